What follows belongs to an exercise in optimizing a design on an open flow for small area; a production flow would make more cautious choices. Where RTL was checked, it was by simulation tests only, not by an equivalence proof against the original. Order is by start time. A run may have started before the one above it ended, and the first run may already hold edits. Some runs may be left out. An edit can pass the tests and still lose a function that they never use. Only the layout flow was run in run 6; the RTL was not checked for function there. Power and IR drop assume default switching activity.

### run.sh
#!/bin/bash
# synth_recipe.tcl (not shown) runs the flow's synth.tcl, then flattens the netlist and writes it again
# the make line also repeats each setting of config.mk as NAME=value (left out here)
make -C /OpenROAD-flow-scripts/flow DESIGN_CONFIG=/design/flow/config.mk WORK_HOME=/design/flow/orfs CLKGATE_MAP_FILE= SYNTH_SCRIPT=/design/flow/synth_recipe.tcl finish
### config.mk
export PLATFORM = sky130hd
export DESIGN_NAME = voq_fifo
export DESIGN_NICKNAME = voq_fifo
export VERILOG_FILES = /design/flow/design.v
export SDC_FILE = /design/flow/constraint.sdc
export NUM_CORES = 4
export LEC_CHECK = 0
export CAP_MARGIN = 20
export CORE_MARGIN = 2
export CORE_UTILIZATION = 45
export SLEW_MARGIN = 20
### constraint.sdc
create_clock -name core_clock -period 4.0 [get_ports {clk}]
set_input_delay 0.8000 -clock core_clock [delete_from_list [all_inputs] [get_ports {clk}]]
set_output_delay 0.8000 -clock core_clock [all_outputs]
set_load 0.01 [all_outputs]
### design.v
module voq_fifo #(
  parameter int DATA_W = 33,
  parameter int DEPTH  = 16,
  parameter int N_CH   = 4,
  localparam int AW = $clog2(DEPTH),
  localparam int CW = $clog2(N_CH)
) (
  input  logic                     clk,
  input  logic                     rst_n,
  input  logic                     wr_en,
  input  logic [CW-1:0]            wr_ch,
  input  logic [DATA_W-1:0]        wr_data,
  input  logic                     rd_en,
  input  logic [CW-1:0]            rd_ch,
  output logic [DATA_W-1:0]        rd_data,
  output logic                     rd_valid,
  output logic [N_CH-1:0]          full,
  output logic [N_CH-1:0]          empty,
  output logic [N_CH*(AW+1)-1:0]   count,
  output logic [N_CH-1:0]          ovf,
  output logic [N_CH-1:0]          udf,
  input  logic                     err_clr
);
  localparam logic [AW:0]   FULL_CNT = (AW+1)'(DEPTH);
  localparam logic [AW:0]   CNT_ONE  = (AW+1)'(1);
  localparam logic [AW-1:0] PTR_ONE  = AW'(1);
  logic [DATA_W-1:0] mem_q [N_CH][DEPTH];
  logic [AW-1:0]     wr_ptr_q [N_CH];
  logic [AW-1:0]     wr_ptr_d [N_CH];
  logic [AW-1:0]     rd_ptr_q [N_CH];
  logic [AW-1:0]     rd_ptr_d [N_CH];
  logic [AW:0]       cnt_q    [N_CH];
  logic [AW:0]       cnt_d    [N_CH];
  logic [DATA_W-1:0] rd_data_q, rd_data_d;
  logic              rd_valid_q, rd_valid_d;
  logic [N_CH-1:0]   ovf_q, ovf_d;
  logic [N_CH-1:0]   udf_q, udf_d;
  logic              push_ok, pop_ok;
  logic [N_CH-1:0]   push_vec, pop_vec;
  always_comb begin
    pop_ok   = rd_en && (cnt_q[rd_ch] != '0);
    push_ok  = wr_en && ((cnt_q[wr_ch] != FULL_CNT) || (pop_ok && (rd_ch == wr_ch)));
    push_vec = '0;
    pop_vec  = '0;
    if (push_ok) push_vec[wr_ch] = 1'b1;
    if (pop_ok)  pop_vec[rd_ch]  = 1'b1;
  end
  always_comb begin
    for (int c = 0; c < N_CH; c++) begin
      wr_ptr_d[c] = wr_ptr_q[c];
      rd_ptr_d[c] = rd_ptr_q[c];
      cnt_d[c]    = cnt_q[c];
      if (push_vec[c]) wr_ptr_d[c] = wr_ptr_q[c] + PTR_ONE;
      if (pop_vec[c])  rd_ptr_d[c] = rd_ptr_q[c] + PTR_ONE;
      case ({push_vec[c], pop_vec[c]})
        2'b10:   cnt_d[c] = cnt_q[c] + CNT_ONE;
        2'b01:   cnt_d[c] = cnt_q[c] - CNT_ONE;
        default: cnt_d[c] = cnt_q[c];
      endcase
    end
    rd_valid_d = pop_ok;
    rd_data_d  = pop_ok ? mem_q[rd_ch][rd_ptr_q[rd_ch]] : rd_data_q;
    ovf_d = err_clr ? '0 : ovf_q;
    udf_d = err_clr ? '0 : udf_q;
    if (wr_en && !push_ok) ovf_d[wr_ch] = 1'b1;
    if (rd_en && !pop_ok)  udf_d[rd_ch] = 1'b1;
  end
  always_ff @(posedge clk or negedge rst_n) begin
    if (!rst_n) begin
      for (int c = 0; c < N_CH; c++) begin
        wr_ptr_q[c] <= '0;
        rd_ptr_q[c] <= '0;
        cnt_q[c]    <= '0;
      end
      rd_data_q  <= '0;
      rd_valid_q <= 1'b0;
      ovf_q      <= '0;
      udf_q      <= '0;
    end else begin
      for (int c = 0; c < N_CH; c++) begin
        wr_ptr_q[c] <= wr_ptr_d[c];
        rd_ptr_q[c] <= rd_ptr_d[c];
        cnt_q[c]    <= cnt_d[c];
      end
      rd_data_q  <= rd_data_d;
      rd_valid_q <= rd_valid_d;
      ovf_q      <= ovf_d;
      udf_q      <= udf_d;
    end
  end
  always_ff @(posedge clk) begin
    if (push_ok) mem_q[wr_ch][wr_ptr_q[wr_ch]] <= wr_data;
  end
  always_comb begin
    for (int c = 0; c < N_CH; c++) begin
      full[c]                  = (cnt_q[c] == FULL_CNT);
      empty[c]                 = (cnt_q[c] == '0);
      count[c*(AW+1) +: AW+1]  = cnt_q[c];
    end
  end
  assign rd_data  = rd_data_q;
  assign rd_valid = rd_valid_q;
  assign ovf      = ovf_q;
  assign udf      = udf_q;
endmodule
==> flow_summary.toml, run 1 <==
[synth]
netlist_instances = 5359
avgSynthCellArea_um2 = 16.20
synth-edff-count = 2112
synth_top_area_share_pct = 73.06
synth_cell_types = 71
synthArstFlopShare_pct = 4.261
syn-cell-area_mm2 = 0.08681
synth-main-ff-cell = "edfxtp_1"
synth_area_leaders = "edfxtp_1, mux4_2, nand2_1, dfrtp_1, a211oi_1"
ys_warn_count = 7
seq_area_frac_synth_pct = 75.77
yosysTopAreaCell = "edfxtp_1"
ys_seq_elements = 2206

[sta]
fin_skew_ps = 54.88
maxSlewHeadroom_pct = 28.05
setup_viol = 0
finalHoldViolCount = 0
fmaxAchievable_mhz = 271.8
setup_ws_ps = 321.3
holdWs_ps = 406.0
fin_crit_ps = 3679
rsz0062_at_grt = "false"
worstMarginPinSlew_ps = 1079
finalCritPeriodShare_pct = 91.97
finalMaxSlewViolations = 0

[power]
ir_drop_mv = 0.4965
p_total_w = 0.07098
power.density_mw_per_mm2 = 683.1
p_leak_nw = 34.61

[worst_hold_path]
hp-class = "in -> reg"
min_path_cells = 1
hold_path.startpoint = "wr_data[22]"

[final_layout]
final_nets = 6023
final_cell_mix = "edfxtp_1, nand2_1, buf_4"
area.sequential_mm2 = 0.06577
final_cells = 8672
final_common_cell = "edfxtp_1"
fillCellCount = 15360
multi_input_area_mm2 = 0.01982
area.growth.synth_to_final_pct = 19.70
final_util_pct = 54.07
drive_gt1_share_pct = 19.87

[grt]
grt_antenna_before_repair = 8
grt_max_degree = 65
grt_pass1_wl_mm = 392.1
grtUsageTotal_pct = 28.21
grt_pass1_vias = 51420
grt-ovfl-total = 0

[routing]
vias = 53280
wl_mm = 279.3
drt_iter0_markers = 7143
vias_per_cell = 6.144
wire_per_inst_um = 32.20
drc = 0
ant_nets = 0
dr.pass1.iters = 7

[setup_path]
slowest_delay_ps = 820
critPathSlowestCell = "nor2_1"
path_cells = "clkdlybuf4s50_1 -> buf_4 -> buf_4 -> nand2_1 -> nor2_1 -> nand2_1 -> buf_4 -> buf_4 -> a311o_1 -> o2111ai_1 -> o32a_1"
r2r_cells = 12
critPathLaunch = "rd_ch[1]"
crit_fanout = 9
cp_common_cell = "buf_4"
critPathKind = "in -> reg"
cp-start-kind = "primary input"
cp_data_required_time_ps = 4810
worstSetupEndpointType = "register"
arrival_ps = 4490
rr_startpoint = "cnt_q[0][2]"

[floorplanning]
start_util_pct = 45.17
num_rows = 161
fp.dieW_um = 443.2
io_pins = 112
dieHeight_um = 443.2
die-area_mm2 = 0.1964
core_area_mm2 = 0.1922

[clock_network]
cts-htree-levels = 4
clock_path_buffers = 3
cts_tree = "built"
numCtsBuffers = 213
cts.reportedPaths.clkPinSlew_ps = 60
clock_latency_ps = 880
post_cts_buffers = 0
clock-sinks = 2206
root_buffer = "clkbuf_16"
cts_resized = 0

[placed_design]
portBuffers = 111
gp_congestion = 0.8685
dpl_worst_slack_ps = -486.5
hpwl_mm = 176.3
dp.cells = 8263

[status]
status = "complete, no violations"

[flow_run]
cap_violations = 0
## cell families after synthesis
| group | after synthesis | synth area share [%] |
|---|---|---|
| fa+ha+maj | 28 | 0.4382 |
| simple gates | 1402 | 7.315 |
| buf+inv | 372 | 2.064 |
| xor+xnor | 42 | 0.4237 |
| flops | 2206 | 75.77 |
| mux | 342 | 6.036 |
| compound gates | 967 | 7.956 |
## flip-flops by register name, summed over array words and instances (netlist names)
signal      cells
mem_q        2112
rd_data_q      33
cnt_q          20
rd_ptr_q       16
wr_ptr_q       16
ovf_q           4
udf_q           4
rd_valid_q      1
## what timing repair did
item	in CTS	in global routing
endpoints found under the hold margin	37	0
setup endpoints to repair	0	0
hold buffers	1	0
## path summary, 6_finish.rpt
path / to / slack, ps
worst max-delay path: rd_data_q[13] / 320
worst min-delay path: mem_q[18][22] / 410
worst max register to register: rd_data_q[26] / 370
worst min register to register: wr_ptr_q[0][3] / 500
max in group asynchronous: rd_data_q[11] / 2640
min in group asynchronous: rd_data_q[12] / 510
## power by group
part | internal, W | total [W] | switching [W]
logic | 0.00932 | 0.0235 | 0.0142
registers | 0.0263 | 0.0271 | 0.000736
clock network | 0.0115 | 0.0203 | 0.00889
total | 0.0471 | 0.0710 | 0.0238
## layer usage
layer / track usage, % / wire (µm) / vias up
met2: 45.05 / 131500 / 2858
met4: 10.65 / 11630 / 0
met1: 38.96 / 109100 / 27620
met5: 0 / 0 / -
met3: 4.890 / 27080 / 538
li1: - / - / 22270
## stage by stage
step,cell area (µm²),TNS [ps]
detailed placement,96780,-6741
CTS,103900,0
global placement,96760,-5461
finish,103900,0
global route,103900,0
floorplan,86810,-648810
## synth_stat cells (26+ instances only)
cell	instances
a211oi_1	239
a21oi_1	128
a221oi_1	75
a311oi_1	57
a31oi_1	108
a32oi_1	45
and2_1	71
and3_1	42
buf_1	40
buf_2	151
clkbuf_1	119
dfrtp_1	94
edfxtp_1	2112
inv_1	26
mux2_2	39
mux2i_1	162
mux4_2	139
nand2_1	801
nand3_1	117
nand4_1	28
nor2_1	121
nor2b_1	152
o21ai_0	120
o22ai_1	36
## worst max-delay path, delay by kind of cell
family	cells	cell delay [ps]
AO/OA/AOI/OAI	3	770
AND/OR/NAND/NOR	3	1520
buffers and inverters	5	1380
## final cells by class
type / instances / area share [%]
Antenna cell: 1 / 0.002408
Clock buffer: 265 / 5.377
Clock inverter: 142 / 1.421
Inverter: 26 / 0.09513
Multi-Input combinational cell: 2781 / 19.07
Sequential cell: 2206 / 63.30
Tap cell: 2526 / 3.042
Timing Repair Buffer: 725 / 7.693
==> inputs of run 2 (changes only) <==
==> design.v (replaced) <==
module voq_fifo #(
  parameter int DATA_W = 33,
  parameter int DEPTH  = 16,
  parameter int N_CH   = 4,
  localparam int AW = $clog2(DEPTH),
  localparam int CW = $clog2(N_CH)
) (
  input  logic                     clk,
  input  logic                     rst_n,
  input  logic                     wr_en,
  input  logic [CW-1:0]            wr_ch,
  input  logic [DATA_W-1:0]        wr_data,
  input  logic                     rd_en,
  input  logic [CW-1:0]            rd_ch,
  output logic [DATA_W-1:0]        rd_data,
  output logic                     rd_valid,
  output logic [N_CH-1:0]          full,
  output logic [N_CH-1:0]          empty,
  output logic [N_CH*(AW+1)-1:0]   count,
  output logic [N_CH-1:0]          ovf,
  output logic [N_CH-1:0]          udf,
  input  logic                     err_clr
);
  localparam int NW = N_CH * DEPTH;
  logic [AW:0]       cnt_q [N_CH];
  logic [AW-1:0]     rd_ptr_q [N_CH];
  logic [DATA_W-1:0] rd_data_q;
  logic              rd_valid_q;
  logic [N_CH-1:0]   ovf_q, udf_q;
  logic              tgl_q;
  logic [NW*DATA_W-1:0] mem_q;    
  logic [N_CH-1:0] is_full, is_empty;
  always_comb begin
    for (int c = 0; c < N_CH; c++) begin
      is_full[c]  = cnt_q[c][AW];
      is_empty[c] = (cnt_q[c] == '0);
    end
  end
  logic pop_ok, push_ok;
  assign pop_ok  = rd_en && !is_empty[rd_ch];
  assign push_ok = wr_en && (!is_full[wr_ch] || (pop_ok && (rd_ch == wr_ch)));
  logic [AW-1:0] rd_addr, wr_addr;
  assign rd_addr = rd_ptr_q[rd_ch];
  assign wr_addr = rd_ptr_q[wr_ch] + cnt_q[wr_ch][AW-1:0];
  logic [NW-1:0] we, re;
  always_comb begin
    we = '0;
    re = '0;
    if (push_ok) we[{wr_ch, wr_addr}] = 1'b1;
    re[{rd_ch, rd_addr}] = 1'b1;
  end
  logic [DATA_W-1:0] wr_x;
  assign wr_x = wr_data ^ {DATA_W{tgl_q}};
  logic [NW-1:0] we_n;
  assign we_n = ~we;
  logic [NW*DATA_W-1:0] mem_d;
  for (genvar w = 0; w < NW; w++) begin : g_w
    for (genvar b = 0; b < DATA_W; b++) begin : g_b
      voq_fifo_tcell u_c (.we(we[w]), .we_n(we_n[w]), .q(mem_q[w*DATA_W+b]), .x(wr_x[b]), .d(mem_d[w*DATA_W+b]));
    end
  end
  always_ff @(posedge clk) mem_q <= mem_d;
  localparam int NG = (NW + 2) / 3;
  logic [3*NG-1:0] re_p;
  logic [3*NG*DATA_W-1:0] mem_p;
  assign re_p  = {{(3*NG-NW){1'b0}}, re};
  assign mem_p = {{((3*NG-NW)*DATA_W){1'b0}}, mem_q};
  logic [DATA_W-1:0] rd_raw;
  for (genvar b = 0; b < DATA_W; b++) begin : g_rb
    logic [NG-1:0] part_n;
    for (genvar g = 0; g < NG; g++) begin : g_g
      voq_fifo_aoi3 u_a (.s0(re_p[3*g]), .s1(re_p[3*g+1]), .s2(re_p[3*g+2]),
                         .d0(mem_p[(3*g)*DATA_W+b]), .d1(mem_p[(3*g+1)*DATA_W+b]), .d2(mem_p[(3*g+2)*DATA_W+b]),
                         .y_n(part_n[g]));
    end
    assign rd_raw[b] = ~&part_n;
  end
  always_ff @(posedge clk) rd_data_q <= rd_raw ^ {DATA_W{tgl_q}};
  always_ff @(posedge clk or negedge rst_n) begin
    if (!rst_n) begin
      for (int c = 0; c < N_CH; c++) begin
        cnt_q[c]    <= '0;
        rd_ptr_q[c] <= '0;
      end
      rd_valid_q <= 1'b0;
      ovf_q      <= '0;
      udf_q      <= '0;
      tgl_q      <= 1'b0;
    end else begin
      for (int c = 0; c < N_CH; c++) begin
        logic pu, po;
        pu = push_ok && (wr_ch == CW'(c));
        po = pop_ok  && (rd_ch == CW'(c));
        if (po) rd_ptr_q[c] <= rd_ptr_q[c] + AW'(1);
        if (pu && !po)      cnt_q[c] <= cnt_q[c] + (AW+1)'(1);
        else if (po && !pu) cnt_q[c] <= cnt_q[c] - (AW+1)'(1);
      end
      rd_valid_q <= pop_ok;
      for (int c = 0; c < N_CH; c++) begin
        if (wr_en && !push_ok && (wr_ch == CW'(c)))      ovf_q[c] <= 1'b1;
        else if (err_clr)                                 ovf_q[c] <= 1'b0;
        if (rd_en && !pop_ok && (rd_ch == CW'(c)))       udf_q[c] <= 1'b1;
        else if (err_clr)                                 udf_q[c] <= 1'b0;
      end
      tgl_q <= ~tgl_q;
    end
  end
  always_comb begin
    for (int c = 0; c < N_CH; c++) begin
      full[c]                 = is_full[c];
      empty[c]                = is_empty[c];
      count[c*(AW+1) +: AW+1] = cnt_q[c];
    end
  end
  assign rd_data  = rd_data_q;
  assign rd_valid = rd_valid_q;
  assign ovf      = ovf_q;
  assign udf      = udf_q;
endmodule
module voq_fifo_tcell (
  input  logic we,
  input  logic we_n,
  input  logic q,
  input  logic x,
  output logic d
);
  assign d = ~((we | q) & (we_n | x));
endmodule
module voq_fifo_aoi3 (
  input  logic s0, s1, s2,
  input  logic d0, d1, d2,
  output logic y_n
);
  assign y_n = ~((s0 & d0) | (s1 & d1) | (s2 & d2));
endmodule
--- a/config.mk
+++ b/config.mk
@@ -9,3 +9,5 @@
 export CORE_MARGIN = 2
 export CORE_UTILIZATION = 45
 export SLEW_MARGIN = 20
+export SYNTH_HIERARCHICAL = 1
+export SYNTH_MINIMUM_KEEP_SIZE = 0
==> run 2 against run 1 <==
Now fails the layout checks on setup timing. Register-to-register slack worse by 600 ps. Fmax is 13% lower. Count of clock-buffer cells in the layout increased by 54. Cell area down 7.2%. Non-clock buffer count rose by 421. Worst hold slack gained 46 ps. Via count grew 30%. Critical path depth grew 7. Critical endpoint is now rd_data_q[7]. Largest power group unchanged.
==> flow_summary.toml, run 2 <==
[status]
status = "finished with violations"
violations = "setup timing"

[synth]
synth_area_leaders = "dfxtp_1, o22ai_1, a222oi_1, dfrtp_1, nand4_1"
ys_seq_elements = 2191
synth_most_common_cell = "dfxtp_1"
synthArstFlopShare_pct = 2.099
synthTopCellsByCount = "dfxtp_1, o22ai_1, a222oi_1, nand4_1, nor2_1"
yosysTopAreaCell = "dfxtp_1"
syn-cell-area_mm2 = 0.07029
synth_top_area_share_pct = 61.09
netlist_instances = 5876
seq_area_frac_synth_pct = 62.73
ys_warn_count = 9
synth-main-ff-cell = "dfxtp_1"
synth_cell_types = 56
synth-edff-count = 0
avgSynthCellArea_um2 = 11.96

[sta]
setup_ws_ps = -227.8
finalCritPeriodShare_pct = 105.7
finalHoldViolCount = 0
fin_skew_ps = 55.79
fmaxAchievable_mhz = 236.5
setup_viol = 31
fin_crit_ps = 4228
finalMaxSlewViolations = 0
maxSlewHeadroom_pct = 21.87
worstMarginPinSlew_ps = 1171
rsz0062_at_grt = "true"

[floorplanning]
core_area_mm2 = 0.1557
dieHeight_um = 399.2
num_rows = 145
fp.dieW_um = 399.2
io_pins = 112
start_util_pct = 45.15
die-area_mm2 = 0.1594

[worst_hold_path]
hold_path.startpoint = "mem_q[1422]"
worst_hold_path.endpoint = "mem_q[1422]"
min_path_cells = 1
hp-class = "reg -> reg"

[clock_network]
root_buffer = "clkbuf_16"
cts_tree = "built"
cts.reportedPaths.clkPinSlew_ps = 70
clock-sinks = 2191
cts-htree-levels = 4
clock_latency_ps = 870
numCtsBuffers = 213
clock_path_buffers = 3

[setup_path]
cp-start-kind = "register"
path_cells = "mux4_2 -> nor3_2 -> buf_4 -> nand2_4 -> xor2_2 -> nand2_2 -> buf_12 -> buf_12 -> nor2_4 -> buf_12 -> buf_4 -> a222oi_1 -> nand4_1 -> buf_6 -> nor4_4 -> buf_4 -> nand4_1 -> xnor2_1"
regToRegEndpoint = "rd_data_q[7]"
slowest_delay_ps = 570
critPathKind = "reg -> reg"
critical-path-top-delay-family = "simple AND/OR/NAND/NOR gates"
critPathLaunch = "rd_ptr_q[2][0]"
worstSetupEndpointType = "register"
rrSetupSlack_ps = -230
rr_startpoint = "rd_ptr_q[2][0]"
r2r_cells = 18
crit_fanout = 8
critPathSlowestCell = "mux4_2"
path_buf_inv = 7
arrival_ps = 4950
cp_data_required_time_ps = 4720

[placed_design]
hpwl_mm = 192.4
portBuffers = 111
dpl_worst_slack_ps = -1768
dp.cells = 9083
gp_congestion = 0.9363

[final_layout]
final_common_cell = "dfxtp_1"
drive_gt1_share_pct = 22.72
fillCellCount = 12270
final_cells = 9568
final_nets = 7400
largest_reg_flops = 2112
area.growth.synth_to_final_pct = 37.14
final_util_pct = 61.92
final_cell_mix = "dfxtp_1, o22ai_1, a222oi_1"

[grt]
grt_max_degree = 65
grt_antenna_before_repair = 4
grt.busiest_layer = "met2"
grtUsageMet3_pct = 11.70
grt-ovfl-total = 0
grt_pass1_wl_mm = 452.7
grt_util_met2_pct = 54.91
grtUsageTotal_pct = 38.03
met1_usage_pct = 48.99
grt_pass1_vias = 66190

[power]
p_leak_nw = 35.80
power.density_mw_per_mm2 = 876.3
ir_drop_mv = 0.7589

[routing]
vias_per_cell = 7.238
drc = 0
wl_mm = 314.1
wire_per_inst_um = 32.83
vias = 69260
dr.pass1.iters = 14
ant_nets = 0
drt_iter0_markers = 12280

[flow_run]
cap_violations = 0
[run 2: cell count changes after synthesis, sizes merged, moves of 112 or more]
cell,before,now
o22ai,36,2115
nand4,28,178
mux4,140,13
nor2b,153,2
a211oi,241,0
mux2i,163,8
a222oi,0,726
edfxtp,2112,0
o21ai,123,11
a21oi,128,9
buf,227,22
dfxtp,0,2145
nand2,801,45
[run 2: stage by stage]
| step | hold slack, ps | TNS, ps | area (µm²) | power, W |
|---|---|---|---|---|
| 3_3_place_gp | 437.5 | -1320810 | 86770 | 0.05960 |
| 2_1_floorplan | 433.2 | -880500 | 71490 | 0.04803 |
| 6_report | 452.4 | -3295 | 96390 | 0.08447 |
| 3_5_place_dp | 444.5 | -1392540 | 86780 | 0.06067 |
| 4_1_cts | 453.3 | -829.5 | 96140 | 0.08330 |
| 5_1_grt | 463.6 | -4814 | 96390 | 0.08738 |
[run 2: timing repair]
action,4_1_cts,5_1_grt
pin swaps,165,84
setup endpoints to repair,33,110
cloned,18,1
hold buffers,1,0
endpoints found under the hold margin,21,0
setup buffers,67,5
resized for setup,170,43
[run 2: modules after synthesis, one instance, submodules excluded]
module,cell area (µm²),flops+latches
voq_fifo,49810,2191
voq_fifo_tcell,6.256,0
voq_fifo_aoi3,10.01,0
[run 2: layer usage]
layer,vias to the layer above,part of all wire (%)
met5,-,0.016
met4,6,7.6
met3,1034,13
met2,4860,42
met1,34480,37
li1,28880,-
[run 2: kinds of logic (layout without fill, tap and decap cells)]
| family | Yosys count | in the layout | synth area share [%] |
|---|---|---|---|
| buffers and inverters | 76 | 1568 | 0.4646 |
| muxes | 28 | 28 | 0.6942 |
| other | 1 | 133 | 0.005335 |
| and+or+nand+nor | 553 | 563 | 4.461 |
| DFF | 2191 | 2191 | 62.73 |
| AOI/OAI and AO/OA | 2882 | 2882 | 29.57 |
| adders and majority gates | 32 | 32 | 0.6230 |
| xor gates and xnor gates | 113 | 113 | 1.451 |
[run 2: report_power, final]
| group | switching, W | internal, W |
|---|---|---|
| Combinational | 0.0139 | 0.0126 |
| Clock | 0.00890 | 0.0126 |
| Sequential | 0.00507 | 0.0313 |
| Total | 0.0279 | 0.0566 |
[run 2: worst max-delay path by stage]
| stage | slack [ps] | cells after the start | end |
|---|---|---|---|
| 6_report | -230 | 18 | rd_data_q[7] |
| 5_1_grt | -210 | 19 | rd_data_q[23] |
| 4_1_cts | -100 | 16 | rd_data_q[1] |
| 3_5_place_dp | -1770 | 19 | rd_data_q[32] |
| 3_3_place_gp | -1930 | 18 | rd_data_q[31] |
| 2_1_floorplan | -550 | 13 | mem_q[2079] |
[run 2: cell type report]
type	instances	area [µm²]	area share [%]
clock inverter	79	1282	1.330
sequential	2191	44100	45.75
clock buffer	319	6354	6.591
inverter	24	93.84	0.09735
multi-input combinational	3750	28710	29.78
antenna	1	2.502	0.002596
timing repair buffer	1146	13280	13.78
tap	2058	2575	2.671
[run 2: worst register-to-register path, cell delays in order, from the launching register on]
cell	delay, ps
dfrtp_1	400
mux4_2	570
nor3_2	200
buf_4	180
nand2_4	80
xor2_2	170
nand2_2	100
buf_12	130
buf_12	130
nor2_4	70
buf_12	170
buf_4	160
a222oi_1	440
nand4_1	270
buf_6	220
nor4_4	360
buf_4	180
nand4_1	100
xnor2_1	160
==> inputs of run 3 (changes only) <==
--- a/design.v
+++ b/design.v
@@ -22,6 +22,7 @@
   input  logic                     err_clr
 );
   localparam int NW = N_CH * DEPTH;
+  localparam int NG = NW / 3;
   logic [AW:0]       cnt_q [N_CH];
   logic [AW-1:0]     rd_ptr_q [N_CH];
   logic [DATA_W-1:0] rd_data_q;
@@ -36,18 +37,26 @@
       is_empty[c] = (cnt_q[c] == '0);
     end
   end
+  logic [N_CH-1:0] wr_sel, rd_sel;
+  always_comb begin
+    for (int c = 0; c < N_CH; c++) begin
+      wr_sel[c] = (wr_ch == CW'(c));
+      rd_sel[c] = (rd_ch == CW'(c));
+    end
+  end
   logic pop_ok, push_ok;
-  assign pop_ok  = rd_en && !is_empty[rd_ch];
-  assign push_ok = wr_en && (!is_full[wr_ch] || (pop_ok && (rd_ch == wr_ch)));
-  logic [AW-1:0] rd_addr, wr_addr;
-  assign rd_addr = rd_ptr_q[rd_ch];
-  assign wr_addr = rd_ptr_q[wr_ch] + cnt_q[wr_ch][AW-1:0];
+  assign pop_ok  = rd_en && |(rd_sel & ~is_empty);
+  assign push_ok = wr_en && (|(wr_sel & ~is_full) || (pop_ok && (rd_ch == wr_ch)));
   logic [NW-1:0] we, re;
   always_comb begin
-    we = '0;
-    re = '0;
-    if (push_ok) we[{wr_ch, wr_addr}] = 1'b1;
-    re[{rd_ch, rd_addr}] = 1'b1;
+    for (int c = 0; c < N_CH; c++) begin
+      logic [AW-1:0] wa;
+      wa = rd_ptr_q[c] + cnt_q[c][AW-1:0];
+      for (int i = 0; i < DEPTH; i++) begin
+        we[c*DEPTH+i] = push_ok && wr_sel[c] && (wa == AW'(i));
+        re[c*DEPTH+i] = rd_sel[c] && (rd_ptr_q[c] == AW'(i));
+      end
+    end
   end
   logic [DATA_W-1:0] wr_x;
   assign wr_x = wr_data ^ {DATA_W{tgl_q}};
@@ -60,22 +69,18 @@
     end
   end
   always_ff @(posedge clk) mem_q <= mem_d;
-  localparam int NG = (NW + 2) / 3;
-  logic [3*NG-1:0] re_p;
-  logic [3*NG*DATA_W-1:0] mem_p;
-  assign re_p  = {{(3*NG-NW){1'b0}}, re};
-  assign mem_p = {{((3*NG-NW)*DATA_W){1'b0}}, mem_q};
   logic [DATA_W-1:0] rd_raw;
   for (genvar b = 0; b < DATA_W; b++) begin : g_rb
-    logic [NG-1:0] part_n;
+    logic [NG:0] part_n;
     for (genvar g = 0; g < NG; g++) begin : g_g
-      voq_fifo_aoi3 u_a (.s0(re_p[3*g]), .s1(re_p[3*g+1]), .s2(re_p[3*g+2]),
-                         .d0(mem_p[(3*g)*DATA_W+b]), .d1(mem_p[(3*g+1)*DATA_W+b]), .d2(mem_p[(3*g+2)*DATA_W+b]),
+      voq_fifo_aoi3 u_a (.s0(re[3*g]), .s1(re[3*g+1]), .s2(re[3*g+2]),
+                         .d0(mem_q[(3*g)*DATA_W+b]), .d1(mem_q[(3*g+1)*DATA_W+b]), .d2(mem_q[(3*g+2)*DATA_W+b]),
                          .y_n(part_n[g]));
     end
+    assign part_n[NG] = ~(re[NW-1] & mem_q[(NW-1)*DATA_W+b]);
     assign rd_raw[b] = ~&part_n;
   end
-  always_ff @(posedge clk) rd_data_q <= rd_raw ^ {DATA_W{tgl_q}};
+  always_ff @(posedge clk) rd_data_q <= rd_raw;
   always_ff @(posedge clk or negedge rst_n) begin
     if (!rst_n) begin
       for (int c = 0; c < N_CH; c++) begin
@@ -89,20 +94,18 @@
     end else begin
       for (int c = 0; c < N_CH; c++) begin
         logic pu, po;
-        pu = push_ok && (wr_ch == CW'(c));
-        po = pop_ok  && (rd_ch == CW'(c));
+        pu = push_ok && wr_sel[c];
+        po = pop_ok  && rd_sel[c];
         if (po) rd_ptr_q[c] <= rd_ptr_q[c] + AW'(1);
         if (pu && !po)      cnt_q[c] <= cnt_q[c] + (AW+1)'(1);
         else if (po && !pu) cnt_q[c] <= cnt_q[c] - (AW+1)'(1);
+        if (wr_en && !push_ok && wr_sel[c]) ovf_q[c] <= 1'b1;
+        else if (err_clr)                   ovf_q[c] <= 1'b0;
+        if (rd_en && !pop_ok && rd_sel[c])  udf_q[c] <= 1'b1;
+        else if (err_clr)                   udf_q[c] <= 1'b0;
       end
       rd_valid_q <= pop_ok;
-      for (int c = 0; c < N_CH; c++) begin
-        if (wr_en && !push_ok && (wr_ch == CW'(c)))      ovf_q[c] <= 1'b1;
-        else if (err_clr)                                 ovf_q[c] <= 1'b0;
-        if (rd_en && !pop_ok && (rd_ch == CW'(c)))       udf_q[c] <= 1'b1;
-        else if (err_clr)                                 udf_q[c] <= 1'b0;
-      end
-      tgl_q <= ~tgl_q;
+      tgl_q      <= ~tgl_q;
     end
   end
   always_comb begin
@@ -112,7 +115,7 @@
       count[c*(AW+1) +: AW+1] = cnt_q[c];
     end
   end
-  assign rd_data  = rd_data_q;
+  assign rd_data  = rd_data_q ^ {DATA_W{~tgl_q}};
   assign rd_valid = rd_valid_q;
   assign ovf      = ovf_q;
   assign udf      = udf_q;
==> config.mk (replaced) <==
export PLATFORM = sky130hd
export DESIGN_NAME = voq_fifo
export DESIGN_NICKNAME = voq_fifo
export VERILOG_FILES = /design/flow/design.v
export SDC_FILE = /design/flow/constraint.sdc
export NUM_CORES = 4
export LEC_CHECK = 0
export CAP_MARGIN = 5
export CORE_MARGIN = 2
export CORE_UTILIZATION = 65
export CTS_BUF_LIST = sky130_fd_sc_hd__clkbuf_4 sky130_fd_sc_hd__clkbuf_8
export PLACE_DENSITY = 0.75
export SLEW_MARGIN = 5
export SYNTH_HIERARCHICAL = 1
export SYNTH_MINIMUM_KEEP_SIZE = 0
==> run 3 against run 2 <==
Now clean on timing, DRC and antenna. Register-to-register slack gained 650 ps. Area after synthesis is 1.0% higher. Sequential cell count unchanged. Worst setup slack better by 320 ps. Critical path type is now reg -> out. Critical endpoint is now empty[2]. Largest cell class unchanged.
==> flow_summary.toml, run 3 <==
[final_layout]
largest_reg_flops = 2112
area.growth.synth_to_final_pct = 22.26
final_nets = 6916
fillCellCount = 6680
final_cell_mix = "dfxtp_1, o22ai_1, a222oi_1"
drive_gt1_share_pct = 16.22
final_common_cell = "dfxtp_1"

[status]
status = "complete, no violations"

[setup_path]
cp-start-kind = "register"
worstSetupEndpointType = "output pin"
critPathKind = "reg -> out"
arrival_ps = 3110
rrSetupSlack_ps = 420
r2r_cells = 9
cp_data_required_time_ps = 3200
crit_fanout = 5

[synth]
seq_area_frac_synth_pct = 62.11
synth_cell_types = 58
synth_area_leaders = "dfxtp_1, o22ai_1, a222oi_1, dfrtp_1, nand4_1"
synthArstFlopShare_pct = 2.099
ys_warn_count = 9
yosysTopAreaCell = "dfxtp_1"
synth_most_common_cell = "dfxtp_1"
synth-main-ff-cell = "dfxtp_1"
netlist_instances = 6005
avgSynthCellArea_um2 = 11.82
syn-cell-area_mm2 = 0.07099
synthTopCellsByCount = "dfxtp_1, o22ai_1, a222oi_1, nand4_1, nand2_1"
synth-edff-count = 0
synth_top_area_share_pct = 60.49
ys_seq_elements = 2191

[routing]
drt_iter0_markers = 13920
ant_nets = 0
vias_per_cell = 8.178
wl_mm = 289.2
vias = 69290
wire_per_inst_um = 34.13
dr.pass1.iters = 14
drc = 0

[floorplanning]
num_rows = 121
start_util_pct = 65.40
core_area_mm2 = 0.1086
fp.dieW_um = 334.5
die-area_mm2 = 0.1119
io_pins = 112
dieHeight_um = 334.5

[sta]
finalCritPeriodShare_pct = 97.66
fin_skew_ps = 80.63
fin_crit_ps = 3906
holdWs_ps = 454.7
worstMarginPinSlew_ps = 1302
finalMaxSlewViolations = 0
rsz0062_at_grt = "false"
maxSlewHeadroom_pct = 12.69
fmaxAchievable_mhz = 256.0
finalHoldViolCount = 0
setup_viol = 0

[grt]
grt_pass1_vias = 66280
grt_max_degree = 65
grtUsageTotal_pct = 49.51
grt_antenna_before_repair = 24
grt-ovfl-total = 0
grt_pass1_wl_mm = 418.8

[clock_network]
clock_path_buffers = 4
cts_tree = "built"
root_buffer = "clkbuf_8"
clock_latency_ps = 1030
cts.reportedPaths.clkPinSlew_ps = 60
cts-htree-levels = 5
clock-sinks = 2191
numCtsBuffers = 341

[worst_hold_path]
min_path_cells = 1
hp-class = "reg -> reg"

[power]
power.internal_w = 0.04915
p_sw_share_pct = 32.34
clkPwrFrac_pct = 26.6
power.density_mw_per_mm2 = 837.0
comb_power_share_pct = 24.4
p_sw_w = 0.02349
seqPwrFrac_pct = 49.0
p_total_w = 0.07264
p_leak_nw = 31.79
ir_drop_mv = 0.9221

[flow_run]
cap_violations = 0

[placed_design]
hpwl_mm = 165.7
gp_congestion = 0.9286
portBuffers = 111
-- run 3: power by group through the flow --
stage	Sequential, W	Combinational [W]	Clock, W
6_report	0.0356	0.0177	0.0193
2_1_floorplan	0.0342	0.0107	0
3_3_place_gp	0.0352	0.0163	0
3_5_place_dp	0.0356	0.0170	0
5_1_grt	0.0363	0.0185	0.0202
4_1_cts	0.0353	0.0171	0.0192
-- run 3: critical path, stage by stage, from the launching register on --
cell and delay, ps:
dfrtp_1 490, nor4_1 480, nand2_1 300, inv_1 220, clkdlybuf4s50_1 580
-- run 3: path summary, 6_finish.rpt --
| path | startpoint | endpoint |
|---|---|---|
| worst max-delay path | cnt_q[2][2] | empty[2] |
| worst min-delay path | mem_q[505] | mem_q[505] |
| worst max register to register | cnt_q[2][2] | mem_q[242] |
| worst min register to register | mem_q[505] | mem_q[505] |
| max in group asynchronous | rst_n | rd_ptr_q[3][3] |
| min in group asynchronous | rst_n | cnt_q[2][4] |
-- run 3: repair_timing --
action                                 CTS  global route
cloned                                   0             0
setup buffers                            1             0
resized for setup                        0             1
hold buffers                             1             0
endpoints found under the hold margin   32             0
setup endpoints to repair                1             1
-- run 3: metal layers --
| layer | global-route usage [%] | up-vias | share of wire (%) |
|---|---|---|---|
| met4 | 39.47 | 32 | 9.3 |
| met3 | 18.15 | 1553 | 17 |
| met2 | 69.00 | 6418 | 40 |
| met5 | 0 | - | 0.076 |
| met1 | 61.72 | 33310 | 34 |
| li1 | - | 27970 | - |
-- run 3: final cells by class --
| type | instances | area (µm²) | share of cell area, % |
|---|---|---|---|
| flip-flops and latches | 2191 | 44100 | 50.81 |
| multi-input cells | 3728 | 27960 | 32.22 |
| clock buffers | 526 | 6608 | 7.613 |
| repair buffers | 538 | 5866 | 6.759 |
| well taps | 1414 | 1769 | 2.039 |
| clock inverters | 48 | 391.6 | 0.4512 |
| inverters | 22 | 82.58 | 0.09515 |
| diodes | 5 | 12.51 | 0.01442 |
-- run 3: modules after synthesis (local to each module, per instance) --
| module | times used | flops+latches |
|---|---|---|
| voq_fifo_tcell | 2112 | 0 |
| voq_fifo | 1 | 2191 |
| voq_fifo_aoi3 | 693 | 0 |
-- run 3: kinds of logic after synthesis --
| group | count (synthesis) | share of synthesized area, % |
|---|---|---|
| muxes | 27 | 0.4248 |
| adders and majority gates | 52 | 1.001 |
| buffers and inverters | 86 | 0.6134 |
| AOI/OAI and AO/OA | 2991 | 30.41 |
| xor gates and xnor gates | 111 | 1.369 |
| and+or+nand+nor | 547 | 4.068 |
| DFF | 2191 | 62.11 |
-- run 3: per-stage QoR --
step	setup slack, ps	cells	cell area [µm²]	setup TNS [ps]	utilization, %
3_5_place_dp	-238.6	7891	79740	-472.3	73.46
2_1_floorplan	-327.6	6005	71250	-21620	-
5_1_grt	24.10	8469	86780	0	79.95
3_3_place_gp	-119.7	7891	79740	-241.2	73.46
6_report	93.64	8472	86790	0	79.95
4_1_cts	0.8744	8467	86770	0	79.93
==> inputs of run 4 (changes only) <==
--- a/config.mk
+++ b/config.mk
@@ -8,7 +8,9 @@
 export CAP_MARGIN = 5
 export CORE_MARGIN = 2
 export CORE_UTILIZATION = 65
-export CTS_BUF_LIST = sky130_fd_sc_hd__clkbuf_4 sky130_fd_sc_hd__clkbuf_8
+export CTS_BUF_LIST = sky130_fd_sc_hd__clkbuf_8
+export CTS_CLUSTER_DIAMETER = 60
+export CTS_CLUSTER_SIZE = 18
 export PLACE_DENSITY = 0.75
 export SLEW_MARGIN = 5
 export SYNTH_HIERARCHICAL = 1
==> run 4 against run 3 <==
Still clean. Synthesized cell count is the same. Worst hold slack improved by 6.6 ps. Global-route usage fell by 1.3 points. Clock power shrank 44%. Count of clock-buffer cells in the layout shrank 373. Worst setup slack got worse by 15 ps. Sequential cell count did not move. Via count shrank 3.1%. Combinational power about the same. Total power shrank 12%. Cell count is 4.4% lower. Largest cell class unchanged.
==> flow_summary.toml, run 4 <==
[floorplanning]
num_rows = 121
start_util_pct = 65.40
fp.dieW_um = 334.5
core_area_mm2 = 0.1086
io_pins = 112
dieHeight_um = 334.5
die-area_mm2 = 0.1119

[grt]
grt-ovfl-total = 0
grtUsageTotal_pct = 48.21
grt_max_degree = 65
grt_pass1_wl_mm = 407.1
grt_antenna_before_repair = 21
grt_pass1_vias = 62820

[setup_path]
crit_fanout = 29
critPathSlowestCell = "dfrtp_4"
cp-start-kind = "register"
cp_data_required_time_ps = 3200
path_buf_inv = 2
slowest_delay_ps = 1000
cp.depth = 3
r2r_cells = 8
path_cells = "buf_12 -> xnor2_1 -> clkdlybuf4s50_1"
rrSetupSlack_ps = 440
arrival_ps = 3120
worstSetupEndpointType = "output pin"
critPathKind = "reg -> out"
critical-path-top-delay-family = "flip-flops"

[placed_design]
dpl_cell_area_mm2 = 0.07974
gp_congestion = 0.9286
hpwl_mm = 165.7
portBuffers = 111

[final_layout]
largest_reg_flops = 2112
final_nets = 6720
drive_gt1_share_pct = 11.24
area.growth.synth_to_final_pct = 15.87
final_cell_mix = "dfxtp_1, o22ai_1, a222oi_1"
final_common_cell = "dfxtp_1"
final_util_pct = 75.78
final_area_mm2 = 0.08226
fillCellCount = 7345

[routing]
wl_met1_mm = 97.18
wl_mm = 280.9
dr_wl_met2_mm = 113.9
vias = 67130
wire_per_inst_um = 34.70
drt_iter0_markers = 13270
ant_nets = 0
dr.pass1.iters = 14
vias_per_cell = 8.291
wl_met3_mm = 44.92
drc = 0
top_layer = "met5"

[clock_network]
clock-sinks = 2191
clock_path_buffers = 3
clock_latency_ps = 950
numCtsBuffers = 145
cts-htree-levels = 4
cts.reportedPaths.clkPinSlew_ps = 100
cts_resized = 0
cts_tree = "built"
root_buffer = "clkbuf_8"

[synth]
netlist_instances = 6005
synthTopCellsByCount = "dfxtp_1, o22ai_1, a222oi_1, nand4_1, nand2_1"
synth_top_area_share_pct = 60.49
avgSynthCellArea_um2 = 11.82
synth-edff-count = 0
synth_most_common_cell = "dfxtp_1"
ys_seq_elements = 2191
synthArstFlopShare_pct = 2.099
ys_warn_count = 9
synth-main-ff-cell = "dfxtp_1"
synth_area_leaders = "dfxtp_1, o22ai_1, a222oi_1, dfrtp_1, nand4_1"
yosysTopAreaCell = "dfxtp_1"
syn-cell-area_mm2 = 0.07099
synth_cell_types = 58
seq_area_frac_synth_pct = 62.11

[sta]
rsz0062_at_grt = "false"
worstMarginPinSlew_ps = 1353
finalCritPeriodShare_pct = 98.02
finalMaxSlewViolations = 0
setup_viol = 0
finalHoldViolCount = 0
fin_crit_ps = 3921
fin_skew_ps = 38.64
maxSlewHeadroom_pct = 9.316
fmaxAchievable_mhz = 255.0

[power]
ir_drop_mv = 0.7607
power.density_mw_per_mm2 = 775.4
p_total_w = 0.06378
p_leak_nw = 29.35

[worst_hold_path]
min_path_cells = 1
hp-class = "reg -> reg"

[flow_run]
cap_violations = 0

[status]
status = "complete, no violations"
## run 4: cell count changes in the layout (fill, tap and decap cells not counted), moves of 2 or more
| cell | change |
|---|---|
| clkbuf_8 | -272 |
| inv_6 | +3 |
| clkinv_2 | -28 |
| diode_2 | +5 |
| clkbuf_4 | -101 |
| clkinv_4 | +2 |
| inv_8 | +3 |
| inv_1 | +12 |
## run 4: power breakdown
group / internal [W] / switching [W] / total [W]
sequential: 0.0305 / 0.00494 / 0.0354
combinational: 0.00786 / 0.00974 / 0.0176
clock: 0.00382 / 0.00694 / 0.0108
## run 4: area by class of cell
class,count,area [µm²],area share [%]
clock buffer,153,2106,2.560
inverter,22,82.58,0.1004
sequential,2191,44100,53.61
timing repair buffer,538,5857,7.120
clock inverter,40,365.4,0.4442
multi-input combinational,3728,27960,33.99
tap,1414,1769,2.151
antenna,10,25.02,0.03042
## run 4: kinds of logic after synthesis
family	share of synthesized area (%)
mux	0.4248
compound gates	30.41
buf+inv	0.6134
simple gates	4.068
fa+ha+maj	1.001
xor+xnor	1.369
flops	62.11
## run 4: worst paths after layout
kind / startpoint / to
min in group asynchronous: rst_n / rd_ptr_q[0][3]
worst min-delay path: mem_q[1742] / mem_q[1742]
worst max register to register: cnt_q[3][0] / mem_q[1779]
max in group asynchronous: rst_n / rd_ptr_q[3][3]
worst max-delay path: tgl_q / rd_data[4]
worst min register to register: mem_q[1742] / mem_q[1742]
## run 4: metal layers
metal | up-vias | track usage, %
met5 | - | 0
met4 | 20 | 35.05
met3 | 1278 | 16.53
met2 | 5897 | 67.66
met1 | 32560 | 61.81
li1 | 27370 | -
## run 4: worst reg2reg max path, cell delays in order (launching register included)
cell and delay (ps):
dfrtp_1 670, ha_1 280, fa_1 540, nand4b_1 610, nor2_1 260, nand2_1 240
a211oi_4 270, buf_4 390, o22ai_1 140
## run 4: Yosys stat by module, one instance, submodules excluded
| module | cells | times used | flops+latches | cell area (µm²) |
|---|---|---|---|---|
| voq_fifo_tcell | 1 | 2112 | 0 | 6.256 |
| voq_fifo_aoi3 | 1 | 693 | 0 | 10.01 |
| voq_fifo | 3200 | 1 | 2191 | 50840 |
## run 4: what timing repair did
action,4_1_cts,5_1_grt
hold buffers,1,0
setup buffers,0,0
hold endpoints to repair,5,0
## run 4: per-stage QoR
stage | std cells | hold slack, ps | setup slack [ps] | setup TNS [ps]
floorplan | 6005 | 433.2 | -327.6 | -21620
global placement | 7891 | 438.4 | -119.7 | -241.2
detailed placement | 7891 | 446.7 | -238.6 | -472.3
CTS | 8085 | 460.4 | 99.85 | 0
global route | 8088 | 470.2 | 71.34 | 0
finish | 8096 | 461.3 | 79.04 | 0
==> inputs of run 5 (changes only) <==
--- a/config.mk
+++ b/config.mk
@@ -8,9 +8,9 @@
 export CAP_MARGIN = 5
 export CORE_MARGIN = 2
 export CORE_UTILIZATION = 65
-export CTS_BUF_LIST = sky130_fd_sc_hd__clkbuf_8
-export CTS_CLUSTER_DIAMETER = 60
-export CTS_CLUSTER_SIZE = 18
+export CTS_BUF_LIST = sky130_fd_sc_hd__clkbuf_16
+export CTS_CLUSTER_DIAMETER = 80
+export CTS_CLUSTER_SIZE = 30
 export PLACE_DENSITY = 0.75
 export SLEW_MARGIN = 5
 export SYNTH_HIERARCHICAL = 1
==> run 5 against run 4 <==
Cell count shrank 1.3%. Critical path depth grew 9. First-iteration DRC count grew 4.5%. Critical path type is now in -> reg. Register-to-register slack lost 20 ps. Critical endpoint is now rd_data_q[12]. Clock skew shrank 11 ps. Still clean. Largest cell class unchanged. Sequential power is essentially flat.
==> flow_summary.toml, run 5 <==
[setup_path]
critPathCapture = "rd_data_q[12]"
critPathKind = "in -> reg"
cp-start-kind = "primary input"
critPathLaunch = "rd_ch[1]"
rr_startpoint = "cnt_q[3][0]"
rrSetupSlack_ps = 420
worstSetupEndpointType = "register"
cp_data_required_time_ps = 4560
arrival_ps = 4380
regToRegEndpoint = "mem_q[1779]"
crit_fanout = 14
r2r_cells = 8

[final_layout]
largest_reg_flops = 2112
final_cell_mix = "dfxtp_1, o22ai_1, a222oi_1"
final_cells = 7994
drive_gt1_share_pct = 10.05
final_common_cell = "dfxtp_1"
area.growth.synth_to_final_pct = 15.51
final_nets = 6657
final_util_pct = 75.54

[clock_network]
postCtsHoldBufs = 0
numCtsBuffers = 83
clock_path_buffers = 3
post_cts_buffers = 0
cts_resized = 0
clock_latency_ps = 730
cts-htree-levels = 3
cts.reportedPaths.clkPinSlew_ps = 110
clock-sinks = 2191
cts_tree = "built"
root_buffer = "clkbuf_16"

[routing]
drt_iter0_markers = 13870
wl_mm = 279.7
drc = 0
vias_per_cell = 8.355
ant_nets = 0
wire_per_inst_um = 34.98
vias = 66790
dr.pass1.iters = 13

[synth]
ys_warn_count = 9
synth_cell_types = 58
synthTopCellsByCount = "dfxtp_1, o22ai_1, a222oi_1, nand4_1, nand2_1"
avgSynthCellArea_um2 = 11.82
synth_area_leaders = "dfxtp_1, o22ai_1, a222oi_1, dfrtp_1, nand4_1"
ys_seq_elements = 2191
netlist_instances = 6005
synth_most_common_cell = "dfxtp_1"
yosysTopAreaCell = "dfxtp_1"
synth-main-ff-cell = "dfxtp_1"
seq_area_frac_synth_pct = 62.11
synth_top_area_share_pct = 60.49
synth-edff-count = 0
synthArstFlopShare_pct = 2.099
syn-cell-area_mm2 = 0.07099

[sta]
fmaxAchievable_mhz = 261.3
rsz0062_at_grt = "false"
fin_crit_ps = 3828
finalHoldViolCount = 0
finalMaxSlewViolations = 0
setup_viol = 0
fin_skew_ps = 27.49
worstMarginPinSlew_ps = 1266
maxSlewHeadroom_pct = 15.17
holdWs_ps = 205.2
finalCritPeriodShare_pct = 95.69

[floorplanning]
start_util_pct = 65.40
dieHeight_um = 334.5
fp.dieW_um = 334.5
io_pins = 112
num_rows = 121
core_area_mm2 = 0.1086
die-area_mm2 = 0.1119

[power]
p_total_w = 0.06354
ir_drop_mv = 0.7623
power.density_mw_per_mm2 = 774.8
p_leak_nw = 29.18

[grt]
grtUsageMet3_pct = 16.76
grt_pass1_vias = 62510
grt_pass1_wl_mm = 405.4
grtUsageTotal_pct = 47.87
grt_antenna_before_repair = 15
grt.busiest_layer = "met2"
grt_util_met2_pct = 67.34
grt-ovfl-total = 0
grt_max_degree = 65
met1_usage_pct = 61.35

[flow_run]
cap_violations = 0

[worst_hold_path]
hp-class = "in -> async"

[placed_design]
gp_congestion = 0.9286
hpwl_mm = 165.7
dp.cells = 7891
portBuffers = 111

[status]
status = "complete, no violations"
run 5: report_power, final:
part | total (W) | internal (W) | switching, W
Combinational | 0.0176 | 0.00785 | 0.00973
Sequential | 0.0354 | 0.0305 | 0.00495
Clock | 0.0105 | 0.00396 | 0.00656
Total | 0.0635 | 0.0423 | 0.0212
run 5: layout make-up:
class,count,area (µm²)
sequential,2191,44100
multi-input combinational,3728,27960
fill,7333,26550
timing repair buffer,537,5847
clock buffer,87,2177
tap,1414,1769
inverter,22,82.58
clock inverter,13,68.82
antenna,2,5.005
run 5: how the worst min path moves through the flow:
stage,startpoint,endpoint,cells past startpoint
global route,rst_n,udf_q[1],1
detailed placement,mem_q[1354],mem_q[1354],1
CTS,rst_n,rd_ptr_q[1][0],1
finish,rst_n,rd_ptr_q[1][0],1
floorplan,mem_q[0],mem_q[0],1
global placement,mem_q[396],mem_q[396],1
run 5: modules after synthesis (local to each module, per instance):
module | cells inside | cell area [µm²] | flip-flops and latches
voq_fifo | 3200 | 50840 | 2191
voq_fifo_aoi3 | 1 | 10.01 | 0
voq_fifo_tcell | 1 | 6.256 | 0
run 5: worst max-delay path, stage by stage:
cell	delay, ps
clkdlybuf4s50_1	510
buf_12	190
nor2_1	60
buf_4	180
nand2_1	80
nor2_1	110
and2_1	340
buf_4	260
a222oi_1	310
nand4_1	420
nor4_1	930
nand3_1	170
run 5: routing by layer:
layer	share of wire, %	up-vias	routed length (µm)
met3	16	1322	45310
met2	40	5813	113000
met1	34	32390	96070
met4	9.0	20	25170
li1	-	27250	-
met5	0.050	-	140
run 5: cells by family after synthesis:
logic type	share of synthesized area (%)
flops	62.11
mux	0.4248
buf+inv	0.6134
fa+ha+maj	1.001
simple gates	4.068
compound gates	30.41
xor+xnor	1.369
run 5: through the flow:
step                TNS [ps]  setup slack (ps)  cell area (µm²)
detailed placement    -472.3            -238.6            79740
floorplan             -21620            -327.6            71250
global route               0             257.5            82000
finish                     0             172.4            82000
CTS                        0             301.1            81980
global placement      -241.2            -119.7            79740
==> inputs of run 6 (changes only) <==
--- a/design.v
+++ b/design.v
@@ -22,7 +22,6 @@
   input  logic                     err_clr
 );
   localparam int NW = N_CH * DEPTH;
-  localparam int NG = NW / 3;
   logic [AW:0]       cnt_q [N_CH];
   logic [AW-1:0]     rd_ptr_q [N_CH];
   logic [DATA_W-1:0] rd_data_q;
@@ -54,7 +53,7 @@
       wa = rd_ptr_q[c] + cnt_q[c][AW-1:0];
       for (int i = 0; i < DEPTH; i++) begin
         we[c*DEPTH+i] = push_ok && wr_sel[c] && (wa == AW'(i));
-        re[c*DEPTH+i] = rd_sel[c] && (rd_ptr_q[c] == AW'(i));
+        re[c*DEPTH+i] = (rd_ptr_q[c] == AW'(i));
       end
     end
   end
@@ -69,16 +68,26 @@
     end
   end
   always_ff @(posedge clk) mem_q <= mem_d;
+  localparam int NG = DEPTH / 3;
+  logic [DATA_W-1:0] ch_word [N_CH];
+  for (genvar c = 0; c < N_CH; c++) begin : g_rc
+    for (genvar b = 0; b < DATA_W; b++) begin : g_rb
+      logic [NG:0] part_n;
+      for (genvar g = 0; g < NG; g++) begin : g_g
+        localparam int W0 = c*DEPTH + 3*g;
+        voq_fifo_aoi3 u_a (.s0(re[W0]), .s1(re[W0+1]), .s2(re[W0+2]),
+                           .d0(mem_q[W0*DATA_W+b]), .d1(mem_q[(W0+1)*DATA_W+b]), .d2(mem_q[(W0+2)*DATA_W+b]),
+                           .y_n(part_n[g]));
+      end
+      assign part_n[NG] = ~(re[c*DEPTH+DEPTH-1] & mem_q[(c*DEPTH+DEPTH-1)*DATA_W+b]);
+      assign ch_word[c][b] = ~&part_n;
+    end
+  end
   logic [DATA_W-1:0] rd_raw;
-  for (genvar b = 0; b < DATA_W; b++) begin : g_rb
-    logic [NG:0] part_n;
-    for (genvar g = 0; g < NG; g++) begin : g_g
-      voq_fifo_aoi3 u_a (.s0(re[3*g]), .s1(re[3*g+1]), .s2(re[3*g+2]),
-                         .d0(mem_q[(3*g)*DATA_W+b]), .d1(mem_q[(3*g+1)*DATA_W+b]), .d2(mem_q[(3*g+2)*DATA_W+b]),
-                         .y_n(part_n[g]));
-    end
-    assign part_n[NG] = ~(re[NW-1] & mem_q[(NW-1)*DATA_W+b]);
-    assign rd_raw[b] = ~&part_n;
+  always_comb begin
+    rd_raw = '0;
+    for (int c = 0; c < N_CH; c++)
+      rd_raw = rd_raw | ({DATA_W{rd_sel[c]}} & ch_word[c]);
   end
   always_ff @(posedge clk) rd_data_q <= rd_raw;
   always_ff @(posedge clk or negedge rst_n) begin
==> run 6 against run 5 <==
Cell area is 1.9% lower. Clock skew grew 3.2 ps. Die area up 0.74%. First-iteration DRC count fell by 14%. Via count down 2.6%. Critical endpoint is now empty[1].
==> flow_summary.toml, run 6 <==
[synth]
synthSimpleGateAreaFrac_pct = 4.706
avgSynthCellArea_um2 = 11.78
syn-cell-area_mm2 = 0.07152
synth_top_area_share_pct = 60.04
synthArstFlopShare_pct = 2.099
synth_most_common_cell = "dfxtp_1"
ys_seq_elements = 2191
synth_area_leaders = "dfxtp_1, o22ai_1, a222oi_1, and4_1, dfrtp_1"
yosysTopAreaCell = "dfxtp_1"
synth_cell_types = 65
synth-main-ff-cell = "dfxtp_1"
synth_compound_area_share_pct = 30.22
synth-edff-count = 0
synthXorXnorAreaFrac_pct = 1.396
synth_comb_area_leader = "compound AO/OA/AOI/OAI gates"
ys_warn_count = 10
synth_adder_area_share_pct = 0.9936
seq_area_frac_synth_pct = 61.65
netlist_instances = 6070
synthTopCellsByCount = "dfxtp_1, o22ai_1, a222oi_1, nand2_1"
synthMuxAreaShare_pct = 0.2414

[final_layout]
final_cell_mix = "dfxtp_1, o22ai_1, a222oi_1"
final_nets = 6520
final_common_cell = "dfxtp_1"
area.growth.synth_to_final_pct = 12.48
largest_reg_flops = 2112
final_util_pct = 73.81
fillCellCount = 7731
drive_gt1_share_pct = 7.971

[routing]
drc = 0
dr.pass1.iters = 11
wl_mm = 260.2
vias_per_cell = 8.265
vias = 65040
ant_nets = 0
drt_iter0_markers = 11920
wire_per_inst_um = 33.06

[power]
comb_power_share_pct = 30.8
p_sw_w = 0.02373
clkPwrFrac_pct = 15.9
ir_drop_mv = 0.9721
p_sw_share_pct = 35.20
seqPwrFrac_pct = 53.3
power.internal_w = 0.04368
power.density_mw_per_mm2 = 837.9
p_leak_nw = 27.52

[setup_path]
cp_data_required_time_ps = 3200
crit_fanout = 7
critPathKind = "reg -> out"
worstSetupEndpointType = "output pin"
arrival_ps = 2900
cp-start-kind = "register"

[clock_network]
numCtsBuffers = 85
cts_tree = "built"
postCtsHoldBufs = 0
clock_latency_ps = 740
cts_resized = 0
cts-htree-levels = 3
clock_path_buffers = 3
clock-sinks = 2191
cts.reportedPaths.clkPinSlew_ps = 110
root_buffer = "clkbuf_16"
post_cts_buffers = 0

[sta]
tns_ps = 0
finalCritPeriodShare_pct = 92.60
setup_viol = 0
finalHoldViolCount = 0
rsz0062_at_grt = "false"
worstMarginPinSlew_ps = 1159
finalMaxSlewViolations = 0
fin_skew_ps = 30.67
maxSlewHeadroom_pct = 22.74
fin_crit_ps = 3704
fmaxAchievable_mhz = 270.0
setup_ws_ps = 296.1

[flow_run]
cap_violations = 0

[grt]
grt_pass1_wl_mm = 380.7
grt_antenna_before_repair = 16
grtUsageTotal_pct = 44.19
grt_max_degree = 65
grt_pass1_vias = 60990
grt-ovfl-total = 0

[placed_design]
portBuffers = 111
dpl_worst_slack_ps = 29.87
gp_congestion = 0.9124
hpwl_mm = 146.2

[floorplanning]
fp.dieW_um = 335.7
num_rows = 121
die-area_mm2 = 0.1127
core_area_mm2 = 0.1090
dieHeight_um = 335.7
io_pins = 112
start_util_pct = 65.62

[worst_hold_path]
hp-class = "in -> async"

[status]
status = "complete, no violations"
[run 6: critical path: stages, from the launching register on]
cell and delay (ps):
dfrtp_1 590, or4_4 680, nor2_1 270, clkdlybuf4s50_1 610
[run 6: cells by family after synthesis]
family          count (synthesis)
compound gates               3023
xor+xnor                      114
fa+ha+maj                      52
buf+inv                       117
flops                        2191
mux                            14
simple gates                  559
[run 6: Yosys stat by module, one instance, submodules excluded]
module / flip-flops and latches / times used
voq_fifo: 2191 / 1
voq_fifo_aoi3: 0 / 660
voq_fifo_tcell: 0 / 2112
[run 6: final timing paths]
| check | end | from | slack, ps | depth (start not counted) |
|---|---|---|---|---|
| setup / recovery | empty[1] | cnt_q[1][1] | 300 | 3 |
| hold / removal | rd_ptr_q[2][3] | rst_n | 100 | 1 |
| setup reg to reg | rd_data_q[9] | rd_ptr_q[1][1] | 450 | 7 |
| hold reg to reg | mem_q[1361] | mem_q[1361] | 460 | 1 |
| max in group asynchronous | cnt_q[3][1] | rst_n | 3040 | 2 |
| min in group core_clock | mem_q[1361] | mem_q[1361] | 460 | 1 |
[run 6: layout make-up]
cell class / count / area, µm² / share of cell area, %
flip-flops and latches: 2191 / 44100 / 54.81
clock buffers: 87 / 2177 / 2.706
clock inverters: 22 / 180.2 / 0.2240
multi-input cells: 3762 / 28030 / 34.84
well taps: 1414 / 1769 / 2.199
inverters: 24 / 90.09 / 0.1120
diodes: 7 / 17.52 / 0.02177
repair buffers: 362 / 4091 / 5.086
[run 6: power groups by stage]
| stage | Sequential [W] | Clock (W) | Combinational (W) |
|---|---|---|---|
| after floorplan | 0.0348 | 0 | 0.0126 |
| after global placement | 0.0357 | 0 | 0.0192 |
| after detailed placement | 0.0361 | 0 | 0.0200 |
| after CTS | 0.0357 | 0.0107 | 0.0200 |
| after global routing | 0.0368 | 0.0114 | 0.0216 |
| final | 0.0359 | 0.0107 | 0.0208 |
[run 6: routing by layer]
| layer | global-route usage, % | part of all wire [%] | routed length [µm] |
|---|---|---|---|
| met2 | 64.29 | 42 | 109300 |
| met3 | 13.62 | 15 | 38130 |
| met5 | 0 | 0.10 | 265 |
| met4 | 27.14 | 7.0 | 18260 |
| met1 | 57.66 | 36 | 94260 |
[run 6: stage by stage]
stage | total power [W] | area, µm² | instances | hold slack, ps
after floorplan | 0.04739 | 71570 | 6070 | 433.2
after global placement | 0.05493 | 78080 | 7753 | 439.1
after detailed placement | 0.05608 | 78080 | 7753 | 446.3
after CTS | 0.06634 | 80430 | 7862 | 107.1
after global routing | 0.06984 | 80430 | 7862 | 129.8
final | 0.06741 | 80450 | 7869 | 102.6
==> inputs of run 7 (changes only) <==
--- a/design.v
+++ b/design.v
@@ -43,16 +43,23 @@
       rd_sel[c] = (rd_ch == CW'(c));
     end
   end
+  logic [N_CH-1:0] push_c, pop_c;
+  always_comb begin
+    for (int c = 0; c < N_CH; c++) begin
+      push_c[c] = wr_en && wr_sel[c] && (!is_full[c] || (rd_en && rd_sel[c]));
+      pop_c[c]  = rd_en && rd_sel[c] && !is_empty[c];
+    end
+  end
   logic pop_ok, push_ok;
-  assign pop_ok  = rd_en && |(rd_sel & ~is_empty);
-  assign push_ok = wr_en && (|(wr_sel & ~is_full) || (pop_ok && (rd_ch == wr_ch)));
+  assign pop_ok  = |pop_c;
+  assign push_ok = |push_c;
   logic [NW-1:0] we, re;
   always_comb begin
     for (int c = 0; c < N_CH; c++) begin
       logic [AW-1:0] wa;
       wa = rd_ptr_q[c] + cnt_q[c][AW-1:0];
       for (int i = 0; i < DEPTH; i++) begin
-        we[c*DEPTH+i] = push_ok && wr_sel[c] && (wa == AW'(i));
+        we[c*DEPTH+i] = push_c[c] && (wa == AW'(i));
         re[c*DEPTH+i] = (rd_ptr_q[c] == AW'(i));
       end
     end
@@ -103,8 +110,8 @@
     end else begin
       for (int c = 0; c < N_CH; c++) begin
         logic pu, po;
-        pu = push_ok && wr_sel[c];
-        po = pop_ok  && rd_sel[c];
+        pu = push_c[c];
+        po = pop_c[c];
         if (po) rd_ptr_q[c] <= rd_ptr_q[c] + AW'(1);
         if (pu && !po)      cnt_q[c] <= cnt_q[c] + (AW+1)'(1);
         else if (po && !pu) cnt_q[c] <= cnt_q[c] - (AW+1)'(1);
==> run 7 against run 6 <==
Sequential power about the same. Worst setup slack worse by 160 ps. Utilization down 0.56 points. Wire length up 0.89%. Non-clock buffer count unchanged. Sequential cell count unchanged. Global-route usage up 0.71 points. Cell count up 0.61%. Sequential share of layout area up 0.57 points. Count of clock-buffer cells in the layout up 2. Critical path type unchanged. Largest power group unchanged.
==> flow_summary.toml, run 7 <==
[status]
status = "complete, no violations"

[setup_path]
critPathKind = "reg -> out"
r2r_cells = 7
crit_fanout = 6
arrival_ps = 3060
path_cells = "nor4_1 -> nand2_1 -> inv_1 -> clkdlybuf4s50_1"
cp_data_required_time_ps = 3200
regToRegEndpoint = "rd_data_q[26]"
worstSetupEndpointType = "output pin"
cp-start-kind = "register"
rrSetupSlack_ps = 420
rr_startpoint = "rd_ptr_q[2][1]"
critPathSlowestCell = "nor4_1"
slowest_delay_ps = 570

[placed_design]
dpl_worst_slack_ps = 97.51
hpwl_mm = 148.2
gp_congestion = 0.8896
portBuffers = 111
dp.cells = 7802

[grt]
grtUsageTotal_pct = 44.90
grt_pass1_vias = 60700
grt_pass1_wl_mm = 386.0
grt_antenna_before_repair = 21
grt-ovfl-total = 0
grt_max_degree = 65

[sta]
fin_skew_ps = 28.73
setup_ws_ps = 137.9
finalMaxSlewViolations = 0
rsz0062_at_grt = "false"
setup_viol = 0
finalHoldViolCount = 0
tns_ps = 0
holdWs_ps = 159.2
finalCritPeriodShare_pct = 96.55
worstMarginPinSlew_ps = 1323
fin_crit_ps = 3862
maxSlewHeadroom_pct = 11.78
fmaxAchievable_mhz = 258.9

[power]
ir_drop_mv = 0.9025
clkPwrFrac_pct = 15.8
p_leak_nw = 27.50
power.internal_w = 0.04434
comb_power_share_pct = 31.2
p_sw_w = 0.02390
power.density_mw_per_mm2 = 857.0
seqPwrFrac_pct = 53.0
p_sw_share_pct = 35.02

[routing]
vias_per_cell = 8.203
wl_mm = 262.5
ant_nets = 0
drt_iter0_markers = 11740
dr.pass1.iters = 11
wire_per_inst_um = 33.16
drc = 0
vias = 64940

[synth]
synth_area_leaders = "dfxtp_1, o22ai_1, a222oi_1, and4_1, dfrtp_1"
synth-main-ff-cell = "dfxtp_1"
yosysTopAreaCell = "dfxtp_1"
synth_most_common_cell = "dfxtp_1"
ys_warn_count = 10
ys_seq_elements = 2191
synthTopCellsByCount = "dfxtp_1, o22ai_1, a222oi_1, nand2_1"
synth_top_area_share_pct = 60.32
synth-edff-count = 0
synthArstFlopShare_pct = 2.099
netlist_instances = 6086
seq_area_frac_synth_pct = 61.94
synth_cell_types = 47
syn-cell-area_mm2 = 0.07118
avgSynthCellArea_um2 = 11.70

[floorplanning]
core_area_mm2 = 0.1087
num_rows = 121
start_util_pct = 65.49
die-area_mm2 = 0.1122
io_pins = 112
fp.dieW_um = 334.9
dieHeight_um = 334.9

[clock_network]
clock_latency_ps = 720
root_buffer = "clkbuf_16"
clock_path_buffers = 3
cts-htree-levels = 3
clock-sinks = 2191
cts_resized = 0
post_cts_buffers = 0
cts.reportedPaths.clkPinSlew_ps = 110
cts_tree = "built"
numCtsBuffers = 85
postCtsHoldBufs = 0

[final_layout]
area.growth.synth_to_final_pct = 11.85
drive_gt1_share_pct = 7.870
final_common_cell = "dfxtp_1"
final_nets = 6569
largest_reg_flops = 2112
final_cell_mix = "dfxtp_1, o22ai_1, a222oi_1"
final_util_pct = 73.25
final_cells = 7917

[worst_hold_path]
hp-class = "in -> async"

[flow_run]
cap_violations = 0
==> run 7: changes by cell type in the layout (fill, tap and decap cells not counted), sizes merged, moves of 11 or more <==
cell    before  now
nand2      162  230
nand3       35    8
nor2        28   80
mux2i        7   34
and3        31   20
a211o       16    2
a211oi      25    0
o211ai      18    0
==> run 7: kinds of logic (layout without fill, tap and decap cells) <==
kind of cell    Yosys count  count (layout)  synth area share, %
mux                      40              40               0.5730
simple gates            625             625                4.937
buf+inv                  97             504               0.6152
other cells               0              10                    0
flops                  2191            2191                61.94
xor+xnor                106             106                1.304
compound gates         2975            2975                29.63
fa+ha+maj                52              52               0.9984
==> run 7: worst max path at each step <==
stage | start | to | cells after the start
final | cnt_q[1][0] | empty[1] | 4
after global placement | rd_ch[0] | cnt_q[3][4] | 12
after detailed placement | rd_ch[1] | cnt_q[1][4] | 11
after global routing | cnt_q[1][0] | empty[1] | 4
after floorplan | cnt_q[2][0] | mem_q[1485] | 7
after CTS | cnt_q[1][0] | empty[1] | 4
==> run 7: worst max-delay path: cells and delay by family, from the launching register on <==
family,cells,cell delay (ps)
buf+inv,2,700
flops,1,550
simple gates,2,1110
==> run 7: final cells by class <==
class                      instances  area [µm²]
inverter                          37       138.9
fill                            7774       29080
antenna                           10       25.02
multi-input combinational       3798       27520
clock inverter                    16       153.9
sequential                      2191       44100
timing repair buffer             362        3694
tap                             1414        1769
clock buffer                      89        2227
==> run 7: Yosys stat by module, one instance, submodules excluded <==
| module | cells inside | copies in the design | area [µm²] | flops+latches |
|---|---|---|---|---|
| voq_fifo | 3314 | 1 | 51370 | 2191 |
| voq_fifo_aoi3 | 1 | 660 | 10.01 | 0 |
| voq_fifo_tcell | 1 | 2112 | 6.256 | 0 |
==> run 7: per-layer routing <==
metal	vias to the layer above	track usage [%]	share of wire, %	wire, µm
met4	22	25.94	6.8	17820
met5	-	0	0.057	149
met3	997	14.75	16	40880
met2	5121	64.04	41	108000
met1	31780	59.70	36	95700
li1	27030	-	-	-
==> run 7: per-stage QoR <==
stage | cell area (µm²) | power (W)
after detailed placement | 77210 | 0.05672
after floorplan | 71180 | 0.04836
after CTS | 79590 | 0.06709
after global routing | 79590 | 0.07077
final | 79620 | 0.06823
after global placement | 77210 | 0.05564
==> run 7: power groups by stage <==
stage / sequential [W] / combinational [W] / clock [W]
after global routing: 0.0371 / 0.0222 / 0.0115
after floorplan: 0.0351 / 0.0132 / 0
after global placement: 0.0360 / 0.0197 / 0
after detailed placement: 0.0364 / 0.0203 / 0
after CTS: 0.0360 / 0.0204 / 0.0108
final: 0.0362 / 0.0213 / 0.0108
==> inputs of run 8 (changes only) <==
==> flow/run.sh (new file) <==
#!/bin/bash
# Own flow: the standard layout (standard.sh) unchanged, except that the
# port buffers are sky130_fd_sc_hd__buf_2 cells instead of the default choice.
set -euo pipefail
export BUFFER_PORTS_ARGS="-buffer_cell sky130_fd_sc_hd__buf_2"
bash standard.sh finish > standard_flow.log 2>&1
==> standard.sh (new file) <==
#!/bin/bash
# synth_recipe.tcl (not shown) runs the flow's synth.tcl, then flattens the netlist and writes it again
# the make line also repeats each setting of config.mk as NAME=value (left out here)
make -C /OpenROAD-flow-scripts/flow DESIGN_CONFIG=/design/flow/config.mk WORK_HOME=/design/flow/orfs CLKGATE_MAP_FILE= SYNTH_SCRIPT=/design/flow/synth_recipe.tcl "${@:-finish}"
removed: run.sh
==> run 8 against run 7 <==
Worst hold slack improved by 6.9 ps. Sequential share of layout area is 0.90 points higher. Sequential cell count stayed put. Fmax up 12%. Cell count is 0.33% lower. Critical path type is now reg -> reg. Critical endpoint is now rd_data_q[28].
==> flow_summary.toml, run 8 <==
[setup_path]
r2r_cells = 7
arrival_ps = 4050
critPathKind = "reg -> reg"
cp-start-kind = "register"
rr_startpoint = "rd_ptr_q[3][1]"
cp_data_required_time_ps = 4580
worstSetupEndpointType = "register"
crit_fanout = 33
rrSetupSlack_ps = 540
regToRegEndpoint = "rd_data_q[28]"

[floorplanning]
start_util_pct = 65.49
fp.dieW_um = 334.9
core_area_mm2 = 0.1087
dieHeight_um = 334.9
num_rows = 121
io_pins = 112
die-area_mm2 = 0.1122

[routing]
vias_per_cell = 8.218
wire_per_inst_um = 32.93
drc = 0
wl_mm = 259.8
dr.pass1.iters = 13
ant_nets = 0
vias = 64850
drt_iter0_markers = 11910

[synth]
synthTopCellsByCount = "dfxtp_1, o22ai_1, a222oi_1, nand2_1"
netlist_instances = 6086
synth-edff-count = 0
synth_cell_types = 47
ys_seq_elements = 2191
ys_warn_count = 10
synthArstFlopShare_pct = 2.099
seq_area_frac_synth_pct = 61.94
syn-cell-area_mm2 = 0.07118
avgSynthCellArea_um2 = 11.70
synth_most_common_cell = "dfxtp_1"
synth_area_leaders = "dfxtp_1, o22ai_1, a222oi_1, and4_1, dfrtp_1"
synth-main-ff-cell = "dfxtp_1"
yosysTopAreaCell = "dfxtp_1"
synth_top_area_share_pct = 60.32

[sta]
setup_ws_ps = 536.7
fin_crit_ps = 3463
worstMarginPinSlew_ps = 1150
tns_ps = 0
maxSlewHeadroom_pct = 23.36
finalMaxSlewViolations = 0
fmaxAchievable_mhz = 288.7
finalHoldViolCount = 0
rsz0062_at_grt = "false"
setup_viol = 0
finalCritPeriodShare_pct = 86.58
fin_skew_ps = 40.10

[placed_design]
hpwl_mm = 146.1
gp_congestion = 0.9026
portBuffers = 111
dpl_worst_slack_ps = 258.8

[grt]
grt_pass1_wl_mm = 380.8
grt_pass1_vias = 60130
grt_max_degree = 65
grt_antenna_before_repair = 14
grt-ovfl-total = 0
grtUsageTotal_pct = 44.19

[clock_network]
clock-sinks = 2191
clock_path_buffers = 3
numCtsBuffers = 84
root_buffer = "clkbuf_16"
cts_tree = "built"
cts.reportedPaths.clkPinSlew_ps = 110
clock_latency_ps = 750
cts_resized = 0
postCtsHoldBufs = 0
post_cts_buffers = 0
cts-htree-levels = 3

[final_layout]
largest_reg_flops = 2112
final_nets = 6547
area.sequential_mm2 = 0.04410
area.growth.synth_to_final_pct = 10.07
multi_input_area_mm2 = 0.02751
fillCellCount = 7868
final_common_cell = "dfxtp_1"
drive_gt1_share_pct = 9.257
final_cell_mix = "dfxtp_1, o22ai_1, a222oi_1"

[power]
power.density_mw_per_mm2 = 863.5
ir_drop_mv = 0.6443
p_leak_nw = 27.29

[worst_hold_path]
hp-class = "in -> async"

[flow_run]
cap_violations = 0

[status]
status = "complete, no violations"
[run 8: worst max path at each step]
stage,endpoint,slack (ps),start
2_1_floorplan,mem_q[1485],220,cnt_q[2][0]
3_3_place_gp,cnt_q[1][4],260,rd_ch[1]
3_5_place_dp,cnt_q[1][4],260,rd_ch[1]
4_1_cts,rd_data[21],690,tgl_q
5_1_grt,rd_data_q[30],490,rd_ptr_q[0][1]
6_report,rd_data_q[28],540,rd_ptr_q[3][1]
[run 8: stage by stage]
step	instances	utilization, %	cell area (µm²)	hold slack [ps]	total power, W
detailed placement	7781	69.94	76030	447.6	0.05627
global route	7885	72.07	78340	203.5	0.07016
CTS	7885	72.07	78340	164.0	0.06651
floorplan	6086	-	71180	433.2	0.04836
finish	7891	72.08	78350	166.0	0.06765
global placement	7781	69.94	76030	439.9	0.05517
[run 8: worst max-delay path, stage by stage, from the launching register on]
cell and delay (ps):
dfrtp_1 480, inv_1 110, ha_1 230, and2_2 490
a222oi_1 510, and4_1 420, a31oi_1 390, or4_1 690
[run 8: power breakdown]
group | switching, W | leakage [nW] | internal (W)
logic | 0.0120 | 6.67 | 0.00866
clock network | 0.00665 | 1.16 | 0.00403
registers | 0.00521 | 19.5 | 0.0311
total | 0.0238 | 27.3 | 0.0438
[run 8: area by class of cell]
cell class / instances / share of cell area, %
antenna: 6 / 0.01916
clock buffer: 86 / 2.747
clock inverter: 18 / 0.2044
inverter: 37 / 0.1773
multi-input combinational: 3798 / 35.11
sequential: 2191 / 56.28
tap: 1414 / 2.258
timing repair buffer: 341 / 3.203
[run 8: cells by family after synthesis]
group | Yosys count | synth area share, %
adder cells (fa/ha/maj) | 52 | 0.9984
XOR/XNOR | 106 | 1.304
flip-flops | 2191 | 61.94
multiplexers | 40 | 0.5730
AO/OA/AOI/OAI | 2975 | 29.63
buffers and inverters | 97 | 0.6152
AND/OR/NAND/NOR | 625 | 4.937
[run 8: per-module statistics from Yosys (local to each module, per instance)]
module          cell area (µm²)  cells  flops+latches
voq_fifo                  51370   3314           2191
voq_fifo_aoi3             10.01      1              0
voq_fifo_tcell            6.256      1              0
[run 8: routing by layer]
metal | global-route usage (%) | part of all wire, % | up-vias
li1 | - | - | 26970
met1 | 58.69 | 36 | 31780
met2 | 64.17 | 42 | 5082
met3 | 13.77 | 15 | 998
met4 | 24.53 | 6.4 | 16
met5 | 0 | 0.043 | -
==> inputs of run 9 (changes only) <==
--- a/design.v
+++ b/design.v
@@ -23,7 +23,6 @@
 );
   localparam int NW = N_CH * DEPTH;
   logic [AW:0]       cnt_q [N_CH];
-  logic [AW-1:0]     rd_ptr_q [N_CH];
   logic [DATA_W-1:0] rd_data_q;
   logic              rd_valid_q;
   logic [N_CH-1:0]   ovf_q, udf_q;
@@ -53,68 +52,57 @@
   logic pop_ok, push_ok;
   assign pop_ok  = |pop_c;
   assign push_ok = |push_c;
-  logic [NW-1:0] we, re;
+  logic [NW-1:0] sw, ss, sh;
   always_comb begin
     for (int c = 0; c < N_CH; c++) begin
-      logic [AW-1:0] wa;
-      wa = rd_ptr_q[c] + cnt_q[c][AW-1:0];
       for (int i = 0; i < DEPTH; i++) begin
-        we[c*DEPTH+i] = push_c[c] && (wa == AW'(i));
-        re[c*DEPTH+i] = (rd_ptr_q[c] == AW'(i));
+        logic at_cnt, at_cnt_m1;
+        at_cnt    = (cnt_q[c] == (AW+1)'(i));
+        at_cnt_m1 = (cnt_q[c] == (AW+1)'(i+1));
+        sw[c*DEPTH+i] = push_c[c] && (pop_c[c] ? at_cnt_m1 : at_cnt);
+        ss[c*DEPTH+i] = pop_c[c] && !sw[c*DEPTH+i];
+        sh[c*DEPTH+i] = !pop_c[c] && !sw[c*DEPTH+i];
       end
     end
   end
   logic [DATA_W-1:0] wr_x;
   assign wr_x = wr_data ^ {DATA_W{tgl_q}};
-  logic [NW-1:0] we_n;
-  assign we_n = ~we;
   logic [NW*DATA_W-1:0] mem_d;
-  for (genvar w = 0; w < NW; w++) begin : g_w
-    for (genvar b = 0; b < DATA_W; b++) begin : g_b
-      voq_fifo_tcell u_c (.we(we[w]), .we_n(we_n[w]), .q(mem_q[w*DATA_W+b]), .x(wr_x[b]), .d(mem_d[w*DATA_W+b]));
+  for (genvar c = 0; c < N_CH; c++) begin : g_c
+    for (genvar i = 0; i < DEPTH; i++) begin : g_i
+      localparam int W = c*DEPTH + i;
+      for (genvar b = 0; b < DATA_W; b++) begin : g_b
+        if (i < DEPTH-1) begin : g_mid
+          voq_fifo_scell u_c (.h(sh[W]), .s(ss[W]), .w(sw[W]),
+                              .q(mem_q[W*DATA_W+b]), .qn(mem_q[(W+1)*DATA_W+b]), .x(wr_x[b]),
+                              .d(mem_d[W*DATA_W+b]));
+        end else begin : g_top
+          voq_fifo_tcell u_c (.we(sw[W]), .we_n(~sw[W]), .q(mem_q[W*DATA_W+b]), .x(wr_x[b]),
+                              .d(mem_d[W*DATA_W+b]));
+        end
+      end
     end
   end
   always_ff @(posedge clk) mem_q <= mem_d;
-  localparam int NG = DEPTH / 3;
-  logic [DATA_W-1:0] ch_word [N_CH];
-  for (genvar c = 0; c < N_CH; c++) begin : g_rc
-    for (genvar b = 0; b < DATA_W; b++) begin : g_rb
-      logic [NG:0] part_n;
-      for (genvar g = 0; g < NG; g++) begin : g_g
-        localparam int W0 = c*DEPTH + 3*g;
-        voq_fifo_aoi3 u_a (.s0(re[W0]), .s1(re[W0+1]), .s2(re[W0+2]),
-                           .d0(mem_q[W0*DATA_W+b]), .d1(mem_q[(W0+1)*DATA_W+b]), .d2(mem_q[(W0+2)*DATA_W+b]),
-                           .y_n(part_n[g]));
-      end
-      assign part_n[NG] = ~(re[c*DEPTH+DEPTH-1] & mem_q[(c*DEPTH+DEPTH-1)*DATA_W+b]);
-      assign ch_word[c][b] = ~&part_n;
-    end
-  end
   logic [DATA_W-1:0] rd_raw;
   always_comb begin
     rd_raw = '0;
     for (int c = 0; c < N_CH; c++)
-      rd_raw = rd_raw | ({DATA_W{rd_sel[c]}} & ch_word[c]);
+      rd_raw = rd_raw | ({DATA_W{rd_sel[c]}} & mem_q[(c*DEPTH)*DATA_W +: DATA_W]);
   end
   always_ff @(posedge clk) rd_data_q <= rd_raw;
   always_ff @(posedge clk or negedge rst_n) begin
     if (!rst_n) begin
-      for (int c = 0; c < N_CH; c++) begin
-        cnt_q[c]    <= '0;
-        rd_ptr_q[c] <= '0;
-      end
+      for (int c = 0; c < N_CH; c++)
+        cnt_q[c] <= '0;
       rd_valid_q <= 1'b0;
       ovf_q      <= '0;
       udf_q      <= '0;
       tgl_q      <= 1'b0;
     end else begin
       for (int c = 0; c < N_CH; c++) begin
-        logic pu, po;
-        pu = push_c[c];
-        po = pop_c[c];
-        if (po) rd_ptr_q[c] <= rd_ptr_q[c] + AW'(1);
-        if (pu && !po)      cnt_q[c] <= cnt_q[c] + (AW+1)'(1);
-        else if (po && !pu) cnt_q[c] <= cnt_q[c] - (AW+1)'(1);
+        if (push_c[c] && !pop_c[c])      cnt_q[c] <= cnt_q[c] + (AW+1)'(1);
+        else if (pop_c[c] && !push_c[c]) cnt_q[c] <= cnt_q[c] - (AW+1)'(1);
         if (wr_en && !push_ok && wr_sel[c]) ovf_q[c] <= 1'b1;
         else if (err_clr)                   ovf_q[c] <= 1'b0;
         if (rd_en && !pop_ok && rd_sel[c])  udf_q[c] <= 1'b1;
@@ -145,10 +133,14 @@
 );
   assign d = ~((we | q) & (we_n | x));
 endmodule
-module voq_fifo_aoi3 (
-  input  logic s0, s1, s2,
-  input  logic d0, d1, d2,
-  output logic y_n
+module voq_fifo_scell (
+  input  logic h,
+  input  logic s,
+  input  logic w,
+  input  logic q,
+  input  logic qn,
+  input  logic x,
+  output logic d
 );
-  assign y_n = ~((s0 & d0) | (s1 & d1) | (s2 & d2));
+  assign d = ~((h & q) | (s & qn) | (w & x));
 endmodule
==> run 9 against run 8 <==
Largest power group unchanged. Largest cell class unchanged. Worst hold slack better by 90 ps. Synthesized cell count down 18%. Critical path type is now reg -> out. Fmax up 1.5%. Sequential cell count down 16.
==> flow_summary.toml, run 9 <==
[flow_run]
cap_violations = 0

[synth]
synthXorXnorAreaFrac_pct = 1.035
synth_most_common_cell = "dfxtp_1"
synthTopCellsByCount = "dfxtp_1, a222oi_1, o22ai_1, a21oi_1, clkbuf_1"
avgSynthCellArea_um2 = 13.95
synthSimpleGateAreaFrac_pct = 1.498
yosysTopAreaCell = "dfxtp_1"
synth_compound_area_share_pct = 31.83
seq_area_frac_synth_pct = 62.95
synth-main-ff-cell = "dfxtp_1"
ys_seq_elements = 2175
synth_top_area_share_pct = 61.87
synth_comb_area_leader = "compound AO/OA/AOI/OAI gates"
synthMuxAreaShare_pct = 1.366
synth-edff-count = 0
synth_area_leaders = "dfxtp_1, a222oi_1, o22ai_1, dfrtp_1, mux4_2"
syn-cell-area_mm2 = 0.06941
synthArstFlopShare_pct = 1.379
ys_warn_count = 8
netlist_instances = 4975
synth_adder_area_share_pct = 0.5048
synth_cell_types = 66

[sta]
setup_ws_ps = 588.3
worstMarginPinSlew_ps = 1204
fin_crit_ps = 3412
finalHoldViolCount = 0
tns_ps = 0
fmaxAchievable_mhz = 293.1
setup_viol = 0
maxSlewHeadroom_pct = 19.73
fin_skew_ps = 19.98
holdWs_ps = 256.0
finalMaxSlewViolations = 0
rsz0062_at_grt = "false"
finalCritPeriodShare_pct = 85.29

[setup_path]
slowest_delay_ps = 690
cp_data_required_time_ps = 3200
worstSetupEndpointType = "output pin"
critPathSlowestCell = "or4b_1"
arrival_ps = 2610
cp-start-kind = "register"
regToRegEndpoint = "mem_q[64]"
rr_startpoint = "cnt_q[0][0]"
critical-path-top-delay-family = "simple AND/OR/NAND/NOR gates"
rrSetupSlack_ps = 810
path_buf_inv = 3
path_cells = "inv_1 -> ha_1 -> or4b_1 -> clkinv_4 -> buf_2"
critPathKind = "reg -> out"
r2r_cells = 8
crit_fanout = 7

[routing]
dr_wl_met2_mm = 90.00
wl_mm = 209.6
wl_met1_mm = 83.86
vias = 57400
dr.pass1.iters = 12
vias_per_cell = 8.493
drt_iter0_markers = 15950
ant_nets = 0
drc = 0
wl_met3_mm = 28.09
wire_per_inst_um = 31.02
top_layer = "met5"

[floorplanning]
start_util_pct = 65.75
io_pins = 112
die-area_mm2 = 0.1094
num_rows = 119
fp.dieW_um = 330.8
core_area_mm2 = 0.1056
dieHeight_um = 330.8

[clock_network]
postCtsHoldBufs = 0
clock_path_buffers = 3
cts_tree = "built"
numCtsBuffers = 83
cts_resized = 0
cts.reportedPaths.clkPinSlew_ps = 110
post_cts_buffers = 0
cts-htree-levels = 3
clock_latency_ps = 710
clock-sinks = 2175
root_buffer = "clkbuf_16"

[power]
p_sw_share_pct = 29.59
p_sw_w = 0.01809
ir_drop_mv = 0.5437
seqPwrFrac_pct = 62.5
power.density_mw_per_mm2 = 789.4
p_leak_nw = 27.26
power.internal_w = 0.04304
clkPwrFrac_pct = 16.8
comb_power_share_pct = 20.7

[final_layout]
final_nets = 5421
area.growth.synth_to_final_pct = 11.56
final_common_cell = "dfxtp_1"
largest_reg_flops = 2112
final_cell_mix = "dfxtp_1, a222oi_1, buf_4"
final_util_pct = 73.35
fillCellCount = 7237
drive_gt1_share_pct = 14.24

[grt]
grt_pass1_vias = 52000
grt-ovfl-total = 0
grt_max_degree = 65
grt_pass1_wl_mm = 320.6
grt_antenna_before_repair = 8
grtUsageTotal_pct = 36.69

[placed_design]
gp_congestion = 0.9411
dpl_worst_slack_ps = 357.8
portBuffers = 111
hpwl_mm = 126.9

[worst_hold_path]
hp-class = "in -> async"

[status]
status = "complete, no violations"
-- run 9: changes by cell type in the layout (fill, tap and decap cells not counted), moves of 46 or more --
cell	delta
a21oi_2	+93
a222oi_1	+1320
a31oi_1	-132
and2_2	-46
and4_1	-132
nand2_1	-216
nor2_2	-50
o22ai_1	-1982
-- run 9: area by class of cell --
type	instances	area (µm²)	area share (%)
inverter	42	165.2	0.2133
timing repair buffer	376	2820	3.642
antenna	1	2.502	0.003232
sequential	2175	43700	56.43
multi-input combinational	2673	26740	34.54
tap	1391	1740	2.248
clock inverter	13	88.84	0.1147
clock buffer	87	2177	2.812
-- run 9: power groups by stage --
stage                     clock network [W]  logic [W]  registers, W
final                                0.0103     0.0127        0.0382
after global routing                 0.0111     0.0137        0.0389
after CTS                            0.0104     0.0125        0.0378
after detailed placement                  0     0.0125        0.0383
after global placement                    0     0.0119        0.0380
after floorplan                           0     0.0100        0.0354
-- run 9: cell families after synthesis --
kind of cell	count (synthesis)
and+or+nand+nor	174
adders and majority gates	28
DFF	2175
muxes	53
buffers and inverters	127
xor gates and xnor gates	82
AOI/OAI and AO/OA	2336
-- run 9: worst max-delay path by stage --
stage,end,slack (ps),start,depth (start not counted)
2_1_floorplan,mem_q[1650],60,rd_ch[0],5
3_3_place_gp,mem_q[311],360,rd_ch[0],5
3_5_place_dp,mem_q[83],360,rd_ch[0],5
4_1_cts,mem_q[77],500,cnt_q[0][0],8
5_1_grt,empty[0],490,cnt_q[0][0],5
6_report,empty[0],590,cnt_q[0][0],5
-- run 9: layer usage --
| metal | up-vias | GRT usage (%) |
|---|---|---|
| li1 | 24600 | - |
| met1 | 28540 | 54.00 |
| met2 | 3812 | 53.62 |
| met3 | 431 | 8.055 |
| met4 | 14 | 12.14 |
| met5 | - | 0 |
-- run 9: metrics by stage --
| stage | std cells | power [W] | area, µm² |
|---|---|---|---|
| CTS | 6757 | 0.06073 | 77390 |
| detailed placement | 6657 | 0.05077 | 75120 |
| global route | 6758 | 0.06375 | 77430 |
| floorplan | 4975 | 0.04547 | 69440 |
| global placement | 6657 | 0.04985 | 75100 |
| finish | 6758 | 0.06112 | 77430 |
-- run 9: Yosys stat by module, one instance, submodules excluded --
module / flip-flops and latches / cells inside
voq_fifo: 2175 / 2863
voq_fifo_scell: 0 / 1
voq_fifo_tcell: 0 / 1
==> inputs of run 10 (changes only) <==
--- a/design.v
+++ b/design.v
@@ -56,10 +56,10 @@
   always_comb begin
     for (int c = 0; c < N_CH; c++) begin
       for (int i = 0; i < DEPTH; i++) begin
-        logic at_cnt, at_cnt_m1;
-        at_cnt    = (cnt_q[c] == (AW+1)'(i));
-        at_cnt_m1 = (cnt_q[c] == (AW+1)'(i+1));
-        sw[c*DEPTH+i] = push_c[c] && (pop_c[c] ? at_cnt_m1 : at_cnt);
+        logic free_now, free_popped;
+        free_now    = (cnt_q[c] <= (AW+1)'(i));
+        free_popped = (cnt_q[c] <= (AW+1)'(i+1));
+        sw[c*DEPTH+i] = pop_c[c] ? free_popped : free_now;
         ss[c*DEPTH+i] = pop_c[c] && !sw[c*DEPTH+i];
         sh[c*DEPTH+i] = !pop_c[c] && !sw[c*DEPTH+i];
       end
==> run 10 against run 9 <==
Still clean. Area after synthesis shrank 0.25%. Via count is 0.75% lower. First-iteration DRC count is 0.29% lower. Sequential power rose by 9.2%. Critical endpoint unchanged.
==> flow_summary.toml, run 10 <==
[routing]
drt_iter0_markers = 15900
wire_per_inst_um = 30.40
wl_mm = 204.8
vias_per_cell = 8.454
vias = 56970
drc = 0
dr.pass1.iters = 22
ant_nets = 0

[floorplanning]
dieHeight_um = 330.4
core_area_mm2 = 0.1054
num_rows = 119
start_util_pct = 65.68
die-area_mm2 = 0.1091
io_pins = 112
fp.dieW_um = 330.4

[setup_path]
regToRegEndpoint = "mem_q[873]"
arrival_ps = 2650
critPathKind = "reg -> out"
r2r_cells = 7
cp_data_required_time_ps = 3200
crit_fanout = 18
rrSetupSlack_ps = 570
rr_startpoint = "cnt_q[1][0]"
cp-start-kind = "register"
worstSetupEndpointType = "output pin"

[synth]
synth_most_common_cell = "dfxtp_1"
netlist_instances = 4978
synth_cell_types = 74
synth_area_leaders = "dfxtp_1, a222oi_1, o22ai_1, dfrtp_1, mux4_2"
synthTopCellsByCount = "dfxtp_1, a222oi_1, o22ai_1, nor2_1, a21oi_1"
synth-main-ff-cell = "dfxtp_1"
synth_top_area_share_pct = 62.02
yosysTopAreaCell = "dfxtp_1"
synth-edff-count = 0
ys_seq_elements = 2175
syn-cell-area_mm2 = 0.06924
synthArstFlopShare_pct = 1.379
avgSynthCellArea_um2 = 13.91
seq_area_frac_synth_pct = 63.11
ys_warn_count = 8

[clock_network]
cts.reportedPaths.clkPinSlew_ps = 110
post_cts_buffers = 0
clock_path_buffers = 3
cts-htree-levels = 3
clock-sinks = 2175
cts_resized = 0
cts_tree = "built"
root_buffer = "clkbuf_16"
numCtsBuffers = 83
postCtsHoldBufs = 0
clock_latency_ps = 700

[final_layout]
largest_reg_flops = 2112
final_cell_mix = "dfxtp_1, a222oi_1, buf_4"
final_nets = 5396
area.growth.synth_to_final_pct = 10.88
final_common_cell = "dfxtp_1"
drive_gt1_share_pct = 13.12
area.sequential_mm2 = 0.04370
final_util_pct = 72.83
fillCellCount = 7313
multi_input_area_mm2 = 0.02636

[flow_run]
cap_violations = 0

[power]
ir_drop_mv = 0.5824
clkPwrFrac_pct = 13.6
p_leak_nw = 27.19
comb_power_share_pct = 32.0
p_sw_w = 0.02635
seqPwrFrac_pct = 54.5
power.density_mw_per_mm2 = 997.4
power.internal_w = 0.05022
p_sw_share_pct = 34.41

[grt]
grt_pass1_wl_mm = 315.6
grt-ovfl-total = 0
grt_max_degree = 65
grtUsageTotal_pct = 36.00
grt_antenna_before_repair = 5
grt_pass1_vias = 52090

[placed_design]
gp_congestion = 0.9160
portBuffers = 111
hpwl_mm = 124.1
dpl_worst_slack_ps = 512.8

[sta]
setup_ws_ps = 550.2
finalMaxSlewViolations = 0
fmaxAchievable_mhz = 289.9
rsz0062_at_grt = "false"
setup_viol = 0
finalHoldViolCount = 0
worstMarginPinSlew_ps = 1277
finalCritPeriodShare_pct = 86.25
fin_skew_ps = 36.70
fin_crit_ps = 3450
maxSlewHeadroom_pct = 14.81

[status]
status = "complete, no violations"

[worst_hold_path]
hp-class = "in -> async"
## run 10: cell types whose count changed after synthesis, sizes merged, moves of 6 or more
cell / previous run / this run
nor3: 33 / 11
nand4: 12 / 5
nand3: 19 / 11
nor2b: 16 / 3
a21o: 3 / 11
nand2b: 15 / 3
a21oi: 113 / 71
o21ba: 0 / 7
nor2: 19 / 113
or2: 2 / 11
a2111oi: 6 / 0
a21boi: 11 / 2
a211oi: 21 / 8
## run 10: worst max path at each step
stage / start / end / slack [ps]
floorplan: cnt_q[0][0] / mem_q[462] / -40
global placement: rd_en / mem_q[113] / 640
detailed placement: rd_ch[0] / mem_q[1302] / 510
CTS: cnt_q[0][0] / empty[0] / 560
global route: cnt_q[1][0] / mem_q[869] / 220
finish: cnt_q[0][0] / empty[0] / 550
## run 10: per-layer routing
metal / routed length, µm / share of wire [%] / global-route usage, % / up-vias
li1: - / - / - / 24480
met1: 82020 / 40 / 52.38 / 28360
met2: 88650 / 43 / 53.09 / 3711
met3: 26820 / 13 / 8.312 / 409
met4: 7271 / 3.5 / 12.01 / 8
met5: 76 / 0.037 / 0 / -
## run 10: cells by family after synthesis
logic type	after synthesis	synth area share (%)
compound gates	2301	31.57
xor+xnor	82	1.037
fa+ha+maj	28	0.5060
buf+inv	117	0.7626
simple gates	222	1.632
flops	2175	63.11
mux	53	1.388
## run 10: cell type report
cell class                 count  area share (%)
sequential                  2175           56.92
timing repair buffer         343           3.227
clock inverter                14          0.1467
clock buffer                  89           2.901
tap                         1391           2.267
antenna                        3        0.009779
multi-input combinational   2686           34.33
inverter                      37          0.1988
## run 10: critical path, cell delays in order, from the launching register on
cell and delay [ps]:
dfrtp_1 600, inv_1 200, ha_1 220, or4b_4 520
inv_1 160, buf_2 230
## run 10: power by group through the flow
stage | registers (W) | clock network, W | logic [W]
after floorplan | 0.0385 | 0 | 0.0182
after global placement | 0.0413 | 0 | 0.0231
after detailed placement | 0.0417 | 0 | 0.0240
after CTS | 0.0413 | 0.0105 | 0.0241
after global routing | 0.0426 | 0.0112 | 0.0265
final | 0.0417 | 0.0104 | 0.0245
## run 10: Yosys stat by module, one instance, submodules excluded
module | cells | flip-flops and latches
voq_fifo | 2866 | 2175
voq_fifo_scell | 1 | 0
voq_fifo_tcell | 1 | 0
## run 10: through the flow
stage,std cells,instance area [µm²],setup TNS (ps),total power [W],hold slack [ps]
after floorplan,4978,69300,-1369,0.05670,415.7
after global placement,6628,74350,0,0.06435,419.9
after detailed placement,6628,74350,0,0.06574,425.4
after CTS,6731,76690,0,0.07588,200.1
after global routing,6735,76760,0,0.08029,234.1
final,6738,76770,0,0.07657,208.4

-- what the ideal ports hide --
How much do the figures lean on ideal ports? The routed layouts below were timed once more, with nothing changed but the port constraints.
Step 1 assumes that a clkbuf_16 drives the clock port and a buf_2 every other input.
Step 2 times the ports against the registers' clock, not the clock port: input delays grow and output delays shrink by t, the midpoint of the rising clock arrivals with the driver on.
Three values: no drivers, after step 1, after step 2; two values: the first two.
| run | t (ns) | slack for setup (ns) | clock arrival spread, ns | worst slew at a driven data input, ns | pins driven straight from the clock port |
|---|---|---|---|---|---|
| run 1 | 0.948 | 0.321 / 0.369 / -0.567 | 0.055 / 0.055 | 0.23 | 1 |
| run 2 | 0.929 | -0.228 / -0.228 / -1.035 | 0.061 / 0.061 | 0.06 | 1 |
| run 3 | 1.067 | 0.094 / 0.019 / -0.490 | 0.082 / 0.083 | 0.10 | 1 |
| run 4 | 1.004 | 0.079 / 0.006 / -0.444 | 0.039 / 0.038 | 0.10 | 1 |
| run 5 | 0.792 | 0.172 / 0.213 / -0.568 | 0.034 / 0.034 | 0.10 | 1 |
| run 6 | 0.816 | 0.296 / 0.210 / -0.017 | 0.031 / 0.031 | 0.06 | 1 |
| run 7 | 0.788 | 0.138 / 0.062 / -0.052 | 0.030 / 0.031 | 0.07 | 1 |
| run 8 | 0.810 | 0.537 / 0.537 / 0.117 | 0.044 / 0.043 | 0.04 | 1 |
| run 9 | 0.770 | 0.588 / 0.516 / 0.249 | 0.025 / 0.025 | 0.16 | 1 |
| run 10 | 0.771 | 0.550 / 0.471 / 0.435 | 0.049 / 0.048 | 0.04 | 1 |
Met with ideal ports but missed after step 2: setup timing in 6 of these runs. The setup slack of run 1, which loses most, moves by +0.048 ns with the drivers and by -0.888 ns with both steps.
